Source: an optimization exercise on an open RTL-to-GDS flow (aim: small area and a short achievable clock period). Production flows keep margins and buffers that such runs may drop. At most, simulation tests tie the RTL to the original design; equivalence was not proved. The runs stand in the order in which they began. Some may have run side by side, so a run need not build on the results above it, and the first need not be the original design. Some runs may be left out. An edit can pass the tests and still lose a function that they never use. The RTL of run 1 was laid out without a check of its function. Power is estimated from default activity; no workload was simulated.

[flow/design.v]
`default_nettype none
`timescale 1ns/1ps
package gmii_rx_pkg;
        typedef logic [9-1:0] frame_word_t;
        typedef logic [19-1:0]   rx_ts_t;
        typedef logic [0:0]                 port_id_t;
        typedef enum logic [2:0] {
                RD_IDLE    = 3'd0,
                RD_HEAD    = 3'd1,
                RD_TRAN    = 3'd2,
                RD_DISCARD = 3'd3,
                RD_UFLOW   = 3'd4
        } rd_state_e;
        typedef enum logic {
                MG_IDLE = 1'b0,
                MG_HOLD = 1'b1
        } mg_state_e;
        typedef struct packed {
                logic        wr;
                frame_word_t word;
                rx_ts_t      ts;
                logic        tail;
                logic        underflow;
        } rx_beat_s;
        typedef struct packed {
                port_id_t port;
                rx_beat_s beat;
        } mrg_beat_s;
endpackage
`default_nettype wire
`timescale 1ns/1ps
`default_nettype none
module gmii_rx_top
(
        input  wire logic       i_clk,
        input  wire logic       i_rst_n,
        input  wire logic [7:0] i_rxd0,
        input  wire logic       i_rx_dv0,
        input  wire logic [7:0] i_rxd1,
        input  wire logic       i_rx_dv1,
        input  wire logic [18:0] i_timer,
        output logic            o_port,
        output logic            o_wr,
        output logic [8:0]      o_word,
        output logic [18:0]     o_ts,
        output logic            o_tail,
        output logic            o_underflow
);
        logic [1:0] dv;
        logic [7:0] rxd [2];
        assign dv     = {i_rx_dv1, i_rx_dv0};
        assign rxd[0] = i_rxd0;
        assign rxd[1] = i_rxd1;
        logic [1:0] bcnt [2];
        logic [7:0] hold [2];
        logic [1:0] wr;
        logic [1:0] wmark;
        logic [7:0] mem_d0 [64];
        logic [7:0] mem_d1 [64];
        logic [63:0] mem_m0;
        logic [63:0] mem_m1;
        logic [6:0] wptr [2];
        logic [6:0] rptr [2];
        logic [1:0] empty;
        logic [1:0] rd;
        logic [1:0] st_idle, st_head, st_tran, st_disc;
        logic [1:0] dly [2];
        logic [1:0] vld;
        logic [1:0] rmark;
        logic [7:0] rdata;
        logic [1:0] req, grant;
        logic       mg_hold, cur, prio;
        logic       b_wr, b_head, b_tail, b_uflow;
        logic [7:0] b_data;
        logic [18:0] timer_d;
        genvar p;
        generate
                for (p = 0; p < 2; p++) begin : g_port
                        always_ff @(posedge i_clk or negedge i_rst_n) begin
                                if (!i_rst_n) begin
                                        bcnt[p] <= 2'd0;
                                end else if (!dv[p]) begin
                                        bcnt[p] <= 2'd0;
                                end else if (!bcnt[p][1]) begin
                                        bcnt[p] <= bcnt[p] + 2'd1;
                                end
                        end
                        always_ff @(posedge i_clk) begin
                                hold[p] <= rxd[p];
                        end
                        assign wr[p]    = bcnt[p][1] | (bcnt[p][0] & dv[p]);
                        assign wmark[p] = bcnt[p][0] | !dv[p];
                        logic eq_w, eq_r;
                        assign eq_w = (7'(wptr[p] + 7'd1) == rptr[p]);
                        assign eq_r = (wptr[p] == 7'(rptr[p] + 7'd1));
                        always_ff @(posedge i_clk or negedge i_rst_n) begin
                                if (!i_rst_n) begin
                                        wptr[p]  <= '0;
                                        rptr[p]  <= '0;
                                        empty[p] <= 1'b1;
                                end else begin
                                        if (wr[p]) wptr[p] <= wptr[p] + 7'd1;
                                        if (rd[p]) rptr[p] <= rptr[p] + 7'd1;
                                        if (rd[p]) empty[p] <= !wr[p] && eq_r;
                                        else if (wr[p]) empty[p] <= eq_w;
                                end
                        end
                        assign req[p] = st_idle[p] && !empty[p];
                        always_comb begin
                                rd[p] = 1'b0;
                                if (st_idle[p]) rd[p] = grant[p] && !empty[p] && dly[p][1];
                                if (st_head[p]) rd[p] = !empty[p];
                                if (st_tran[p] || st_disc[p]) rd[p] = !empty[p] && !(vld[p] && rmark[p]);
                        end
                        always_ff @(posedge i_clk or negedge i_rst_n) begin
                                if (!i_rst_n) begin
                                        st_idle[p] <= 1'b1;
                                        st_head[p] <= 1'b0;
                                        st_tran[p] <= 1'b0;
                                        st_disc[p] <= 1'b0;
                                        dly[p]     <= 2'd0;
                                        vld[p]     <= 1'b0;
                                end else begin
                                        vld[p] <= rd[p];
                                        if (st_idle[p]) begin
                                                if (grant[p] && !empty[p]) begin
                                                        if (dly[p][1]) begin
                                                                dly[p]     <= 2'd0;
                                                                st_idle[p] <= 1'b0;
                                                                st_head[p] <= 1'b1;
                                                        end else begin
                                                                dly[p] <= dly[p] + 2'd1;
                                                        end
                                                end else begin
                                                        dly[p] <= 2'd0;
                                                end
                                        end
                                        if (st_head[p]) begin
                                                st_head[p] <= 1'b0;
                                                if (vld[p] && rmark[p]) st_tran[p] <= 1'b1;
                                                else st_disc[p] <= 1'b1;
                                        end
                                        if (st_tran[p]) begin
                                                if (!vld[p]) begin
                                                        st_tran[p] <= 1'b0;
                                                        st_disc[p] <= 1'b1;
                                                end else if (rmark[p]) begin
                                                        st_tran[p] <= 1'b0;
                                                        st_idle[p] <= 1'b1;
                                                end
                                        end
                                        if (st_disc[p]) begin
                                                if (vld[p] && rmark[p]) begin
                                                        st_disc[p] <= 1'b0;
                                                        st_idle[p] <= 1'b1;
                                                end
                                        end
                                end
                        end
                end
        endgenerate
        always_ff @(posedge i_clk) begin
                if (wr[0]) begin
                        mem_d0[wptr[0][5:0]] <= hold[0];
                        mem_m0[wptr[0][5:0]] <= wmark[0];
                end
                if (wr[1]) begin
                        mem_d1[wptr[1][5:0]] <= hold[1];
                        mem_m1[wptr[1][5:0]] <= wmark[1];
                end
        end
        logic [63:0] rsel0, rsel1;
        logic [7:0]  rd_d0, rd_d1;
        logic        rd_m0, rd_m1;
        always_comb begin
                for (int i = 0; i < 64; i++) begin
                        rsel0[i] = (rptr[0][5:0] == 6'(i));
                        rsel1[i] = (rptr[1][5:0] == 6'(i));
                end
                rd_d0 = '0;
                rd_d1 = '0;
                rd_m0 = |(mem_m0 & rsel0);
                rd_m1 = |(mem_m1 & rsel1);
                for (int i = 0; i < 64; i++) begin
                        rd_d0 = rd_d0 | (mem_d0[i] & {8{rsel0[i]}});
                        rd_d1 = rd_d1 | (mem_d1[i] & {8{rsel1[i]}});
                end
        end
        always_ff @(posedge i_clk) begin
                rmark[0] <= rd_m0;
                rmark[1] <= rd_m1;
                rdata    <= cur ? rd_d1 : rd_d0;
                b_data   <= rdata;
                timer_d  <= i_timer;
        end
        logic [1:0] e_head, e_body, e_tail, e_uflow;
        assign e_head  = st_head & vld & rmark;
        assign e_uflow = st_tran & ~vld;
        assign e_tail  = st_tran & vld & rmark;
        assign e_body  = st_tran & vld & ~rmark;
        always_ff @(posedge i_clk or negedge i_rst_n) begin
                if (!i_rst_n) begin
                        b_wr    <= 1'b0;
                        b_head  <= 1'b0;
                        b_tail  <= 1'b0;
                        b_uflow <= 1'b0;
                end else begin
                        b_wr    <= |(e_head | e_body | e_tail | e_uflow);
                        b_head  <= |e_head;
                        b_tail  <= |e_tail;
                        b_uflow <= |e_uflow;
                end
        end
        assign grant[0] = mg_hold && !cur;
        assign grant[1] = mg_hold && cur;
        always_ff @(posedge i_clk or negedge i_rst_n) begin
                if (!i_rst_n) begin
                        mg_hold     <= 1'b0;
                        cur         <= 1'b0;
                        prio        <= 1'b0;
                        o_port      <= 1'b0;
                        o_wr        <= 1'b0;
                        o_word      <= '0;
                        o_ts        <= '0;
                        o_tail      <= 1'b0;
                        o_underflow <= 1'b0;
                end else begin
                        if (!mg_hold) begin
                                if (req[0] || req[1]) begin
                                        mg_hold <= 1'b1;
                                        cur     <= (req[0] && req[1]) ? prio : req[1];
                                end
                        end else if (b_tail || b_uflow) begin
                                mg_hold <= 1'b0;
                                prio    <= !cur;
                        end
                        o_port      <= b_wr && cur;
                        o_wr        <= b_wr;
                        o_word[8]   <= b_head || b_tail || b_uflow;
                        o_word[7:0] <= (b_wr && !b_uflow) ? b_data : 8'd0;
                        o_ts        <= b_head ? timer_d : 19'd0;
                        o_tail      <= b_tail;
                        o_underflow <= b_uflow;
                end
        end
endmodule
`default_nettype wire
[flow/run.sh]
#!/bin/bash
# synth_recipe.tcl (not shown) runs the flow's synth.tcl, then flattens the netlist and writes it again
# the make line also repeats each setting of config.mk as NAME=value (left out here)
make -C /OpenROAD-flow-scripts/flow DESIGN_CONFIG=/design/flow/config.mk WORK_HOME=/design/flow/orfs CLKGATE_MAP_FILE= SYNTH_SCRIPT=/design/flow/synth_recipe.tcl finish
[flow/config.mk]
export PLATFORM = sky130hd
export DESIGN_NAME = gmii_rx_top
export DESIGN_NICKNAME = gmii_rx_top
export VERILOG_FILES = /design/flow/design.v
export SDC_FILE = /design/flow/constraint.sdc
export NUM_CORES = 4
export LEC_CHECK = 0
export CAP_MARGIN = 20
export CORE_MARGIN = 2
export CORE_UTILIZATION = 40
export SLEW_MARGIN = 20
[flow/constraint.sdc]
create_clock -name core_clock -period 4.0 [get_ports {i_clk}]
set_input_delay 0.8000 -clock core_clock [delete_from_list [all_inputs] [get_ports {i_clk}]]
set_output_delay 0.8000 -clock core_clock [all_outputs]
set_load 0.01 [all_outputs]
==> impl_metrics.yaml, run 1 <==
outcome:
  run_status: "failed layout checks"
  checkFailReasons: "setup timing"
sta:
  fin_crit_ns: 4.03
  min_period_over_period_pct: 101
  fmax_mhz: 248
  relSlewSlack_pct: 15.3
  finClkSkew_ns: 0.0386
  slew_violations: 0
  setup_violations: 1
  tightest_slew_ns: 1.26
  final-hold-violation-count: 0
  rsz0062_at_grt: "false"
  layout_setup_ws_ns: -0.0347
  finalSetupTns_ns: -0.0347
placed_design:
  post_dp_cell_area_um2: 55700
  pre_cts_slack_ns: -0.165
  port_buffers: 70
  gp_congestion: 1.10
  hpwl_um: 149000
yosys:
  ys_seq_area_share_pct: 74.7
  synth_edf_count: 1152
  syn_avg_cell_area_um2: 15.0
  yosys.area.top_type_share_pct: 68.3
  syn_area_um2: 50600
  yosys_warnings: 7
  ys_ff_latch: 1292
  synth_flop_cell: "edfxtp_1"
  synthTopCellsByArea: "edfxtp_1 (68%), a22oi_1 (5.8%), dfrtp_1 (4.1%)"
  yosysUniqueCellTypes: 80
  ys_async_sr_fraction_pct: 6.73
  synth_area_leader_cell: "edfxtp_1"
  syn-instance-count: 3386
  syn_nets: 3443
die:
  core_um2: 126000
  dieArea_um2: 129000
  start_util_pct: 40.3
  die_h_um: 360
  io_pins: 71
  rows: 130
  die_w_um: 360
worst_hold_path:
  holdCritPathClass: "input port to asynchronous set/reset pin"
route:
  remaining_drc_errors: 0
  wire_per_inst_um: 38.0
  drt_wl_total_um: 212000
  postRouteAntennaNets: 0
  drt_iter0_drc: 6524
  vias: 36400
  firstDrtPassIters: 8
  viasPerCell: 6.53
cts:
  worst_skew_pair.late_latency_ns: 0.81
  clk_pin_slew_ns: 0.06
  htree_levels: 4
  clk_path_buf_depth: 3
  cts_tree: "done"
  root_buffer: "clkbuf_16"
  clock-sinks: 1292
  post-cts-setup-buffers: 0
  cts_buffers: 137
finish:
  final_area_um2: 60300
  layout.nets: 3868
  layout_commonest_cell: "edfxtp_1"
  fin_util_pct: 48.0
  final_cell_mix: "edfxtp_1 (1152), a22oi_1 (394), buf_4 (353), nor2_1 (255), and3_1 (158)"
  drive_gt1_share_pct: 17.5
  syn_to_final_growth_pct: 19.0
pwr:
  ir_worst_vdd_mv: 0.518
  p_leak_nw: 20.8
  p_per_area_nw_per_um2: 548
  power_w: 0.0330
critical_path:
  cp-end-kind: "flip-flop"
  worstPathMaxFanout: 11
  rr_worst_depth: 9
  worst-r2r-setup-slack_ns: -0.03
  critical_path_required_ns: 4.64
  worstPathArrival_ns: 4.67
  start_kind: "flip-flop"
  r2r_start: "rptr[1][1]"
  path_class: "flip-flop to flip-flop"
  timing.rr.end: "rdata[7]"
grt:
  grt_pass1_vias: 33600
  gr-total-overflow: 0
  grt_start_max_net_pins: 71
  grt_first_pass_wirelength_um: 285000
  grt_antenna_before_repair: 12
  grt_usage_pct: 32.1
run:
  drv_cap: 0
==> flip-flops by register name (all words and copies together), names as in the netlist, 2 cells and up, named ones only <==
name     count
mem_m0      64
rdata        8
rmark        2
bcnt         4
b_data       8
timer_d     19
hold        16
rptr        14
st_idle      2
dly          4
o_word       9
st_head      2
vld          2
wptr        14
mem_d0     512
mem_m1      64
empty        2
mem_d1     512
st_disc      2
o_ts        19
==> metrics by stage <==
step	hold WS, ns	std cells
2_1_floorplan	0.310	3386
3_3_place_gp	0.314	5317
3_5_place_dp	0.318	5321
4_1_cts	0.0578	5575
5_1_grt	0.0892	5576
6_report	0.0577	5581
==> final cells by class <==
type	count	area (µm²)
tap	1650	2060
antenna	5	12.5
inverter	23	86.3
timing repair buffer	427	3420
clock inverter	70	703
sequential	1292	37900
multi-input combinational	1930	12300
fill	10900	65300
clock buffer	184	3820
==> how the worst max path moves through the flow <==
stage,startpoint,slack (ns),to,cells after the start
floorplan,i_rx_dv1,0.75,mem_d1[13][0],5
detailed placement,rptr[1][0],-0.17,rdata[4],9
global route,rptr[1][0],0.02,rdata[6],10
CTS,rptr[1][0],0.007,rdata[6],10
global placement,rptr[1][0],-0.48,rdata[7],9
finish,rptr[1][1],-0.03,rdata[7],9
==> critical path, stage by stage, from the launching register on <==
cell and delay (ns):
dfrtp_1 0.46, inv_1 0.11, ha_1 0.42, and3b_1 0.39, buf_4 0.21, and3_1 0.20
a2111oi_0 0.96, nand3_1 0.29, nor4_2 0.66, a22oi_1 0.15
==> timing repair <==
item	4_1_cts	5_1_grt
hold buffers	0	0
hold endpoints to repair	0	0
gates resized for setup	2	5
setup endpoints to repair	2	4
==> synthesized netlist by cell type, types with 4 or more instances <==
cell type  number
nor4_1         37
ha_1           18
o21a_1          4
nor3b_1        15
xor2_1         16
nor2_1        280
a2111oi_0      50
o21ai_0       127
buf_2          21
a32oi_1        26
nor2_4          4
a31oi_1         6
or3_1          10
dfxtp_1        53
nand3_1       137
dfrtp_1        83
and3_1        158
or4_1           4
inv_1          21
and3b_1        10
nand4_1        90
or3b_2          7
o31ai_1         7
a21oi_1        25
and2_0          6
dfstp_2         4
nand2b_1       26
a22oi_1       394
nand2_1       157
a222oi_1        6
xnor2_1        41
o22ai_1         4
nor2b_1        15
clkbuf_1      112
a22o_1         54
nand3b_1       22
mux2_2         35
and2_1         45
or2_2           4
nor3_1         38
edfxtp_1     1152
buf_1           5
==> cells by family (layout without fill, tap and decap cells) <==
logic type      Yosys count  in the layout  share of synthesized area (%)
flops                  1292           1292                           74.7
xor+xnor                 57             57                          0.986
compound gates          736            736                           10.6
simple gates           1080           1080                           11.1
buf+inv                 164            704                           1.29
fa+ha+maj                18             18                          0.445
mux                      39             39                          0.863
other cells               0              5                              0
==> routing by layer <==
layer	GRT usage [%]	vias up	share of wire [%]
li1	-	14400	-
met1	41.3	18200	35
met2	47.5	3119	43
met3	9.42	751	13
met4	20.9	12	8.0
met5	0	-	0.038
==> where the power goes <==
group | total, W | switching [W] | leakage (nW) | internal [W]
Sequential | 0.0164 | 0.000720 | 12.1 | 0.0156
Clock | 0.0128 | 0.00563 | 2.22 | 0.00720
Combinational | 0.00385 | 0.00280 | 6.49 | 0.00105
Total | 0.0330 | 0.00915 | 20.8 | 0.0239
==> run 2, diff against run 1 <==
--- a/flow/design.v
+++ b/flow/design.v
@@ -57,6 +57,4 @@
         logic [1:0] wmark;
-        logic [7:0] mem_d0 [64];
-        logic [7:0] mem_d1 [64];
-        logic [63:0] mem_m0;
-        logic [63:0] mem_m1;
+        logic [8:0] mem0 [64];
+        logic [8:0] mem1 [64];
         logic [6:0] wptr [2];
@@ -64,2 +62,4 @@
         logic [1:0] empty;
+        logic [7:0] rlo [2];
+        logic [7:0] rhi [2];
         logic [1:0] rd;
@@ -100,2 +100,4 @@
                                         empty[p] <= 1'b1;
+                                        rlo[p]   <= 8'd1;
+                                        rhi[p]   <= 8'd1;
                                 end else begin
@@ -103,2 +105,4 @@
                                         if (rd[p]) rptr[p] <= rptr[p] + 7'd1;
+                                        if (rd[p]) rlo[p] <= {rlo[p][6:0], rlo[p][7]};
+                                        if (rd[p] && rlo[p][7]) rhi[p] <= {rhi[p][6:0], rhi[p][7]};
                                         if (rd[p]) empty[p] <= !wr[p] && eq_r;
@@ -162,26 +166,26 @@
         always_ff @(posedge i_clk) begin
-                if (wr[0]) begin
-                        mem_d0[wptr[0][5:0]] <= hold[0];
-                        mem_m0[wptr[0][5:0]] <= wmark[0];
-                end
-                if (wr[1]) begin
-                        mem_d1[wptr[1][5:0]] <= hold[1];
-                        mem_m1[wptr[1][5:0]] <= wmark[1];
-                end
-        end
-        logic [63:0] rsel0, rsel1;
-        logic [7:0]  rd_d0, rd_d1;
-        logic        rd_m0, rd_m1;
+                if (wr[0]) mem0[wptr[0][5:0]] <= {wmark[0], hold[0]};
+                if (wr[1]) mem1[wptr[1][5:0]] <= {wmark[1], hold[1]};
+        end
+        logic [8:0] grp0 [8];
+        logic [8:0] grp1 [8];
+        logic [8:0] rd_w0, rd_w1;
+        logic [7:0] rd_d;
         always_comb begin
-                for (int i = 0; i < 64; i++) begin
-                        rsel0[i] = (rptr[0][5:0] == 6'(i));
-                        rsel1[i] = (rptr[1][5:0] == 6'(i));
-                end
-                rd_d0 = '0;
-                rd_d1 = '0;
-                rd_m0 = |(mem_m0 & rsel0);
-                rd_m1 = |(mem_m1 & rsel1);
-                for (int i = 0; i < 64; i++) begin
-                        rd_d0 = rd_d0 | (mem_d0[i] & {8{rsel0[i]}});
-                        rd_d1 = rd_d1 | (mem_d1[i] & {8{rsel1[i]}});
+                for (int h = 0; h < 8; h++) begin
+                        grp0[h] = '0;
+                        grp1[h] = '0;
+                        for (int l = 0; l < 8; l++) begin
+                                grp0[h] = grp0[h] | (mem0[8*h+l] & {9{rlo[0][l]}});
+                                grp1[h] = grp1[h] | (mem1[8*h+l] & {9{rlo[1][l]}});
+                        end
+                end
+                rd_w0 = '0;
+                rd_w1 = '0;
+                rd_d  = '0;
+                for (int h = 0; h < 8; h++) begin
+                        rd_w0 = rd_w0 | (grp0[h] & {9{rhi[0][h]}});
+                        rd_w1 = rd_w1 | (grp1[h] & {9{rhi[1][h]}});
+                        rd_d  = rd_d | (grp0[h][7:0] & {8{rhi[0][h] & !cur}})
+                                     | (grp1[h][7:0] & {8{rhi[1][h] & cur}});
                 end
@@ -189,5 +193,5 @@
         always_ff @(posedge i_clk) begin
-                rmark[0] <= rd_m0;
-                rmark[1] <= rd_m1;
-                rdata    <= cur ? rd_d1 : rd_d0;
+                rmark[0] <= rd_w0[8];
+                rmark[1] <= rd_w1[8];
+                rdata    <= rd_d;
                 b_data   <= rdata;
--- a/flow/config.mk
+++ b/flow/config.mk
@@ -9,3 +9,6 @@
 export CORE_MARGIN = 2
-export CORE_UTILIZATION = 40
+export CORE_UTILIZATION = 45
+export CTS_CLUSTER_DIAMETER = 100
+export CTS_CLUSTER_SIZE = 24
+export SETUP_SLACK_MARGIN = 1.5
 export SLEW_MARGIN = 20
==> impl_metrics.yaml, run 2 <==
grt:
  gr-total-overflow: 0
  grt_antenna_before_repair: 4
  grt_usage_pct: 24.0
  grt_start_max_net_pins: 97
  grt_pass1_vias: 26500
  grt_first_pass_wirelength_um: 190000
placed_design:
  gp_congestion: 0.866
  hpwl_um: 80400
  port_buffers: 70
sta:
  fin_crit_ns: 2.58
  tightest_slew_ns: 0.943
  finalSetupTns_ns: 0
  rsz0062_at_grt: "true"
  relSlewSlack_pct: 37.1
  setup_violations: 0
  slew_violations: 0
  finClkSkew_ns: 0.0249
  final-hold-violation-count: 0
  fmax_mhz: 387
  min_period_over_period_pct: 64.6
route:
  firstDrtPassIters: 5
  drt_iter0_drc: 4049
  viasPerCell: 6.33
  postRouteAntennaNets: 0
  vias: 27400
  wire_per_inst_um: 31.0
  remaining_drc_errors: 0
  drt_wl_total_um: 134000
die:
  dieArea_um2: 109000
  die_h_um: 331
  io_pins: 71
  rows: 119
  die_w_um: 331
  core_um2: 106000
  start_util_pct: 45.4
cts:
  htree_levels: 3
  root_buffer: "clkbuf_16"
  worst_skew_pair.late_latency_ns: 0.66
  clk_pin_slew_ns: 0.09
  holdBufCountCts: 0
  cts_buffers: 66
  clk_path_buf_depth: 3
  clock-sinks: 1324
  cts_tree: "done"
finish:
  antenna_cells: 0
  multi_input_area_um2: 9170
  regArea_um2: 38800
  fillers: 8396
  layout.nets: 2924
  final_cell_mix: "edfxtp_1 (1152), a22oi_1 (582), buf_4 (153), a41oi_1 (117), nor2_1 (115)"
  syn_to_final_growth_pct: 12.8
  layout_commonest_cell: "edfxtp_1"
  drive_gt1_share_pct: 14.7
critical_path:
  worstPathArrival_ns: 2.88
  critPathSlowestCell: "clkdlybuf4s50_1"
  worstPathMaxFanout: 9
  critPathTopFamily: "simple AND/OR/NAND/NOR gates"
  cp_slowest_stage_delay_ns: 0.58
  critical_path_required_ns: 4.30
  worstPathCellList: "clkdlybuf4s50_1 -> a21oi_2 -> nor2_1 -> nand2_1 -> nor2_2"
  worst-r2r-setup-slack_ns: 1.47
  cp.depth: 5
  timing.rr.end: "rdata[5]"
  cp-end-kind: "flip-flop"
  path_class: "input port to flip-flop"
  r2r_start: "rlo[0][5]"
  start_kind: "input port"
  rr_worst_depth: 5
  cp_num_buf_inv: 1
pwr:
  ir_worst_vdd_mv: 0.272
  p_per_area_nw_per_um2: 462
  power_w: 0.0250
  p_leak_nw: 16.2
yosys:
  ys_async_sr_fraction_pct: 8.99
  synth.most_common_cell: "edfxtp_1"
  synth_edf_count: 1152
  synth_area_leader_cell: "edfxtp_1"
  synth_flop_cell: "edfxtp_1"
  syn_nets: 2777
  syn_avg_cell_area_um2: 17.5
  ys_ff_latch: 1324
  netlist_top_cells_count: "edfxtp_1 (1152), a22oi_1 (584), nor2_1 (155), a41oi_1 (128), clkbuf_1 (121)"
  yosysUniqueCellTypes: 57
  yosys.area.top_type_share_pct: 72.1
  ys_seq_area_share_pct: 80.5
  yosys_warnings: 11
  syn_area_um2: 48000
  synthTopCellsByArea: "edfxtp_1 (72%), a22oi_1 (9.1%), dfrtp_1 (5.8%)"
  syn-instance-count: 2734
worst_hold_path:
  holdCritPathClass: "input port to asynchronous set/reset pin"
outcome:
  run_status: "finished clean"
run:
  drv_cap: 0
run 2: cell types whose count changed after synthesis, moves of 59 or more:
| cell | delta |
|---|---|
| o21ai_0 | -114 |
| nor2_1 | -125 |
| nand4_1 | -59 |
| nand3_1 | -118 |
| and3_1 | -155 |
| nand2_1 | -106 |
| a22oi_1 | +190 |
| a41oi_1 | +127 |
run 2: cell families after synthesis:
logic type	Yosys count	synth area share, %
AOI/OAI and AO/OA	757	12.1
DFF	1324	80.5
buffers and inverters	176	1.41
xor gates and xnor gates	52	0.949
muxes	35	0.822
and+or+nand+nor	386	4.02
adders and majority gates	4	0.104
run 2: what timing repair did:
| item | in CTS | in global routing |
|---|---|---|
| resized for setup | 90 | 41 |
| endpoints found under the setup margin | 365 | 453 |
| cloned | 0 | 0 |
| setup buffers | 12 | 12 |
| pin swaps | 5 | 12 |
run 2: metal layers:
metal | wire length [µm] | vias to the layer above | track usage (%)
li1 | - | 11500 | -
met1 | 54900 | 14200 | 35.0
met2 | 62500 | 1553 | 37.6
met3 | 12700 | 177 | 3.56
met4 | 4030 | 4 | 7.18
met5 | 27 | - | 0
run 2: through the flow:
stage	worst slack (ns)	hold slack [ns]	instances	instance area (µm²)	utilization (%)
after global routing	1.36	0.326	4326	54100	51.3
after global placement	0.535	0.315	4180	51100	48.4
after CTS	1.36	0.270	4314	53700	50.9
after floorplan	1.67	0.310	2734	48000	-
after detailed placement	0.392	0.316	4180	51100	48.4
final	1.42	0.252	4326	54100	51.3
run 2: worst max-delay path by stage:
stage | startpoint | to | slack (ns)
detailed placement | i_rx_dv1 | mem1[45][1] | 0.39
finish | i_rx_dv1 | mem1[8][5] | 1.42
floorplan | i_rx_dv0 | mem0[55][0] | 1.67
global placement | i_rx_dv1 | mem1[45][1] | 0.53
global route | i_rx_dv1 | mem1[40][1] | 1.36
CTS | i_rx_dv1 | mem1[5][0] | 1.36
run 2: final cells by class:
class / count / area share, %
flip-flops and latches: 1324 / 71.6
multi-input cells: 1234 / 16.9
repair buffers: 248 / 4.37
clock buffers: 118 / 3.69
well taps: 1391 / 3.22
clock inverters: 4 / 0.0994
inverters: 7 / 0.0485
run 2: where the power goes:
part           internal, W  leakage (nW)  switching, W
sequential          0.0154          12.4      0.000531
clock              0.00346         0.978       0.00426
combinational     0.000416          2.85      0.000923
run 2: worst reg2reg max path: cells and delay by family, from the launching register on:
| kind | cells | cell delay [ns] |
|---|---|---|
| simple gates | 2 | 0.73 |
| flops | 1 | 0.65 |
| compound gates | 2 | 0.64 |
| buf+inv | 1 | 0.32 |
==> run 3, diff against run 2 <==
--- a/flow/config.mk
+++ b/flow/config.mk
@@ -12,3 +12,3 @@
 export CTS_CLUSTER_SIZE = 24
-export SETUP_SLACK_MARGIN = 1.5
+export SETUP_SLACK_MARGIN = 2.0
 export SLEW_MARGIN = 20
==> impl_metrics.yaml, run 3 <==
outcome:
  run_status: "finished clean"
yosys:
  synth_edf_count: 1152
  syn_area_um2: 48000
  netlist_top_cells_count: "edfxtp_1 (1152), a22oi_1 (584), nor2_1 (155), a41oi_1 (128), clkbuf_1 (121)"
  synth_area_leader_cell: "edfxtp_1"
  synth_flop_cell: "edfxtp_1"
  syn-instance-count: 2734
  ys_async_sr_fraction_pct: 8.99
  yosysUniqueCellTypes: 57
  synthTopCellsByArea: "edfxtp_1 (72%), a22oi_1 (9.1%), dfrtp_1 (5.8%)"
  syn_avg_cell_area_um2: 17.5
  yosys.area.top_type_share_pct: 72.1
  ys_ff_latch: 1324
  syn_nets: 2777
  ys_seq_area_share_pct: 80.5
  synth.most_common_cell: "edfxtp_1"
  yosys_warnings: 11
grt:
  grt_start_max_net_pins: 68
  grt_pass1_vias: 26800
  grt_usage_pct: 25.5
  gr-total-overflow: 0
  grt_antenna_before_repair: 5
  grt_first_pass_wirelength_um: 198000
route:
  drt_wl_total_um: 142000
  remaining_drc_errors: 0
  viasPerCell: 6.53
  postRouteAntennaNets: 0
  vias: 28200
  wire_per_inst_um: 33.0
  firstDrtPassIters: 6
  drt_iter0_drc: 4197
placed_design:
  gp_congestion: 0.941
  pre_cts_slack_ns: 0.560
  port_buffers: 70
  hpwl_um: 82700
sta:
  final-hold-violation-count: 0
  finClkSkew_ns: 0.0302
  relSlewSlack_pct: 30.6
  rsz0062_at_grt: "true"
  fmax_mhz: 467
  setup_violations: 0
  finalSetupTns_ns: 0
  layout_setup_ws_ns: 1.86
  min_period_over_period_pct: 53.6
  slew_violations: 0
  fin_crit_ns: 2.14
  tightest_slew_ns: 1.04
pwr:
  seqPwrFrac_pct: 64.3
  p_leak_nw: 16.3
  power.switching_w: 0.00605
  p_int_w: 0.0189
  p_per_area_nw_per_um2: 444
  combPwrFrac_pct: 7.0
  ir_worst_vdd_mv: 0.413
  power.share.switching_pct: 24.3
  p_clk_share_pct: 28.6
cts:
  clock-sinks: 1324
  clk_pin_slew_ns: 0.10
  clk_path_buf_depth: 3
  htree_levels: 2
  cts_tree: "done"
  worst_skew_pair.late_latency_ns: 0.73
  cts_buffers: 61
  holdBufCountCts: 0
  root_buffer: "clkbuf_16"
critical_path:
  critical_path_required_ns: 4.59
  path_class: "flip-flop to flip-flop"
  rr_worst_depth: 7
  startpoint: "rlo[0][4]"
  r2r_start: "rlo[0][4]"
  worstPathMaxFanout: 14
  start_kind: "flip-flop"
  cp-end-kind: "flip-flop"
  worstPathArrival_ns: 2.74
finish:
  fillers: 8107
  drive_gt1_share_pct: 24.9
  regArea_um2: 38800
  layout.nets: 2917
  syn_to_final_growth_pct: 17.0
  antenna_cells: 0
  final_cell_mix: "edfxtp_1 (1152), a22oi_1 (492), nor2_4 (109), buf_4 (103), a22oi_2 (92)"
  layout_commonest_cell: "edfxtp_1"
  multi_input_area_um2: 11200
die:
  core_um2: 106000
  start_util_pct: 45.4
  die_w_um: 331
  dieArea_um2: 109000
  rows: 119
  io_pins: 71
  die_h_um: 331
run:
  drv_cap: 0
worst_hold_path:
  holdCritPathClass: "input port to asynchronous set/reset pin"
-- run 3: cell type report --
class / count / share of cell area (%)
Clock inverter: 5 / 0.118
Sequential cell: 1324 / 69.1
Multi-Input combinational cell: 1242 / 20.0
Clock buffer: 111 / 3.05
Timing Repair Buffer: 238 / 4.60
Inverter: 7 / 0.0513
Tap cell: 1391 / 3.10
-- run 3: stage by stage --
stage	hold slack [ns]	power [W]	cells	instance area (µm²)	util (%)
floorplan	0.310	0.0170	2734	48700	-
global placement	0.315	0.0178	4100	51200	48.5
detailed placement	0.315	0.0178	4100	51200	48.5
CTS	0.0698	0.0250	4292	54900	52.0
global route	0.101	0.0256	4318	56100	53.2
finish	0.0745	0.0249	4318	56100	53.2
-- run 3: power by group through the flow --
stage	registers [W]	clock network, W	logic [W]
6_report	0.0160	0.00714	0.00175
5_1_grt	0.0161	0.00769	0.00184
4_1_cts	0.0160	0.00724	0.00169
3_5_place_dp	0.0163	0	0.00150
3_3_place_gp	0.0163	0	0.00149
2_1_floorplan	0.0159	0	0.00113
-- run 3: final timing paths --
check                       endpoint  slack [ns]
max                         rdata[5]        1.86
min                        rhi[0][2]        0.07
max reg2reg                 rdata[5]        1.86
min reg2reg                b_data[1]        0.33
max in group asynchronous  rlo[1][2]        3.00
min in group core_clock    b_data[1]        0.33
-- run 3: what timing repair did --
action,CTS,global route
pin swaps,51,73
cloned,7,6
resized for setup,346,164
setup endpoints to repair,1242,699
setup buffers,69,20
-- run 3: metal layers --
layer	wire, µm	GRT usage, %	vias up
met1	55700	36.6	14500
met2	65500	39.5	1945
met4	5910	9.67	0
met5	0	0	-
met3	15400	3.98	280
li1	-	-	11500
-- run 3: cell families after synthesis --
group | share of synthesized area (%)
xor gates and xnor gates | 0.949
DFF | 80.5
and+or+nand+nor | 4.02
muxes | 0.822
adders and majority gates | 0.104
buffers and inverters | 1.41
AOI/OAI and AO/OA | 12.1
-- run 3: critical path: stages, from the launching register on --
cell and delay (ns):
dfrtp_4 0.59, buf_12 0.18, buf_8 0.17, a22oi_2 0.18
a41oi_2 0.24, nor4_2 0.35, buf_4 0.21, nand4_1 0.09
==> run 4, diff against run 3 <==
--- a/flow/config.mk
+++ b/flow/config.mk
@@ -12,3 +12,3 @@
 export CTS_CLUSTER_SIZE = 24
-export SETUP_SLACK_MARGIN = 2.0
+export SETUP_SLACK_MARGIN = 2.4
 export SLEW_MARGIN = 20
==> impl_metrics.yaml, run 4 <==
grt:
  grt_antenna_before_repair: 3
  grt_pass1_vias: 29300
  grt_start_max_net_pins: 82
  grt_usage_pct: 28.3
  gr-total-overflow: 0
  grt_first_pass_wirelength_um: 219000
yosys:
  syn_nets: 2777
  netlist_top_cells_count: "edfxtp_1 (1152), a22oi_1 (584), nor2_1 (155), a41oi_1 (128), clkbuf_1 (121)"
  yosys_warnings: 11
  synthTopCellsByArea: "edfxtp_1 (72%), a22oi_1 (9.1%), dfrtp_1 (5.8%)"
  synth_edf_count: 1152
  syn_avg_cell_area_um2: 17.5
  syn-instance-count: 2734
  synth_flop_cell: "edfxtp_1"
  yosys.area.top_type_share_pct: 72.1
  ys_async_sr_fraction_pct: 8.99
  syn_area_um2: 48000
  ys_ff_latch: 1324
  yosysUniqueCellTypes: 57
  ys_seq_area_share_pct: 80.5
  synth_area_leader_cell: "edfxtp_1"
  synth.most_common_cell: "edfxtp_1"
die:
  rows: 119
  die_w_um: 331
  start_util_pct: 45.4
  dieArea_um2: 109000
  die_h_um: 331
  core_um2: 106000
  io_pins: 71
cts:
  clk_path_buf_depth: 3
  cts_tree: "done"
  root_buffer: "clkbuf_16"
  cts_buffers: 61
  clock-sinks: 1324
  holdBufCountCts: 0
  htree_levels: 2
  worst_skew_pair.late_latency_ns: 0.72
  clk_pin_slew_ns: 0.10
finish:
  final_cell_mix: "edfxtp_1 (1152), a22oi_1 (456), nor2_4 (251), buf_4 (147), a22oi_2 (128)"
  final_area_um2: 62300
  layout.nets: 3286
  drive_gt1_share_pct: 36.3
  layout_commonest_cell: "edfxtp_1"
  syn_to_final_growth_pct: 29.8
route:
  wire_per_inst_um: 34.7
  remaining_drc_errors: 0
  postRouteAntennaNets: 0
  viasPerCell: 6.59
  firstDrtPassIters: 6
  drt_iter0_drc: 5352
  vias: 30900
  drt_wl_total_um: 163000
placed_design:
  port_buffers: 70
  hpwl_um: 82100
  post_dp_cell_area_um2: 51600
  gp_congestion: 0.918
pwr:
  p_int_w: 0.0206
  seqPwrFrac_pct: 56.2
  power.switching_w: 0.00773
  p_per_area_nw_per_um2: 454
  p_leak_nw: 18.5
  p_clk_share_pct: 25.5
  ir_worst_vdd_mv: 0.345
  power.share.switching_pct: 27.3
  combPwrFrac_pct: 18.3
sta:
  finClkSkew_ns: 0.0313
  slew_violations: 0
  fin_crit_ns: 2.21
  final-hold-violation-count: 0
  relSlewSlack_pct: 28.2
  rsz0062_at_grt: "true"
  setup_violations: 0
  finalSetupTns_ns: 0
  tightest_slew_ns: 1.08
  min_period_over_period_pct: 55.4
  fmax_mhz: 452
critical_path:
  start_kind: "flip-flop"
  worstPathMaxFanout: 11
  path_class: "flip-flop to flip-flop"
  cp-end-kind: "flip-flop"
  worstPathArrival_ns: 2.79
  critical_path_required_ns: 4.58
run:
  drv_cap: 0
worst_hold_path:
  holdCritPathClass: "input port to asynchronous set/reset pin"
outcome:
  run_status: "finished clean"
[run 4: cell counts after synthesis]
Identical to the previous run, type by type.
[run 4: what timing repair did]
item | 4_1_cts | 5_1_grt
gates resized for setup | 634 | 287
setup endpoints to repair | 1378 | 1245
pin swaps | 271 | 208
setup buffers | 225 | 96
gates cloned | 150 | 23
[run 4: power groups by stage]
stage          clock network, W  registers [W]  logic [W]
2_1_floorplan                 0         0.0159    0.00140
3_3_place_gp                  0         0.0163    0.00163
3_5_place_dp                  0         0.0163    0.00165
4_1_cts                 0.00726         0.0159    0.00433
5_1_grt                 0.00774         0.0159    0.00529
6_report                0.00721         0.0159    0.00518
[run 4: path summary, 6_finish.rpt]
path                       slack [ns]  cells after the start      start   endpoint
hold / removal                   0.09                      1    i_rst_n  rhi[0][4]
max in group asynchronous        3.03                      2    i_rst_n   empty[1]
setup reg to reg                 1.79                      7  rlo[0][1]   rdata[3]
setup / recovery                 1.79                      7  rlo[0][1]   rdata[3]
min in group core_clock          0.39                      0   rdata[7]  b_data[7]
hold reg to reg                  0.39                      0   rdata[7]  b_data[7]
[run 4: per-layer routing]
layer | track usage, % | part of all wire (%) | up-vias
met5 | 0 | 0.0086 | -
met4 | 11.3 | 4.6 | 2
met3 | 7.26 | 14 | 381
met2 | 42.3 | 44 | 2444
met1 | 39.8 | 37 | 15700
li1 | - | - | 12400
[run 4: metrics by stage]
stage	power (W)	worst slack [ns]	hold slack (ns)	util, %	std cells
3_5_place_dp	0.0180	0.979	0.371	48.9	4077
2_1_floorplan	0.0173	1.95	0.310	-	2734
5_1_grt	0.0290	1.80	0.151	59.0	4688
4_1_cts	0.0275	1.94	0.122	56.4	4568
6_report	0.0283	1.79	0.0942	59.0	4688
3_3_place_gp	0.0180	1.03	0.373	48.9	4077
[run 4: worst max-delay path, stage by stage (launching register included)]
cell and delay [ns]:
dfrtp_4 0.53, buf_12 0.17, buf_12 0.14, clkbuf_16 0.19, a22oi_1 0.32, a41oi_1 0.36, nor4_2 0.25, nand4_1 0.11
[run 4: kinds of logic (layout without fill, tap and decap cells)]
kind of cell | after synthesis | count (layout) | synth area share, %
fa+ha+maj | 4 | 4 | 0.104
xor+xnor | 52 | 52 | 0.949
flops | 1324 | 1324 | 80.5
simple gates | 386 | 528 | 4.02
mux | 35 | 35 | 0.822
other cells | 0 | 1 | 0
compound gates | 757 | 757 | 12.1
buf+inv | 176 | 596 | 1.41
[run 4: final cells by class]
class,count,area [µm²]
tap,1391,1740
timing repair buffer,473,6020
antenna,1,2.50
inverter,7,43.8
fill,7412,43300
clock inverter,3,32.5
sequential,1324,38800
clock buffer,113,1770
multi-input combinational,1376,13900
==> run 5, diff against run 4 <==
--- a/flow/config.mk
+++ b/flow/config.mk
@@ -9,6 +9,6 @@
 export CORE_MARGIN = 2
-export CORE_UTILIZATION = 45
+export CORE_UTILIZATION = 55
 export CTS_CLUSTER_DIAMETER = 100
 export CTS_CLUSTER_SIZE = 24
-export SETUP_SLACK_MARGIN = 2.4
+export SETUP_SLACK_MARGIN = 2.0
 export SLEW_MARGIN = 20
==> impl_metrics.yaml, run 5 <==
cts:
  htree_levels: 2
  clk_path_buf_depth: 3
  cts_tree: "done"
  root_buffer: "clkbuf_16"
  clk_pin_slew_ns: 0.10
  cts_buffers: 61
  clock-sinks: 1324
  worst_skew_pair.late_latency_ns: 0.68
  holdBufCountCts: 0
yosys:
  synth_flop_cell: "edfxtp_1"
  synth.most_common_cell: "edfxtp_1"
  synthMuxAreaShare_pct: 0.822
  synth_edf_count: 1152
  ys_async_sr_fraction_pct: 8.99
  synthAdderAreaFrac_pct: 0.104
  syn_area_um2: 48000
  synth_area_leader_cell: "edfxtp_1"
  synth_xor_area_share_pct: 0.949
  syn_nets: 2777
  yosysUniqueCellTypes: 57
  ys_ff_latch: 1324
  synthSimpleGateAreaFrac_pct: 4.02
  syn_avg_cell_area_um2: 17.5
  synthTopCellsByArea: "edfxtp_1 (72%), a22oi_1 (9.1%), dfrtp_1 (5.8%)"
  yosys.area.top_type_share_pct: 72.1
  yosys_warnings: 11
  synth_comb_area_leader: "compound AO/OA/AOI/OAI gates"
  synth_compound_area_share_pct: 12.1
  syn-instance-count: 2734
  netlist_top_cells_count: "edfxtp_1 (1152), a22oi_1 (584), nor2_1 (155), a41oi_1 (128), clkbuf_1 (121)"
  ys_seq_area_share_pct: 80.5
route:
  viasPerCell: 6.86
  remaining_drc_errors: 0
  drt_wl_total_um: 143000
  drt_iter0_drc: 4234
  firstDrtPassIters: 5
  vias: 28100
  wire_per_inst_um: 35.0
  postRouteAntennaNets: 0
grt:
  grt_antenna_before_repair: 0
  grt_usage_pct: 31.8
  grt_first_pass_wirelength_um: 203000
  grt_pass1_vias: 27300
  gr-total-overflow: 0
  grt_start_max_net_pins: 90
run:
  drv_cap: 0
critical_path:
  path_class: "flip-flop to flip-flop"
  worstPathArrival_ns: 2.67
  start_kind: "flip-flop"
  critical_path_required_ns: 4.41
  cp-end-kind: "flip-flop"
  worstPathMaxFanout: 18
die:
  start_util_pct: 55.4
  dieArea_um2: 89600
  core_um2: 86600
  die_w_um: 299
  io_pins: 71
  rows: 108
  die_h_um: 299
finish:
  layout_commonest_cell: "edfxtp_1"
  drive_gt1_share_pct: 26.8
  final_area_um2: 56500
  layout.nets: 2930
  syn_to_final_growth_pct: 17.7
  fillers: 5836
  final_cell_mix: "edfxtp_1 (1152), a22oi_1 (460), a22oi_2 (124), nor2_4 (115), buf_4 (114)"
  antenna_cells: 0
sta:
  final-hold-violation-count: 0
  relSlewSlack_pct: 31.7
  rsz0062_at_grt: "true"
  finClkSkew_ns: 0.0263
  fin_crit_ns: 2.26
  tightest_slew_ns: 1.02
  setup_violations: 0
  slew_violations: 0
  finalSetupTns_ns: 0
  min_period_over_period_pct: 56.6
  finalHoldWorstSlack_ns: 0.188
  fmax_mhz: 442
pwr:
  p_per_area_nw_per_um2: 440
  ir_worst_vdd_mv: 0.335
  power_w: 0.0249
  p_leak_nw: 16.5
placed_design:
  post_dp_cell_area_um2: 50900
  hpwl_um: 81500
  port_buffers: 70
  gp_congestion: 0.894
worst_hold_path:
  holdCritPathClass: "input port to asynchronous set/reset pin"
outcome:
  run_status: "finished clean"
==> run 5: cell counts after synthesis <==
No cell type changed its count.
==> run 5: power breakdown <==
part	switching (W)	internal, W
logic	0.00123	0.000497
registers	0.000596	0.0155
clock network	0.00416	0.00293
total	0.00598	0.0189
==> run 5: path summary, 6_finish.rpt <==
| check | from | to | slack (ns) | cells after the start |
|---|---|---|---|---|
| max | rlo[0][4] | rmark[0] | 1.74 | 5 |
| min | i_rst_n | rlo[0][5] | 0.19 | 1 |
| max reg2reg | rlo[0][4] | rmark[0] | 1.74 | 5 |
| min reg2reg | rdata[5] | b_data[5] | 0.34 | 0 |
| max in group asynchronous | i_rst_n | rhi[1][0] | 2.88 | 2 |
| min in group core_clock | rdata[5] | b_data[5] | 0.34 | 0 |
==> run 5: cell type report <==
| type | instances | area [µm²] | area share (%) |
|---|---|---|---|
| flip-flops and latches | 1324 | 38800 | 68.7 |
| multi-input cells | 1237 | 11600 | 20.5 |
| repair buffers | 256 | 2900 | 5.13 |
| clock buffers | 112 | 1720 | 3.04 |
| well taps | 1155 | 1450 | 2.56 |
| clock inverters | 3 | 37.5 | 0.0665 |
| inverters | 7 | 28.8 | 0.0510 |
==> run 5: repair_timing <==
action,4_1_cts,5_1_grt
gates resized for setup,455,113
setup buffers,90,13
pin swaps,86,67
endpoints found under the setup margin,1233,440
gates cloned,14,2
endpoints found under the hold margin,0,0
==> run 5: worst max-delay path: stages (launching register included) <==
cell and delay (ns):
dfrtp_4 0.59, buf_6 0.21, a22oi_2 0.21, nand4_1 0.29, a22oi_1 0.27, nand4_1 0.39
==> run 5: cells by family (layout without fill, tap and decap cells) <==
| logic type | count (synthesis) | in the layout |
|---|---|---|
| xor gates and xnor gates | 52 | 52 |
| AOI/OAI and AO/OA | 757 | 757 |
| adders and majority gates | 4 | 4 |
| buffers and inverters | 176 | 378 |
| and+or+nand+nor | 386 | 389 |
| muxes | 35 | 35 |
| DFF | 1324 | 1324 |
==> run 5: per-layer routing <==
layer	wire (µm)	GRT usage [%]	share of wire [%]	up-vias
li1	-	-	-	11500
met1	57700	47.9	40	14500
met2	63400	46.7	44	1855
met3	17700	7.49	12	227
met4	4670	9.02	3.3	0
met5	0	0	0	-
==> run 5: stage by stage <==
step                      setup WS [ns]  std cells  utilization, %
after global routing               1.78       4094            65.2
after floorplan                    1.87       2734               -
final                              1.74       4094            65.2
after detailed placement          0.519       3860            58.8
after global placement            0.633       3860            58.8
after CTS                          1.81       4079            64.2
==> run 6, diff against run 5 <==
--- a/flow/config.mk
+++ b/flow/config.mk
@@ -9,6 +9,6 @@
 export CORE_MARGIN = 2
-export CORE_UTILIZATION = 55
+export CORE_UTILIZATION = 45
 export CTS_CLUSTER_DIAMETER = 100
 export CTS_CLUSTER_SIZE = 24
-export SETUP_SLACK_MARGIN = 2.0
+export SETUP_SLACK_MARGIN = 1.8
 export SLEW_MARGIN = 20
==> impl_metrics.yaml, run 6 <==
pwr:
  p_per_area_nw_per_um2: 446
  ir_worst_vdd_mv: 0.351
  p_leak_nw: 16.6
  power_w: 0.0248
sta:
  finalHoldWorstSlack_ns: 0.239
  layout_setup_ws_ns: 1.73
  fmax_mhz: 440
  slew_violations: 0
  setup_violations: 0
  rsz0062_at_grt: "true"
  finalSetupTns_ns: 0
  relSlewSlack_pct: 22.4
  final-hold-violation-count: 0
  fin_crit_ns: 2.27
  min_period_over_period_pct: 56.8
  finClkSkew_ns: 0.0375
  tightest_slew_ns: 1.16
route:
  viasPerCell: 6.42
  drt_iter0_drc: 3949
  drt_wl_total_um: 139000
  firstDrtPassIters: 9
  postRouteAntennaNets: 0
  vias: 28100
  remaining_drc_errors: 0
  wire_per_inst_um: 31.8
finish:
  final_cell_mix: "edfxtp_1 (1152), a22oi_1 (526), buf_4 (149), dfrtp_1 (94), nor2_1 (88)"
  layout_commonest_cell: "edfxtp_1"
  syn_to_final_growth_pct: 15.8
  regArea_um2: 38800
  drive_gt1_share_pct: 20.2
  multi_input_area_um2: 10200
  layout.nets: 2969
  fillers: 8182
critical_path:
  r2r_start: "rlo[1][7]"
  cp-end-kind: "flip-flop"
  path_class: "flip-flop to flip-flop"
  worstPathArrival_ns: 2.76
  worstPathCellList: "buf_4 -> buf_8 -> a22oi_1 -> a41oi_1 -> buf_4 -> nor4_4 -> nand4_1"
  crit_end: "rdata[4]"
  cp_num_buf_inv: 3
  critPathSlowestCell: "dfrtp_4"
  startpoint: "rlo[1][7]"
  rr_worst_depth: 7
  cp.depth: 7
  critPathTopFamily: "simple AND/OR/NAND/NOR gates"
  critical_path_required_ns: 4.49
  worstPathMaxFanout: 11
  start_kind: "flip-flop"
  timing.rr.end: "rdata[4]"
  crit_top_cell: "buf_4"
  cp_slowest_stage_delay_ns: 0.51
  worst-r2r-setup-slack_ns: 1.73
cts:
  cts_tree: "done"
  htree_levels: 2
  worst_skew_pair.late_latency_ns: 0.70
  clock-sinks: 1324
  clk_pin_slew_ns: 0.09
  cts_buffers: 61
  clk_path_buf_depth: 3
  root_buffer: "clkbuf_16"
  holdBufCountCts: 0
run:
  drv_cap: 0
die:
  die_h_um: 331
  io_pins: 71
  die_w_um: 331
  rows: 119
  core_um2: 106000
  dieArea_um2: 109000
  start_util_pct: 45.4
yosys:
  syn_area_um2: 48000
  ys_async_sr_fraction_pct: 8.99
  syn_avg_cell_area_um2: 17.5
  synth_compound_area_share_pct: 12.1
  synthTopCellsByArea: "edfxtp_1 (72%), a22oi_1 (9.1%), dfrtp_1 (5.8%)"
  yosysUniqueCellTypes: 57
  yosys.area.top_type_share_pct: 72.1
  synth_xor_area_share_pct: 0.949
  syn-instance-count: 2734
  synth_area_leader_cell: "edfxtp_1"
  yosys_warnings: 11
  syn_nets: 2777
  synthAdderAreaFrac_pct: 0.104
  synthSimpleGateAreaFrac_pct: 4.02
  synth_flop_cell: "edfxtp_1"
  ys_ff_latch: 1324
  ys_seq_area_share_pct: 80.5
  synth_comb_area_leader: "compound AO/OA/AOI/OAI gates"
  netlist_top_cells_count: "edfxtp_1 (1152), a22oi_1 (584), nor2_1 (155), a41oi_1 (128), clkbuf_1 (121)"
  synth.most_common_cell: "edfxtp_1"
  synthMuxAreaShare_pct: 0.822
  synth_edf_count: 1152
grt:
  grt_usage_pct: 24.9
  grt_antenna_before_repair: 4
  gr-total-overflow: 0
  grt_start_max_net_pins: 98
  grt_first_pass_wirelength_um: 195000
  grt_pass1_vias: 27000
placed_design:
  port_buffers: 70
  pre_cts_slack_ns: 0.467
  hpwl_um: 80000
  gp_congestion: 0.903
outcome:
  run_status: "finished clean"
worst_hold_path:
  holdCritPathClass: "input port to asynchronous set/reset pin"
## run 6: worst min path at each step
stage / startpoint / to / slack (ns) / cells past startpoint
2_1_floorplan: rdata[0] / b_data[0] / 0.31 / 0
3_3_place_gp: rdata[3] / b_data[3] / 0.31 / 0
3_5_place_dp: rdata[3] / b_data[3] / 0.32 / 0
4_1_cts: i_rst_n / o_ts[13] / 0.24 / 1
5_1_grt: i_rst_n / o_ts[13] / 0.29 / 1
6_report: i_rst_n / o_ts[13] / 0.24 / 1
## run 6: worst reg2reg max path: cells and delay by family (launching register included)
family	cells	cell delay, ns
AND/OR/NAND/NOR	2	0.68
buffers and inverters	3	0.54
flip-flops	1	0.51
AO/OA/AOI/OAI	2	0.32
## run 6: timing repair
item | in CTS | in global routing
setup endpoints to repair | 831 | 741
resized for setup | 247 | 127
pin swaps | 23 | 45
setup buffers | 59 | 22
gates cloned | 0 | 8
## run 6: area by class of cell
class	count	area share, %
well taps	1391	3.13
clock buffers	112	3.21
multi-input cells	1240	18.3
diodes	1	0.00450
repair buffers	292	5.41
clock inverters	4	0.0968
flip-flops and latches	1324	69.8
inverters	7	0.0473
## run 6: cells by family after synthesis
| family | after synthesis |
|---|---|
| AND/OR/NAND/NOR | 386 |
| multiplexers | 35 |
| XOR/XNOR | 52 |
| flip-flops | 1324 |
| buffers and inverters | 176 |
| adder cells (fa/ha/maj) | 4 |
| AO/OA/AOI/OAI | 757 |
## run 6: routing by layer
layer	vias to the layer above	routed length (µm)	global-route usage, %
met5	-	0	0
met4	0	4990	8.50
met3	222	14400	4.41
met2	1787	64500	38.9
met1	14500	54900	35.4
li1	11600	-	-
## run 6: through the flow
step	std cells	instance area [µm²]	util, %
2_1_floorplan	2734	48000	-
3_3_place_gp	4165	51000	48.3
3_5_place_dp	4165	51000	48.3
4_1_cts	4340	54600	51.7
5_1_grt	4370	55500	52.6
6_report	4371	55600	52.6
## run 6: power breakdown
part / total [W] / switching [W] / internal, W
combinational: 0.00154 / 0.00109 / 0.000452
sequential: 0.0160 / 0.000526 / 0.0154
clock: 0.00727 / 0.00417 / 0.00310
==> run 7, diff against run 6 <==
--- a/flow/design.v
+++ b/flow/design.v
@@ -57,2 +57,6 @@
         logic [1:0] wmark;
+        logic [1:0] pw;
+        logic [8:0] pd [2];
+        logic [5:0] pa [2];
+        logic [1:0] byp;
         logic [8:0] mem0 [64];
@@ -64,2 +68,3 @@
         logic [7:0] rhi [2];
+        logic [7:0] rlon [2];
         logic [1:0] rd;
@@ -89,3 +94,13 @@
                                 hold[p] <= rxd[p];
-                        end
+                                pd[p]   <= {wmark[p], hold[p]};
+                                pa[p]   <= wptr[p][5:0];
+                        end
+                        always_ff @(posedge i_clk or negedge i_rst_n) begin
+                                if (!i_rst_n) begin
+                                        pw[p] <= 1'b0;
+                                end else begin
+                                        pw[p] <= wr[p];
+                                end
+                        end
+                        assign byp[p] = pw[p] && (rptr[p][5:0] == pa[p]);
                         assign wr[p]    = bcnt[p][1] | (bcnt[p][0] & dv[p]);
@@ -101,2 +116,3 @@
                                         rlo[p]   <= 8'd1;
+                                        rlon[p]  <= 8'hfe;
                                         rhi[p]   <= 8'd1;
@@ -106,2 +122,3 @@
                                         if (rd[p]) rlo[p] <= {rlo[p][6:0], rlo[p][7]};
+                                        if (rd[p]) rlon[p] <= {rlon[p][6:0], rlon[p][7]};
                                         if (rd[p] && rlo[p][7]) rhi[p] <= {rhi[p][6:0], rhi[p][7]};
@@ -166,4 +183,4 @@
         always_ff @(posedge i_clk) begin
-                if (wr[0]) mem0[wptr[0][5:0]] <= {wmark[0], hold[0]};
-                if (wr[1]) mem1[wptr[1][5:0]] <= {wmark[1], hold[1]};
+                if (pw[0]) mem0[pa[0]] <= pd[0];
+                if (pw[1]) mem1[pa[1]] <= pd[1];
         end
@@ -178,4 +195,4 @@
                         for (int l = 0; l < 8; l++) begin
-                                grp0[h] = grp0[h] | (mem0[8*h+l] & {9{rlo[0][l]}});
-                                grp1[h] = grp1[h] | (mem1[8*h+l] & {9{rlo[1][l]}});
+                                grp0[h] = grp0[h] | (mem0[8*h+l] & {{4{!rlon[0][l]}}, {5{rlo[0][l]}}});
+                                grp1[h] = grp1[h] | (mem1[8*h+l] & {{4{!rlon[1][l]}}, {5{rlo[1][l]}}});
                         end
@@ -186,7 +203,10 @@
                 for (int h = 0; h < 8; h++) begin
-                        rd_w0 = rd_w0 | (grp0[h] & {9{rhi[0][h]}});
-                        rd_w1 = rd_w1 | (grp1[h] & {9{rhi[1][h]}});
-                        rd_d  = rd_d | (grp0[h][7:0] & {8{rhi[0][h] & !cur}})
-                                     | (grp1[h][7:0] & {8{rhi[1][h] & cur}});
-                end
+                        rd_w0 = rd_w0 | (grp0[h] & {9{rhi[0][h] & !byp[0]}});
+                        rd_w1 = rd_w1 | (grp1[h] & {9{rhi[1][h] & !byp[1]}});
+                        rd_d  = rd_d | (grp0[h][7:0] & {8{rhi[0][h] & !byp[0] & !cur}})
+                                     | (grp1[h][7:0] & {8{rhi[1][h] & !byp[1] & cur}});
+                end
+                rd_w0 = rd_w0 | (pd[0] & {9{byp[0]}});
+                rd_w1 = rd_w1 | (pd[1] & {9{byp[1]}});
+                rd_d  = rd_d | (pd[0][7:0] & {8{byp[0] & !cur}}) | (pd[1][7:0] & {8{byp[1] & cur}});
         end
--- a/flow/config.mk
+++ b/flow/config.mk
@@ -12,3 +12,3 @@
 export CTS_CLUSTER_SIZE = 24
-export SETUP_SLACK_MARGIN = 1.8
+export SETUP_SLACK_MARGIN = 2.0
 export SLEW_MARGIN = 20
==> impl_metrics.yaml, run 7 <==
critical_path:
  start_kind: "flip-flop"
  path_class: "flip-flop to flip-flop"
  rr_worst_depth: 6
  timing.rr.end: "rdata[2]"
  startpoint: "rlo[1][7]"
  r2r_start: "rlo[1][7]"
  cp-end-kind: "flip-flop"
  worstPathArrival_ns: 3.21
  critical_path_required_ns: 4.59
  worstPathMaxFanout: 5
  crit_end: "rdata[2]"
  worst-r2r-setup-slack_ns: 1.38
route:
  vias: 30500
  drt_wl_total_um: 154000
  firstDrtPassIters: 6
  remaining_drc_errors: 0
  viasPerCell: 6.37
  drt_iter0_drc: 4816
  postRouteAntennaNets: 0
  wire_per_inst_um: 32.2
sta:
  relSlewSlack_pct: 33.2
  fin_crit_ns: 2.62
  finalHoldWorstSlack_ns: 0.0527
  slew_violations: 0
  final-hold-violation-count: 0
  finalSetupTns_ns: 0
  rsz0062_at_grt: "true"
  tightest_slew_ns: 1.00
  finClkSkew_ns: 0.0574
  setup_violations: 0
  fmax_mhz: 381
  min_period_over_period_pct: 65.6
finish:
  final_cell_mix: "edfxtp_1 (1152), a22oi_1 (498), buf_4 (214), nand4_1 (92), dfrtp_1 (91)"
  fin_util_pct: 54.3
  fillers: 8432
  final_area_um2: 59200
  syn_to_final_growth_pct: 19.3
  layout_commonest_cell: "edfxtp_1"
  final_cell_count_no_fill: 4778
  drive_gt1_share_pct: 24.9
  layout.nets: 3287
yosys:
  synth_edf_count: 1152
  ys_async_sr_fraction_pct: 9.99
  synth_area_leader_cell: "edfxtp_1"
  ys_seq_area_share_pct: 80.0
  syn_nets: 2975
  synth_flop_cell: "edfxtp_1"
  syn-instance-count: 2932
  netlist_top_cells_count: "edfxtp_1 (1152), a22oi_1 (577), nor2_1 (160), clkbuf_1 (137), dfrtp_1 (115)"
  yosys_warnings: 14
  yosysUniqueCellTypes: 67
  synth.most_common_cell: "edfxtp_1"
  ys_ff_latch: 1372
  syn_avg_cell_area_um2: 16.9
  synthTopCellsByArea: "edfxtp_1 (70%), a22oi_1 (8.7%), dfrtp_1 (5.8%)"
  syn_area_um2: 49600
  yosys.area.top_type_share_pct: 69.7
pwr:
  p_leak_nw: 19.1
  ir_worst_vdd_mv: 0.336
  p_per_area_nw_per_um2: 446
worst_hold_path:
  holdCritPathClass: "input port to asynchronous set/reset pin"
die:
  dieArea_um2: 113000
  die_h_um: 336
  core_um2: 109000
  die_w_um: 336
  start_util_pct: 45.5
  rows: 121
  io_pins: 71
placed_design:
  hpwl_um: 87100
  gp_congestion: 0.882
  post-place-cells: 4454
  port_buffers: 70
  post_dp_cell_area_um2: 52700
grt:
  grt_start_max_net_pins: 66
  grt_util_met1_pct: 37.9
  gr-total-overflow: 0
  busiest_layer: "met2"
  grt_first_pass_wirelength_um: 213000
  grt_usage_pct: 26.4
  gr-usage-met2_pct: 39.2
  grt_antenna_before_repair: 5
  grt_pass1_vias: 28700
  use_met3_pct: 7.35
cts:
  htree_levels: 3
  root_buffer: "clkbuf_16"
  clock-sinks: 1372
  cts_buffers: 68
  clk_path_buf_depth: 3
  worst_skew_pair.late_latency_ns: 0.70
  holdBufCountCts: 0
  cts_tree: "done"
  clk_pin_slew_ns: 0.10
outcome:
  run_status: "finished clean"
run:
  drv_cap: 0
run 7: cell types whose count changed after synthesis, sizes merged, moves of 27 or more:
cell / delta
a41oi: -64
nand4: +61
inv: +37
a21oi: +33
dfxtp: +30
nand2: +28
nor4: -27
run 7: cell families after synthesis:
kind of cell	count (synthesis)	share of synthesized area, %
AOI/OAI and AO/OA	786	11.8
xor gates and xnor gates	70	1.24
adders and majority gates	4	0.101
buffers and inverters	203	1.61
DFF	1372	80.0
muxes	29	0.640
and+or+nand+nor	468	4.66
run 7: critical path: stages (launching register included):
cell      delay, ns
dfrtp_4        0.56
buf_12         0.16
a22oi_2        0.13
nand4_1        0.25
a222oi_1       0.75
a21oi_2        0.22
or4_1          0.44
run 7: report_power, final:
| group | leakage (nW) | switching, W | internal (W) |
|---|---|---|---|
| sequential | 12.8 | 0.000651 | 0.0160 |
| clock | 0.987 | 0.00454 | 0.00340 |
| combinational | 5.28 | 0.00125 | 0.000569 |
| total | 19.1 | 0.00644 | 0.0200 |
run 7: cell type report:
type / instances / area [µm²] / area share [%]
Timing Repair Buffer: 395 / 4260 / 7.19
Sequential cell: 1372 / 39800 / 67.2
Antenna cell: 2 / 5.00 / 0.00845
Timing Repair inverter: 6 / 62.6 / 0.106
Clock buffer: 117 / 1930 / 3.26
Clock inverter: 9 / 153 / 0.258
Tap cell: 1476 / 1850 / 3.12
Multi-Input combinational cell: 1357 / 10900 / 18.3
Inverter: 44 / 300 / 0.507
run 7: metal layers:
layer,share of wire (%),wire length [µm]
met3,13,20000
met5,0.0084,13
met4,3.7,5710
met2,44,68300
met1,39,59900
run 7: metrics by stage:
step	setup WS (ns)	power [W]
6_report	1.38	0.0264
5_1_grt	1.38	0.0271
4_1_cts	1.50	0.0262
3_5_place_dp	0.817	0.0183
3_3_place_gp	0.395	0.0182
2_1_floorplan	1.95	0.0175
run 7: worst min path at each step:
| stage | end | cells after the start |
|---|---|---|
| floorplan | b_data[0] | 0 |
| global placement | pd[0][3] | 0 |
| detailed placement | pd[0][3] | 0 |
| CTS | o_word[2] | 1 |
| global route | o_word[2] | 1 |
| finish | o_word[2] | 1 |
run 7: timing repair:
action                     in CTS  in global routing
resized for setup             509                183
pin swaps                      76                109
gates cloned                    8                  4
setup endpoints to repair     915                703
setup buffers                 105                 79
==> run 8, diff against run 7 <==
--- a/flow/design.v
+++ b/flow/design.v
@@ -68,3 +68,2 @@
         logic [7:0] rhi [2];
-        logic [7:0] rlon [2];
         logic [1:0] rd;
@@ -116,3 +115,2 @@
                                         rlo[p]   <= 8'd1;
-                                        rlon[p]  <= 8'hfe;
                                         rhi[p]   <= 8'd1;
@@ -122,3 +120,2 @@
                                         if (rd[p]) rlo[p] <= {rlo[p][6:0], rlo[p][7]};
-                                        if (rd[p]) rlon[p] <= {rlon[p][6:0], rlon[p][7]};
                                         if (rd[p] && rlo[p][7]) rhi[p] <= {rhi[p][6:0], rhi[p][7]};
@@ -195,4 +192,4 @@
                         for (int l = 0; l < 8; l++) begin
-                                grp0[h] = grp0[h] | (mem0[8*h+l] & {{4{!rlon[0][l]}}, {5{rlo[0][l]}}});
-                                grp1[h] = grp1[h] | (mem1[8*h+l] & {{4{!rlon[1][l]}}, {5{rlo[1][l]}}});
+                                grp0[h] = grp0[h] | (mem0[8*h+l] & {9{rlo[0][l]}});
+                                grp1[h] = grp1[h] | (mem1[8*h+l] & {9{rlo[1][l]}});
                         end
==> impl_metrics.yaml, run 8 <==
outcome:
  run_status: "finished clean"
route:
  viasPerCell: 6.29
  postRouteAntennaNets: 0
  drt_iter0_drc: 3801
  wire_per_inst_um: 30.0
  firstDrtPassIters: 5
  vias: 28900
  remaining_drc_errors: 0
  drt_wl_total_um: 138000
grt:
  grt_first_pass_wirelength_um: 198000
  grt_pass1_vias: 28100
  grt_start_max_net_pins: 89
  grt_usage_pct: 24.2
  grt_antenna_before_repair: 5
  gr-total-overflow: 0
sta:
  layout_setup_ws_ns: 1.39
  finalSetupTns_ns: 0
  setup_violations: 0
  fin_crit_ns: 2.61
  final-hold-violation-count: 0
  slew_violations: 0
  min_period_over_period_pct: 65.3
  relSlewSlack_pct: 29.1
  fmax_mhz: 383
  rsz0062_at_grt: "true"
  finClkSkew_ns: 0.0420
  tightest_slew_ns: 1.06
cts:
  clock-sinks: 1356
  clk_path_buf_depth: 3
  cts_tree: "done"
  cts_buffers: 67
  htree_levels: 3
  root_buffer: "clkbuf_16"
  clk_pin_slew_ns: 0.10
  worst_skew_pair.late_latency_ns: 0.67
die:
  rows: 121
  die_w_um: 335
  io_pins: 71
  core_um2: 109000
  dieArea_um2: 112000
  start_util_pct: 45.3
  die_h_um: 335
critical_path:
  worstPathArrival_ns: 3.16
  critical_path_required_ns: 4.55
  cp-end-kind: "flip-flop"
  worstPathMaxFanout: 4
  start_kind: "flip-flop"
  path_class: "flip-flop to flip-flop"
  rr_worst_depth: 6
yosys:
  ys_seq_area_share_pct: 79.9
  synth_edf_count: 1152
  syn_nets: 2930
  syn-instance-count: 2887
  ys_async_sr_fraction_pct: 8.92
  yosys.area.top_type_share_pct: 70.3
  syn_avg_cell_area_um2: 17.0
  synthTopCellsByArea: "edfxtp_1 (70%), a22oi_1 (9.4%), dfrtp_1 (5.7%)"
  synth.most_common_cell: "edfxtp_1"
  synth_flop_cell: "edfxtp_1"
  yosys_warnings: 13
  ys_ff_latch: 1356
  yosysUniqueCellTypes: 73
  synth_area_leader_cell: "edfxtp_1"
  syn_area_um2: 49200
  netlist_top_cells_count: "edfxtp_1 (1152), a22oi_1 (619), nor2_1 (157), nand4_1 (156), dfrtp_1 (113)"
placed_design:
  pre_cts_slack_ns: 1.11
  hpwl_um: 78200
  port_buffers: 70
  gp_congestion: 0.829
worst_hold_path:
  hold_depth: 0
  holdCritPathClass: "flip-flop to flip-flop"
pwr:
  p_per_area_nw_per_um2: 451
  p_leak_nw: 18.3
  ir_worst_vdd_mv: 0.348
finish:
  fin_util_pct: 53.0
  fillers: 8530
  final_cell_mix: "edfxtp_1 (1152), a22oi_1 (539), buf_4 (160), nand4_1 (156), dfrtp_1 (91)"
  drive_gt1_share_pct: 21.9
  layout.nets: 3172
  layout_commonest_cell: "edfxtp_1"
  syn_to_final_growth_pct: 17.0
run:
  drv_cap: 0
==> run 8: cell count changes in the layout (fill, tap and decap cells not counted), sizes merged, moves of 6 or more <==
cell and delta:
a41oi -57, a21oi -25, a22o +6, o21ai -23
nand4 +64, a22oi +42, a2111oi -8, inv -34
a31oi -8, buf -44, dfstp -14, clkbuf -11
nor3 -6
==> run 8: path summary, 6_finish.rpt <==
path | endpoint | from | slack [ns]
max reg2reg | rdata[7] | rlo[1][1] | 1.39
min | pd[1][3] | hold[1][3] | 0.33
min in group asynchronous | rhi[0][3] | i_rst_n | 0.58
max | rdata[7] | rlo[1][1] | 1.39
max in group asynchronous | o_ts[1] | i_rst_n | 2.35
min reg2reg | pd[1][3] | hold[1][3] | 0.33
==> run 8: layer usage <==
layer	GRT usage, %	wire, µm	vias to the layer above
li1	-	-	12100
met1	33.7	55200	15100
met2	39.0	66500	1483
met3	4.01	12100	205
met4	7.59	3860	2
met5	0	13	-
==> run 8: logic make-up after synthesis <==
family                   synth area share, %
AO/OA/AOI/OAI                           11.0
flip-flops                              79.9
XOR/XNOR                                1.15
adder cells (fa/ha/maj)                0.102
multiplexers                           0.610
buffers and inverters                   1.76
AND/OR/NAND/NOR                         5.55
==> run 8: final cells by class <==
cell class	count	area [µm²]	share of cell area [%]
sequential	1356	39400	68.4
clock buffer	110	1900	3.30
multi-input combinational	1340	10400	18.1
timing repair buffer	351	3940	6.85
antenna	1	2.50	0.00435
tap	1414	1770	3.07
inverter	13	58.8	0.102
clock inverter	6	62.6	0.109
==> run 8: power breakdown <==
group	total, W	internal (W)	switching, W
sequential	0.0165	0.0159	0.000622
combinational	0.00183	0.000579	0.00125
clock	0.00765	0.00332	0.00433
total	0.0260	0.0198	0.00620
==> run 8: timing repair <==
action,CTS,global route
hold endpoints to repair,0,2
setup endpoints to repair,1020,1038
resized for setup,433,149
cloned,9,0
pin swaps,94,66
setup buffers,121,47
hold buffers,0,1
==> run 8: critical path: stages (launching register included) <==
cell and delay (ns):
dfrtp_4 0.58, buf_12 0.16, a22oi_1 0.20, nand4_1 0.29
a222oi_1 0.71, a21oi_1 0.17, a2111o_1 0.38
==> run 8: stage by stage <==
| stage | power, W | cell area, µm² | hold WS, ns | std cells |
|---|---|---|---|---|
| 2_1_floorplan | 0.0174 | 49200 | 0.310 | 2887 |
| 3_3_place_gp | 0.0180 | 51800 | 0.310 | 4295 |
| 3_5_place_dp | 0.0181 | 51800 | 0.312 | 4295 |
| 4_1_cts | 0.0257 | 56300 | 0.274 | 4541 |
| 5_1_grt | 0.0267 | 57600 | 0.334 | 4590 |
| 6_report | 0.0260 | 57600 | 0.331 | 4591 |
==> run 9, diff against run 8 <==
--- a/flow/design.v
+++ b/flow/design.v
@@ -57,6 +57,2 @@
         logic [1:0] wmark;
-        logic [1:0] pw;
-        logic [8:0] pd [2];
-        logic [5:0] pa [2];
-        logic [1:0] byp;
         logic [8:0] mem0 [64];
@@ -64,2 +60,4 @@
         logic [6:0] wptr [2];
+        logic [7:0] wlo [2];
+        logic [7:0] whi [2];
         logic [6:0] rptr [2];
@@ -68,2 +66,3 @@
         logic [7:0] rhi [2];
+        logic [7:0] rlon [2];
         logic [1:0] rd;
@@ -93,13 +92,3 @@
                                 hold[p] <= rxd[p];
-                                pd[p]   <= {wmark[p], hold[p]};
-                                pa[p]   <= wptr[p][5:0];
-                        end
-                        always_ff @(posedge i_clk or negedge i_rst_n) begin
-                                if (!i_rst_n) begin
-                                        pw[p] <= 1'b0;
-                                end else begin
-                                        pw[p] <= wr[p];
-                                end
-                        end
-                        assign byp[p] = pw[p] && (rptr[p][5:0] == pa[p]);
+                        end
                         assign wr[p]    = bcnt[p][1] | (bcnt[p][0] & dv[p]);
@@ -112,2 +101,4 @@
                                         wptr[p]  <= '0;
+                                        wlo[p]   <= 8'd1;
+                                        whi[p]   <= 8'd1;
                                         rptr[p]  <= '0;
@@ -115,2 +106,3 @@
                                         rlo[p]   <= 8'd1;
+                                        rlon[p]  <= 8'hfe;
                                         rhi[p]   <= 8'd1;
@@ -118,4 +110,7 @@
                                         if (wr[p]) wptr[p] <= wptr[p] + 7'd1;
+                                        if (wr[p]) wlo[p] <= {wlo[p][6:0], wlo[p][7]};
+                                        if (wr[p] && wlo[p][7]) whi[p] <= {whi[p][6:0], whi[p][7]};
                                         if (rd[p]) rptr[p] <= rptr[p] + 7'd1;
                                         if (rd[p]) rlo[p] <= {rlo[p][6:0], rlo[p][7]};
+                                        if (rd[p]) rlon[p] <= {rlon[p][6:0], rlon[p][7]};
                                         if (rd[p] && rlo[p][7]) rhi[p] <= {rhi[p][6:0], rhi[p][7]};
@@ -180,4 +175,6 @@
         always_ff @(posedge i_clk) begin
-                if (pw[0]) mem0[pa[0]] <= pd[0];
-                if (pw[1]) mem1[pa[1]] <= pd[1];
+                for (int i = 0; i < 64; i++) begin
+                        if (wr[0] && wlo[0][i % 8] && whi[0][i / 8]) mem0[i] <= {wmark[0], hold[0]};
+                        if (wr[1] && wlo[1][i % 8] && whi[1][i / 8]) mem1[i] <= {wmark[1], hold[1]};
+                end
         end
@@ -192,4 +189,4 @@
                         for (int l = 0; l < 8; l++) begin
-                                grp0[h] = grp0[h] | (mem0[8*h+l] & {9{rlo[0][l]}});
-                                grp1[h] = grp1[h] | (mem1[8*h+l] & {9{rlo[1][l]}});
+                                grp0[h] = grp0[h] | (mem0[8*h+l] & {{4{!rlon[0][l]}}, {5{rlo[0][l]}}});
+                                grp1[h] = grp1[h] | (mem1[8*h+l] & {{4{!rlon[1][l]}}, {5{rlo[1][l]}}});
                         end
@@ -200,10 +197,7 @@
                 for (int h = 0; h < 8; h++) begin
-                        rd_w0 = rd_w0 | (grp0[h] & {9{rhi[0][h] & !byp[0]}});
-                        rd_w1 = rd_w1 | (grp1[h] & {9{rhi[1][h] & !byp[1]}});
-                        rd_d  = rd_d | (grp0[h][7:0] & {8{rhi[0][h] & !byp[0] & !cur}})
-                                     | (grp1[h][7:0] & {8{rhi[1][h] & !byp[1] & cur}});
-                end
-                rd_w0 = rd_w0 | (pd[0] & {9{byp[0]}});
-                rd_w1 = rd_w1 | (pd[1] & {9{byp[1]}});
-                rd_d  = rd_d | (pd[0][7:0] & {8{byp[0] & !cur}}) | (pd[1][7:0] & {8{byp[1] & cur}});
+                        rd_w0 = rd_w0 | (grp0[h] & {9{rhi[0][h]}});
+                        rd_w1 = rd_w1 | (grp1[h] & {9{rhi[1][h]}});
+                        rd_d  = rd_d | (grp0[h][7:0] & {8{rhi[0][h] & !cur}})
+                                     | (grp1[h][7:0] & {8{rhi[1][h] & cur}});
+                end
         end
==> impl_metrics.yaml, run 9 <==
critical_path:
  critical_path_required_ns: 4.53
  path_class: "flip-flop to flip-flop"
  cp-end-kind: "flip-flop"
  worstPathMaxFanout: 8
  r2r_start: "rlon[1][3]"
  startpoint: "rlon[1][3]"
  rr_worst_depth: 6
  timing.rr.end: "rdata[7]"
  critPathTopFamily: "simple AND/OR/NAND/NOR gates"
  cp.depth: 6
  worstPathCellList: "clkinvlp_4 -> buf_12 -> a22oi_2 -> a41oi_2 -> nor4_4 -> nand4_1"
  cp_num_buf_inv: 2
  critPathSlowestCell: "dfstp_2"
  cp_slowest_stage_delay_ns: 0.57
  start_kind: "flip-flop"
  crit_end: "rdata[7]"
  worstPathArrival_ns: 2.97
  worst-r2r-setup-slack_ns: 1.56
grt:
  grt_usage_pct: 27.4
  gr-total-overflow: 0
  grt_antenna_before_repair: 5
  grt_start_max_net_pins: 81
  grt_first_pass_wirelength_um: 220000
  grt_pass1_vias: 29000
finish:
  layout.nets: 3094
  layout_commonest_cell: "edfxtp_1"
  syn_to_final_growth_pct: 18.4
  final_cell_mix: "edfxtp_1 (1152), a22oi_1 (424), a22oi_2 (153), buf_4 (126), dfrtp_1 (121)"
  drive_gt1_share_pct: 27.7
sta:
  min_period_over_period_pct: 61.0
  finClkSkew_ns: 0.0326
  tightest_slew_ns: 0.995
  relSlewSlack_pct: 33.6
  fin_crit_ns: 2.44
  fmax_mhz: 410
  slew_violations: 0
  setup_violations: 0
  final-hold-violation-count: 0
  finalSetupTns_ns: 0
  rsz0062_at_grt: "true"
yosys:
  ys_seq_area_share_pct: 80.0
  yosysUniqueCellTypes: 53
  synth_edf_count: 1152
  syn_area_um2: 49800
  netlist_top_cells_count: "edfxtp_1 (1152), a22oi_1 (577), a41oi_1 (141), dfrtp_1 (141), clkbuf_1 (138)"
  ys_async_sr_fraction_pct: 12.2
  synthTopCellsByArea: "edfxtp_1 (69%), a22oi_1 (8.7%), dfrtp_1 (7.1%)"
  yosys.area.top_type_share_pct: 69.4
  syn_avg_cell_area_um2: 17.4
  synth_flop_cell: "edfxtp_1"
  synth_area_leader_cell: "edfxtp_1"
  ys_ff_latch: 1372
  synth.most_common_cell: "edfxtp_1"
  syn_nets: 2905
  syn-instance-count: 2862
  yosys_warnings: 16
cts:
  clk_path_buf_depth: 3
  htree_levels: 3
  worst_skew_pair.late_latency_ns: 0.67
  cts_tree: "done"
  cts_buffers: 68
  root_buffer: "clkbuf_16"
  clk_pin_slew_ns: 0.09
  clock-sinks: 1372
route:
  drt_iter0_drc: 4489
  vias: 30200
  remaining_drc_errors: 0
  viasPerCell: 6.57
  postRouteAntennaNets: 0
  firstDrtPassIters: 6
  drt_wl_total_um: 158000
  wire_per_inst_um: 34.4
pwr:
  ir_worst_vdd_mv: 0.341
  power_w: 0.0248
  power.switching_w: 0.00530
  combPwrFrac_pct: 3.1
  p_clk_share_pct: 32.5
  p_leak_nw: 19.3
  p_int_w: 0.0195
  seqPwrFrac_pct: 64.4
  p_per_area_nw_per_um2: 421
  power.share.switching_pct: 21.4
outcome:
  run_status: "finished clean"
placed_design:
  port_buffers: 70
  hpwl_um: 91300
  gp_congestion: 0.909
die:
  die_w_um: 337
  start_util_pct: 45.2
  dieArea_um2: 113000
  rows: 122
  die_h_um: 337
  core_um2: 110000
  io_pins: 71
worst_hold_path:
  holdCritPathClass: "input port to asynchronous set/reset pin"
run:
  drv_cap: 0
==> run 9: worst min-delay path by stage <==
stage / start / end / slack, ns / cells after the start
after global routing: i_rst_n / o_ts[7] / 0.21 / 1
after CTS: i_rst_n / o_ts[2] / 0.17 / 1
after detailed placement: rdata[3] / b_data[3] / 0.32 / 0
after global placement: rdata[3] / b_data[3] / 0.31 / 0
final: i_rst_n / o_ts[7] / 0.15 / 1
after floorplan: rdata[0] / b_data[0] / 0.31 / 0
==> run 9: through the flow <==
step                      area, µm²  utilization, %  hold WS [ns]  cells  setup WS (ns)
after global routing          59000            53.5         0.210   4594           1.56
after CTS                     57700            52.3         0.173   4566           1.63
after floorplan               50000               -         0.310   2862           2.01
after detailed placement      52600            47.7         0.315   4323          0.716
final                         59000            53.5         0.154   4599           1.56
after global placement        52600            47.7         0.314   4323          0.695
==> run 9: logic make-up (layout without fill, tap and decap cells) <==
kind of cell	Yosys count	in the layout	share of synthesized area (%)
XOR/XNOR	52	52	0.914
AND/OR/NAND/NOR	394	394	4.37
multiplexers	35	35	0.768
AO/OA/AOI/OAI	797	799	12.3
adder cells (fa/ha/maj)	4	4	0.100
buffers and inverters	208	449	1.58
other	0	6	0
flip-flops	1372	1372	80.0
==> run 9: final cells by class <==
cell class	instances	area, µm²
inverter	36	191
clock buffer	119	2010
multi-input combinational	1284	11700
fill	8541	51200
sequential	1372	40000
antenna	6	15.0
clock inverter	5	98.8
timing repair buffer	286	3090
tap	1488	1860
timing repair inverter	3	22.5
==> run 9: routing by layer <==
layer	vias up	global-route usage [%]	wire, µm
li1	12100	-	-
met1	15700	38.3	59900
met2	2098	41.9	71900
met3	345	6.30	19700
met4	0	10.7	6800
met5	-	0	0
==> run 9: repair_timing <==
action	CTS	global route
hold buffers	0	0
pin swaps	83	91
endpoints found under the setup margin	1034	398
cloned	8	6
setup buffers	111	21
gates resized for setup	474	187
==> run 9: power groups by stage <==
stage | clock, W | sequential [W] | combinational [W]
final | 0.00807 | 0.0160 | 0.000778
after global routing | 0.00862 | 0.0160 | 0.000835
after CTS | 0.00813 | 0.0160 | 0.000766
after detailed placement | 0 | 0.0163 | 0.000741
after global placement | 0 | 0.0163 | 0.000729
after floorplan | 0 | 0.0161 | 0.000482
==> run 9: worst register-to-register path, stage by stage, from the launching register on <==
cell and delay [ns]:
dfstp_2 0.57, clkinvlp_4 0.24, buf_12 0.24, a22oi_2 0.26, a41oi_2 0.22, nor4_4 0.57
nand4_1 0.19
==> run 10, diff against run 9 <==
--- a/flow/design.v
+++ b/flow/design.v
@@ -60,4 +60,2 @@
         logic [6:0] wptr [2];
-        logic [7:0] wlo [2];
-        logic [7:0] whi [2];
         logic [6:0] rptr [2];
@@ -101,4 +99,2 @@
                                         wptr[p]  <= '0;
-                                        wlo[p]   <= 8'd1;
-                                        whi[p]   <= 8'd1;
                                         rptr[p]  <= '0;
@@ -110,4 +106,2 @@
                                         if (wr[p]) wptr[p] <= wptr[p] + 7'd1;
-                                        if (wr[p]) wlo[p] <= {wlo[p][6:0], wlo[p][7]};
-                                        if (wr[p] && wlo[p][7]) whi[p] <= {whi[p][6:0], whi[p][7]};
                                         if (rd[p]) rptr[p] <= rptr[p] + 7'd1;
@@ -175,6 +169,4 @@
         always_ff @(posedge i_clk) begin
-                for (int i = 0; i < 64; i++) begin
-                        if (wr[0] && wlo[0][i % 8] && whi[0][i / 8]) mem0[i] <= {wmark[0], hold[0]};
-                        if (wr[1] && wlo[1][i % 8] && whi[1][i / 8]) mem1[i] <= {wmark[1], hold[1]};
-                end
+                if (wr[0]) mem0[wptr[0][5:0]] <= {wmark[0], hold[0]};
+                if (wr[1]) mem1[wptr[1][5:0]] <= {wmark[1], hold[1]};
         end
==> impl_metrics.yaml, run 10 <==
outcome:
  run_status: "finished clean"
route:
  vias: 29700
  firstDrtPassIters: 6
  drt_iter0_drc: 4629
  drt_wl_total_um: 154000
  remaining_drc_errors: 0
  viasPerCell: 6.60
  wire_per_inst_um: 34.2
  postRouteAntennaNets: 0
placed_design:
  hpwl_um: 89000
  port_buffers: 70
  gp_congestion: 0.883
  post-place-cells: 4232
cts:
  clk_pin_slew_ns: 0.10
  htree_levels: 3
  root_buffer: "clkbuf_16"
  clock-sinks: 1340
  cts_buffers: 67
  cts_tree: "done"
  clk_path_buf_depth: 3
  worst_skew_pair.late_latency_ns: 0.68
die:
  core_um2: 107000
  io_pins: 71
  die_h_um: 334
  dieArea_um2: 111000
  die_w_um: 334
  rows: 120
  start_util_pct: 45.5
grt:
  gr-total-overflow: 0
  grt_pass1_vias: 28600
  grt_first_pass_wirelength_um: 214000
  grt_start_max_net_pins: 69
  grt_usage_pct: 27.0
  grt_antenna_before_repair: 3
yosys:
  synth_edf_count: 1152
  synth_flop_cell: "edfxtp_1"
  ys_async_sr_fraction_pct: 10.1
  yosysUniqueCellTypes: 68
  syn_area_um2: 48900
  synth.most_common_cell: "edfxtp_1"
  syn-instance-count: 2855
  ys_seq_area_share_pct: 79.9
  yosys.area.top_type_share_pct: 70.8
  syn_nets: 2898
  yosys_warnings: 12
  synth_area_leader_cell: "edfxtp_1"
  syn_avg_cell_area_um2: 17.1
  netlist_top_cells_count: "edfxtp_1 (1152), a22oi_1 (577), clkbuf_1 (148), a41oi_1 (141), nor2_1 (138)"
  synthTopCellsByArea: "edfxtp_1 (71%), a22oi_1 (8.9%), dfrtp_1 (5.8%)"
  ys_ff_latch: 1340
sta:
  fmax_mhz: 422
  final-hold-violation-count: 0
  slew_violations: 0
  tightest_slew_ns: 1.17
  min_period_over_period_pct: 59.3
  finClkSkew_ns: 0.0369
  setup_violations: 0
  rsz0062_at_grt: "true"
  finalHoldWorstSlack_ns: 0.154
  finalSetupTns_ns: 0
  fin_crit_ns: 2.37
  relSlewSlack_pct: 21.8
finish:
  multi_input_area_um2: 12200
  layout_commonest_cell: "edfxtp_1"
  fin_util_pct: 54.5
  antenna_cells: 0
  final_cell_mix: "edfxtp_1 (1152), a22oi_1 (422), a22oi_2 (155), buf_4 (140), nand2_1 (113)"
  fillers: 8090
  regArea_um2: 39200
  drive_gt1_share_pct: 28.5
  syn_to_final_growth_pct: 19.6
  final_cell_count_no_fill: 4505
  layout.nets: 3091
pwr:
  p_per_area_nw_per_um2: 448
  p_leak_nw: 17.9
  ir_worst_vdd_mv: 0.289
critical_path:
  worstPathMaxFanout: 5
  worstPathArrival_ns: 2.90
  path_class: "flip-flop to flip-flop"
  rr_worst_depth: 6
  start_kind: "flip-flop"
  critical_path_required_ns: 4.53
  cp-end-kind: "flip-flop"
run:
  drv_cap: 0
worst_hold_path:
  holdCritPathClass: "input port to asynchronous set/reset pin"
-- run 10: final timing paths --
path / from / end / slack (ns)
max reg2reg: rlon[1][2] / rmark[1] / 1.63
min in group core_clock: rdata[0] / b_data[0] / 0.39
min reg2reg: rdata[0] / b_data[0] / 0.39
max in group asynchronous: i_rst_n / rhi[1][0] / 3.14
max: rlon[1][2] / rmark[1] / 1.63
min: i_rst_n / st_disc[1] / 0.15
-- run 10: where the power goes --
part / internal [W] / switching, W
sequential: 0.0156 / 0.000565
combinational: 0.000721 / 0.00149
clock: 0.00334 / 0.00444
total: 0.0197 / 0.00650
-- run 10: final cells by class --
class	instances	share of cell area, %
Clock buffer	114	3.24
Tap cell	1403	3.00
Timing Repair Buffer	288	5.12
Sequential cell	1340	67.0
Inverter	39	0.426
Timing Repair inverter	4	0.0599
Multi-Input combinational cell	1308	20.9
Clock inverter	9	0.205
-- run 10: metal layers --
metal / global-route usage, % / routed length [µm] / vias to the layer above
met2: 39.8 / 68600 / 2147
met3: 7.05 / 18500 / 284
met1: 38.5 / 60900 / 15300
met4: 10.4 / 5830 / 2
li1: - / - / 12000
met5: 0 / 13 / -
-- run 10: logic make-up after synthesis --
| logic type | after synthesis | synth area share [%] |
|---|---|---|
| DFF | 1340 | 79.9 |
| adders and majority gates | 4 | 0.102 |
| xor gates and xnor gates | 53 | 0.949 |
| buffers and inverters | 213 | 1.76 |
| AOI/OAI and AO/OA | 781 | 12.3 |
| muxes | 21 | 0.527 |
| and+or+nand+nor | 443 | 4.43 |
-- run 10: what timing repair did --
item,in CTS,in global routing
endpoints found under the setup margin,1233,376
resized for setup,562,135
hold buffers,0,0
gates cloned,6,7
setup buffers,86,51
pin swaps,84,80
-- run 10: critical path, stage by stage (launching register included) --
cell	delay, ns
dfstp_4	0.68
inv_12	0.06
a22oi_2	0.25
nand4_1	0.40
a2111oi_4	0.58
buf_4	0.20
nand2_4	0.07
-- run 10: per-stage QoR --
stage | area, µm² | total power, W | setup WS, ns
after detailed placement | 51900 | 0.0181 | 0.675
after floorplan | 49500 | 0.0173 | 1.80
after global routing | 58500 | 0.0269 | 1.71
after CTS | 57000 | 0.0260 | 1.81
after global placement | 51900 | 0.0181 | 0.725
final | 58500 | 0.0262 | 1.63
==> run 11, diff against run 10 <==
--- a/flow/design.v
+++ b/flow/design.v
@@ -59,4 +59,4 @@
         logic [8:0] mem1 [64];
-        logic [6:0] wptr [2];
-        logic [6:0] rptr [2];
+        logic [5:0] wptr [2];
+        logic [6:0] fill [2];
         logic [1:0] empty;
@@ -64,3 +64,2 @@
         logic [7:0] rhi [2];
-        logic [7:0] rlon [2];
         logic [1:0] rd;
@@ -94,4 +93,4 @@
                         logic eq_w, eq_r;
-                        assign eq_w = (7'(wptr[p] + 7'd1) == rptr[p]);
-                        assign eq_r = (wptr[p] == 7'(rptr[p] + 7'd1));
+                        assign eq_w = (fill[p] == 7'd127);
+                        assign eq_r = (fill[p] == 7'd1);
                         always_ff @(posedge i_clk or negedge i_rst_n) begin
@@ -99,12 +98,11 @@
                                         wptr[p]  <= '0;
-                                        rptr[p]  <= '0;
+                                        fill[p]  <= '0;
                                         empty[p] <= 1'b1;
                                         rlo[p]   <= 8'd1;
-                                        rlon[p]  <= 8'hfe;
                                         rhi[p]   <= 8'd1;
                                 end else begin
-                                        if (wr[p]) wptr[p] <= wptr[p] + 7'd1;
-                                        if (rd[p]) rptr[p] <= rptr[p] + 7'd1;
+                                        if (wr[p]) wptr[p] <= wptr[p] + 6'd1;
+                                        if (wr[p] && !rd[p]) fill[p] <= fill[p] + 7'd1;
+                                        else if (rd[p] && !wr[p]) fill[p] <= fill[p] - 7'd1;
                                         if (rd[p]) rlo[p] <= {rlo[p][6:0], rlo[p][7]};
-                                        if (rd[p]) rlon[p] <= {rlon[p][6:0], rlon[p][7]};
                                         if (rd[p] && rlo[p][7]) rhi[p] <= {rhi[p][6:0], rhi[p][7]};
@@ -169,4 +167,4 @@
         always_ff @(posedge i_clk) begin
-                if (wr[0]) mem0[wptr[0][5:0]] <= {wmark[0], hold[0]};
-                if (wr[1]) mem1[wptr[1][5:0]] <= {wmark[1], hold[1]};
+                if (wr[0]) mem0[wptr[0]] <= {wmark[0], hold[0]};
+                if (wr[1]) mem1[wptr[1]] <= {wmark[1], hold[1]};
         end
@@ -181,4 +179,4 @@
                         for (int l = 0; l < 8; l++) begin
-                                grp0[h] = grp0[h] | (mem0[8*h+l] & {{4{!rlon[0][l]}}, {5{rlo[0][l]}}});
-                                grp1[h] = grp1[h] | (mem1[8*h+l] & {{4{!rlon[1][l]}}, {5{rlo[1][l]}}});
+                                grp0[h] = grp0[h] | (mem0[8*h+l] & {9{rlo[0][l]}});
+                                grp1[h] = grp1[h] | (mem1[8*h+l] & {9{rlo[1][l]}});
                         end
==> impl_metrics.yaml, run 11 <==
finish:
  multi_input_area_um2: 11400
  layout.nets: 2911
  syn_to_final_growth_pct: 18.5
  final_area_um2: 56500
  final_cell_mix: "edfxtp_1 (1152), a22oi_1 (457), a22oi_2 (128), buf_4 (122), nor2_4 (110)"
  antenna_cells: 0
  layout_commonest_cell: "edfxtp_1"
  drive_gt1_share_pct: 27.3
  regArea_um2: 38700
  fillers: 8145
die:
  core_um2: 105000
  die_h_um: 329
  start_util_pct: 45.3
  rows: 119
  die_w_um: 329
  dieArea_um2: 109000
  io_pins: 71
yosys:
  ys_seq_area_share_pct: 81.0
  yosys.area.top_type_share_pct: 72.6
  synth_xor_area_share_pct: 0.441
  yosys_warnings: 11
  synthSimpleGateAreaFrac_pct: 3.86
  ys_ff_latch: 1322
  synth.most_common_cell: "edfxtp_1"
  yosysUniqueCellTypes: 58
  synthAdderAreaFrac_pct: 0.315
  synth_area_leader_cell: "edfxtp_1"
  syn_area_um2: 47700
  synth_compound_area_share_pct: 12.3
  syn_nets: 2734
  synthTopCellsByArea: "edfxtp_1 (73%), a22oi_1 (9.2%), dfrtp_1 (5.7%)"
  netlist_top_cells_count: "edfxtp_1 (1152), a22oi_1 (585), nor2_1 (145), a41oi_1 (128), dfrtp_1 (109)"
  synth_edf_count: 1152
  synthMuxAreaShare_pct: 0.774
  synth_flop_cell: "edfxtp_1"
  syn_avg_cell_area_um2: 17.8
  syn-instance-count: 2683
  ys_async_sr_fraction_pct: 8.85
  synth_comb_area_leader: "compound AO/OA/AOI/OAI gates"
grt:
  grt_usage_pct: 25.0
  grt_antenna_before_repair: 3
  grt_start_max_net_pins: 118
  gr-total-overflow: 0
  grt_pass1_vias: 26800
  grt_first_pass_wirelength_um: 195000
sta:
  min_period_over_period_pct: 58.3
  final-hold-violation-count: 0
  slew_violations: 0
  relSlewSlack_pct: 33.4
  finalHoldWorstSlack_ns: 0.206
  finalSetupTns_ns: 0
  tightest_slew_ns: 0.999
  fmax_mhz: 429
  setup_violations: 0
  finClkSkew_ns: 0.0335
  layout_setup_ws_ns: 1.67
  rsz0062_at_grt: "true"
  fin_crit_ns: 2.33
route:
  drt_wl_total_um: 138000
  postRouteAntennaNets: 0
  wire_per_inst_um: 32.0
  drt_iter0_drc: 4011
  firstDrtPassIters: 8
  vias: 27500
  remaining_drc_errors: 0
  viasPerCell: 6.39
cts:
  clk_path_buf_depth: 3
  clk_pin_slew_ns: 0.09
  htree_levels: 2
  root_buffer: "clkbuf_16"
  holdBufCountCts: 0
  clock-sinks: 1322
  worst_skew_pair.late_latency_ns: 0.70
  cts_tree: "done"
  cts_buffers: 61
critical_path:
  cp-end-kind: "flip-flop"
  startpoint: "rlo[0][7]"
  worstPathCellList: "buf_4 -> a22oi_1 -> a41oi_1 -> nor4_4 -> nand4_1"
  critical_path_required_ns: 4.53
  path_class: "flip-flop to flip-flop"
  r2r_start: "rlo[0][7]"
  worstPathMaxFanout: 20
  cp_slowest_stage_delay_ns: 0.57
  critPathSlowestCell: "dfrtp_4"
  start_kind: "flip-flop"
  worstPathArrival_ns: 2.86
pwr:
  power_w: 0.0252
  p_int_w: 0.0191
  p_per_area_nw_per_um2: 446
  p_clk_share_pct: 28.5
  ir_worst_vdd_mv: 0.364
  power.switching_w: 0.00607
  seqPwrFrac_pct: 63.9
  power.share.switching_pct: 24.1
  p_leak_nw: 16.4
  combPwrFrac_pct: 7.6
placed_design:
  port_buffers: 70
  post_dp_cell_area_um2: 51200
  gp_congestion: 0.906
  pre_cts_slack_ns: 0.628
  hpwl_um: 78700
run:
  drv_cap: 0
worst_hold_path:
  holdCritPathClass: "input port to asynchronous set/reset pin"
outcome:
  run_status: "finished clean"
## run 11: cell count changes after synthesis, sizes merged, moves of 13 or more
| cell | delta |
|---|---|
| clkbuf | -41 |
| dfstp | -14 |
| inv | -28 |
| nand2 | -86 |
| buf | +28 |
| mux2 | +20 |
| xnor2 | -23 |
| a41oi | -13 |
## run 11: cells by family (layout without fill, tap and decap cells)
| family | after synthesis | in the layout |
|---|---|---|
| buf+inv | 172 | 388 |
| xor+xnor | 24 | 24 |
| compound gates | 760 | 760 |
| simple gates | 360 | 374 |
| flops | 1322 | 1322 |
| mux | 33 | 33 |
| fa+ha+maj | 12 | 12 |
## run 11: path summary, 6_finish.rpt
kind                              end  slack [ns]  cells after the start
setup reg to reg             rdata[7]        1.67                      5
hold reg to reg             b_data[6]        0.34                      0
hold / removal             fill[0][5]        0.21                      2
max in group asynchronous   rlo[1][6]        3.20                      2
min in group core_clock     b_data[6]        0.34                      0
setup / recovery             rdata[7]        1.67                      5
## run 11: layer usage
layer	share of wire [%]	vias up	GRT usage, %
met5	0.016	-	0
met4	4.1	4	8.85
met3	10	302	5.76
met2	47	1656	39.8
met1	39	14100	34.0
li1	-	11400	-
## run 11: worst max-delay path: cells and delay by family, from the launching register on
family / cells / cell delay (ns)
simple gates: 2 / 0.69
compound gates: 2 / 0.66
buf+inv: 1 / 0.25
flops: 1 / 0.57
## run 11: cell type report
cell class,instances,share of cell area (%)
Clock buffer,114,3.17
Clock inverter,2,0.0510
Inverter,11,0.0842
Multi-Input combinational cell,1203,20.2
Sequential cell,1322,68.6
Tap cell,1391,3.08
Timing Repair Buffer,261,4.87
## run 11: power by group through the flow
stage | sequential, W | combinational (W) | clock (W)
final | 0.0161 | 0.00192 | 0.00718
after global routing | 0.0162 | 0.00203 | 0.00775
after CTS | 0.0161 | 0.00183 | 0.00728
after detailed placement | 0.0164 | 0.00159 | 0
after global placement | 0.0164 | 0.00156 | 0
after floorplan | 0.0161 | 0.00116 | 0
## run 11: timing repair
item                        CTS  global route
setup buffers                96            14
resized for setup           340           187
gates cloned                 12             2
setup endpoints to repair  1205           700
pin swaps                    77            66
## run 11: per-stage QoR
| step | std cells | util [%] |
|---|---|---|
| 2_1_floorplan | 2683 | - |
| 3_3_place_gp | 4064 | 48.7 |
| 3_5_place_dp | 4064 | 48.7 |
| 4_1_cts | 4288 | 52.6 |
| 5_1_grt | 4304 | 53.7 |
| 6_report | 4304 | 53.7 |
==> run 12, diff against run 11 <==
--- a/flow/config.mk
+++ b/flow/config.mk
@@ -12,3 +12,3 @@
 export CTS_CLUSTER_SIZE = 24
-export SETUP_SLACK_MARGIN = 2.0
+export SETUP_SLACK_MARGIN = 2.15
 export SLEW_MARGIN = 20
==> impl_metrics.yaml, run 12 <==
sta:
  finalHoldWorstSlack_ns: 0.140
  rsz0062_at_grt: "true"
  finalSetupTns_ns: 0
  min_period_over_period_pct: 59.4
  setup_violations: 0
  final-hold-violation-count: 0
  finClkSkew_ns: 0.0334
  fmax_mhz: 421
  slew_violations: 0
  tightest_slew_ns: 1.04
  fin_crit_ns: 2.38
  layout_setup_ws_ns: 1.62
  relSlewSlack_pct: 30.4
yosys:
  yosysUniqueCellTypes: 58
  synth_area_leader_cell: "edfxtp_1"
  synth.most_common_cell: "edfxtp_1"
  yosys.area.top_type_share_pct: 72.6
  syn_area_um2: 47700
  synth_flop_cell: "edfxtp_1"
  netlist_top_cells_count: "edfxtp_1 (1152), a22oi_1 (585), nor2_1 (145), a41oi_1 (128), dfrtp_1 (109)"
  syn-instance-count: 2683
  ys_seq_area_share_pct: 81.0
  syn_nets: 2734
  yosys_warnings: 11
  synthTopCellsByArea: "edfxtp_1 (73%), a22oi_1 (9.2%), dfrtp_1 (5.7%)"
  syn_avg_cell_area_um2: 17.8
  ys_ff_latch: 1322
  synth_edf_count: 1152
  ys_async_sr_fraction_pct: 8.85
outcome:
  run_status: "finished clean"
run:
  drv_cap: 0
grt:
  grt_first_pass_wirelength_um: 201000
  grt_pass1_vias: 27100
  grt_start_max_net_pins: 82
  grt_antenna_before_repair: 3
  gr-total-overflow: 0
  grt_usage_pct: 25.8
critical_path:
  critPathTopFamily: "compound AO/OA/AOI/OAI gates"
  cp_slowest_stage_delay_ns: 0.58
  worstPathCellList: "buf_4 -> a22oi_1 -> a41oi_2 -> nor4_1 -> buf_4 -> nand4_1"
  path_class: "flip-flop to flip-flop"
  r2r_start: "rlo[1][6]"
  critical_path_required_ns: 4.52
  worstPathArrival_ns: 2.89
  worst-r2r-setup-slack_ns: 1.62
  critPathSlowestCell: "dfrtp_4"
  start_kind: "flip-flop"
  cp-end-kind: "flip-flop"
  cp_num_buf_inv: 2
  startpoint: "rlo[1][6]"
  crit_top_cell: "buf_4"
  worstPathMaxFanout: 11
placed_design:
  pre_cts_slack_ns: 0.623
  post_dp_cell_area_um2: 51300
  gp_congestion: 0.869
  port_buffers: 70
  hpwl_um: 80200
finish:
  fillers: 8033
  layout_commonest_cell: "edfxtp_1"
  multi_input_area_um2: 12100
  regArea_um2: 38700
  layout.nets: 2957
  syn_to_final_growth_pct: 21.0
  final_area_um2: 57700
  drive_gt1_share_pct: 30.2
  final_cell_mix: "edfxtp_1 (1152), a22oi_1 (434), nor2_4 (156), a22oi_2 (151), buf_4 (112)"
pwr:
  power_w: 0.0256
  p_per_area_nw_per_um2: 443
  ir_worst_vdd_mv: 0.355
  p_leak_nw: 16.7
route:
  wire_per_inst_um: 33.1
  vias: 28200
  postRouteAntennaNets: 0
  drt_wl_total_um: 144000
  firstDrtPassIters: 6
  drt_iter0_drc: 4558
  remaining_drc_errors: 0
  viasPerCell: 6.47
die:
  io_pins: 71
  dieArea_um2: 109000
  core_um2: 105000
  start_util_pct: 45.3
  rows: 119
  die_w_um: 329
  die_h_um: 329
cts:
  cts_buffers: 61
  clk_pin_slew_ns: 0.10
  htree_levels: 2
  clk_path_buf_depth: 3
  worst_skew_pair.late_latency_ns: 0.72
  root_buffer: "clkbuf_16"
  holdBufCountCts: 0
  clock-sinks: 1322
  cts_tree: "done"
worst_hold_path:
  holdCritPathClass: "input port to asynchronous set/reset pin"
==> run 12: cell counts after synthesis <==
No cell type changed its count.
==> run 12: timing repair <==
item	4_1_cts	5_1_grt
setup endpoints to repair	1234	877
pin swaps	91	151
resized for setup	383	223
setup buffers	105	44
gates cloned	18	24
==> run 12: layer usage <==
metal | wire length, µm | track usage (%)
met1 | 58100 | 38.1
met2 | 65500 | 39.2
met3 | 16100 | 5.04
met4 | 4230 | 7.52
met5 | 0 | 0
==> run 12: path summary, 6_finish.rpt <==
path / to / depth (start not counted)
worst max-delay path: rdata[0] / 6
worst min register to register: b_data[6] / 0
worst min-delay path: dly[1][1] / 1
min in group core_clock: b_data[6] / 0
max in group asynchronous: rhi[1][0] / 2
worst max register to register: rdata[0] / 6
==> run 12: where the power goes <==
| group | switching (W) | internal, W | leakage (nW) |
|---|---|---|---|
| combinational | 0.00155 | 0.000687 | 3.50 |
| clock | 0.00424 | 0.00294 | 0.843 |
| sequential | 0.000645 | 0.0155 | 12.3 |
==> run 12: worst reg2reg max path, stage by stage, from the launching register on <==
cell and delay [ns]:
dfrtp_4 0.58, buf_4 0.25, a22oi_1 0.37, a41oi_2 0.26, nor4_1 0.30, buf_4 0.19, nand4_1 0.23
==> run 12: through the flow <==
step           util [%]  instances
2_1_floorplan         -       2683
3_3_place_gp       48.8       4043
3_5_place_dp       48.8       4043
4_1_cts            53.1       4282
5_1_grt            54.9       4350
6_report           54.9       4352
==> run 12: cell type report <==
cell class                      count  share of cell area, %
Tap cell                         1391                   3.02
Clock inverter                      5                  0.115
Clock buffer                      111                   2.97
Timing Repair Buffer              286                   5.69
Multi-Input combinational cell   1224                   21.0
Inverter                           11                 0.0824
Antenna cell                        2                0.00868
Sequential cell                  1322                   67.1
==> run 12: logic make-up after synthesis <==
family / Yosys count / share of synthesized area [%]
adders and majority gates: 12 / 0.315
and+or+nand+nor: 360 / 3.86
buffers and inverters: 172 / 1.38
AOI/OAI and AO/OA: 760 / 12.3
DFF: 1322 / 81.0
muxes: 33 / 0.774
xor gates and xnor gates: 24 / 0.441
==> run 13, diff against run 12 <==
--- a/flow/config.mk
+++ b/flow/config.mk
@@ -12,3 +12,3 @@
 export CTS_CLUSTER_SIZE = 24
-export SETUP_SLACK_MARGIN = 2.15
+export SETUP_SLACK_MARGIN = 1.9
 export SLEW_MARGIN = 20
==> impl_metrics.yaml, run 13 <==
yosys:
  synth_flop_cell: "edfxtp_1"
  synth_edf_count: 1152
  syn_nets: 2734
  ys_ff_latch: 1322
  synthTopCellsByArea: "edfxtp_1 (73%), a22oi_1 (9.2%), dfrtp_1 (5.7%)"
  yosys_warnings: 11
  ys_seq_area_share_pct: 81.0
  syn_avg_cell_area_um2: 17.8
  synth_area_leader_cell: "edfxtp_1"
  synth.most_common_cell: "edfxtp_1"
  ys_async_sr_fraction_pct: 8.85
  yosys.area.top_type_share_pct: 72.6
  netlist_top_cells_count: "edfxtp_1 (1152), a22oi_1 (585), nor2_1 (145), a41oi_1 (128), dfrtp_1 (109)"
  syn_area_um2: 47700
  yosysUniqueCellTypes: 58
  syn-instance-count: 2683
grt:
  grt_start_max_net_pins: 102
  gr-total-overflow: 0
  grt_pass1_vias: 26700
  grt_first_pass_wirelength_um: 197000
  grt_antenna_before_repair: 0
  grt_usage_pct: 25.4
cts:
  root_buffer: "clkbuf_16"
  clock-sinks: 1322
  clk_pin_slew_ns: 0.10
  clk_path_buf_depth: 3
  cts_tree: "done"
  htree_levels: 2
  cts_buffers: 61
  holdBufCountCts: 0
  worst_skew_pair.late_latency_ns: 0.71
die:
  core_um2: 105000
  dieArea_um2: 109000
  io_pins: 71
  rows: 119
  die_w_um: 329
  die_h_um: 329
  start_util_pct: 45.3
pwr:
  ir_worst_vdd_mv: 0.440
  power_w: 0.0251
  p_leak_nw: 16.5
  p_per_area_nw_per_um2: 443
route:
  firstDrtPassIters: 7
  drt_iter0_drc: 3989
  remaining_drc_errors: 0
  wire_per_inst_um: 32.5
  drt_wl_total_um: 140000
  postRouteAntennaNets: 0
  viasPerCell: 6.50
  vias: 28000
sta:
  tightest_slew_ns: 1.03
  rsz0062_at_grt: "true"
  min_period_over_period_pct: 57.5
  slew_violations: 0
  fmax_mhz: 435
  finClkSkew_ns: 0.0397
  fin_crit_ns: 2.30
  finalSetupTns_ns: 0
  setup_violations: 0
  final-hold-violation-count: 0
  relSlewSlack_pct: 31.6
  finalHoldWorstSlack_ns: 0.208
placed_design:
  hpwl_um: 78300
  port_buffers: 70
  gp_congestion: 0.946
critical_path:
  r2r_start: "rlo[1][6]"
  worstPathMaxFanout: 8
  startpoint: "rlo[1][6]"
  path_class: "flip-flop to flip-flop"
  worstPathArrival_ns: 2.86
  start_kind: "flip-flop"
  critical_path_required_ns: 4.56
  cp-end-kind: "flip-flop"
finish:
  final_cell_mix: "edfxtp_1 (1152), a22oi_1 (447), a22oi_2 (138), nor2_4 (106), buf_4 (101)"
  antenna_cells: 0
  drive_gt1_share_pct: 28.0
  syn_to_final_growth_pct: 18.7
  layout.nets: 2917
  layout_commonest_cell: "edfxtp_1"
  fillers: 8101
worst_hold_path:
  holdCritPathClass: "input port to asynchronous set/reset pin"
outcome:
  run_status: "finished clean"
run:
  drv_cap: 0
## run 13: cell counts after synthesis
Identical to the previous run, type by type.
## run 13: kinds of logic after synthesis
family | Yosys count | synth area share [%]
compound gates | 760 | 12.3
xor+xnor | 24 | 0.441
fa+ha+maj | 12 | 0.315
buf+inv | 172 | 1.38
flops | 1322 | 81.0
mux | 33 | 0.774
simple gates | 360 | 3.86
## run 13: timing repair
action                     4_1_cts  5_1_grt
setup endpoints to repair     1210      624
gates resized for setup        443      121
setup buffers                  101       15
pin swaps                      119       76
gates cloned                    12       18
## run 13: path summary, 6_finish.rpt
kind                        endpoint  slack [ns]  cells past startpoint
setup / recovery            rdata[7]        1.70                      5
hold / removal               o_ts[5]        0.21                      1
setup reg to reg            rdata[7]        1.70                      5
hold reg to reg            b_data[3]        0.34                      0
max in group asynchronous  rhi[0][0]        2.80                      2
min in group core_clock    b_data[3]        0.34                      0
## run 13: routing by layer
metal  up-vias  track usage (%)  wire [µm]
li1      11400                -          -
met1     14500             37.6      57100
met2      1833             38.1      63100
met3       266             4.42      14400
met4         0             8.96       5580
met5         -                0          0
## run 13: power by group
part	switching (W)	internal, W	leakage (nW)
logic	0.00131	0.000554	3.35
registers	0.000622	0.0155	12.3
clock network	0.00417	0.00293	0.832
## run 13: worst max-delay path, cell delays in order, from the launching register on
cell and delay, ns:
dfrtp_4 0.61, buf_12 0.19, a22oi_1 0.28, a41oi_2 0.36, nor4_4 0.51, nand4_1 0.19
## run 13: final cells by class
cell class / instances / area [µm²] / share of cell area (%)
clock buffer: 110 / 1710 / 3.02
clock inverter: 4 / 45.0 / 0.0796
inverter: 11 / 41.3 / 0.0729
multi-input combinational: 1217 / 11600 / 20.4
sequential: 1322 / 38700 / 68.4
tap: 1391 / 1740 / 3.07
timing repair buffer: 253 / 2780 / 4.90
## run 13: per-stage QoR
stage | std cells | area (µm²) | util (%) | worst slack (ns)
finish | 4308 | 56600 | 53.8 | 1.70
global route | 4308 | 56600 | 53.8 | 1.77
CTS | 4275 | 55700 | 53.0 | 1.72
detailed placement | 4048 | 50900 | 48.4 | 0.619
global placement | 4048 | 50900 | 48.4 | 0.724
floorplan | 2683 | 48400 | - | 1.76
==> run 14, diff against run 13 <==
--- a/flow/design.v
+++ b/flow/design.v
@@ -59,4 +59,4 @@
         logic [8:0] mem1 [64];
-        logic [5:0] wptr [2];
-        logic [6:0] fill [2];
+        logic [6:0] wptr [2];
+        logic [6:0] rptr [2];
         logic [1:0] empty;
@@ -93,4 +93,4 @@
                         logic eq_w, eq_r;
-                        assign eq_w = (fill[p] == 7'd127);
-                        assign eq_r = (fill[p] == 7'd1);
+                        assign eq_w = (7'(wptr[p] + 7'd1) == rptr[p]);
+                        assign eq_r = (wptr[p] == 7'(rptr[p] + 7'd1));
                         always_ff @(posedge i_clk or negedge i_rst_n) begin
@@ -98,3 +98,3 @@
                                         wptr[p]  <= '0;
-                                        fill[p]  <= '0;
+                                        rptr[p]  <= '0;
                                         empty[p] <= 1'b1;
@@ -103,5 +103,4 @@
                                 end else begin
-                                        if (wr[p]) wptr[p] <= wptr[p] + 6'd1;
-                                        if (wr[p] && !rd[p]) fill[p] <= fill[p] + 7'd1;
-                                        else if (rd[p] && !wr[p]) fill[p] <= fill[p] - 7'd1;
+                                        if (wr[p]) wptr[p] <= wptr[p] + 7'd1;
+                                        if (rd[p]) rptr[p] <= rptr[p] + 7'd1;
                                         if (rd[p]) rlo[p] <= {rlo[p][6:0], rlo[p][7]};
@@ -167,4 +166,4 @@
         always_ff @(posedge i_clk) begin
-                if (wr[0]) mem0[wptr[0]] <= {wmark[0], hold[0]};
-                if (wr[1]) mem1[wptr[1]] <= {wmark[1], hold[1]};
+                if (wr[0]) mem0[wptr[0][5:0]] <= {wmark[0], hold[0]};
+                if (wr[1]) mem1[wptr[1][5:0]] <= {wmark[1], hold[1]};
         end
--- a/flow/config.mk
+++ b/flow/config.mk
@@ -9,6 +9,6 @@
 export CORE_MARGIN = 2
-export CORE_UTILIZATION = 45
+export CORE_UTILIZATION = 50
 export CTS_CLUSTER_DIAMETER = 100
 export CTS_CLUSTER_SIZE = 24
-export SETUP_SLACK_MARGIN = 1.9
+export SETUP_SLACK_MARGIN = 2.0
 export SLEW_MARGIN = 20
==> impl_metrics.yaml, run 14 <==
yosys:
  synth_area_leader_cell: "edfxtp_1"
  syn_area_um2: 48000
  yosysUniqueCellTypes: 57
  syn-instance-count: 2734
  ys_async_sr_fraction_pct: 8.99
  synth_flop_cell: "edfxtp_1"
  syn_nets: 2777
  netlist_top_cells_count: "edfxtp_1 (1152), a22oi_1 (584), nor2_1 (155), a41oi_1 (128), clkbuf_1 (121)"
  synth_edf_count: 1152
  synth.most_common_cell: "edfxtp_1"
  yosys_warnings: 11
  ys_ff_latch: 1324
  ys_seq_area_share_pct: 80.5
  synthTopCellsByArea: "edfxtp_1 (72%), a22oi_1 (9.1%), dfrtp_1 (5.8%)"
  syn_avg_cell_area_um2: 17.5
  yosys.area.top_type_share_pct: 72.1
critical_path:
  cp_slowest_stage_delay_ns: 0.59
  critical_path_required_ns: 4.45
  critPathSlowestCell: "dfrtp_4"
  worstPathArrival_ns: 2.64
  cp_num_buf_inv: 2
  path_class: "flip-flop to flip-flop"
  critPathTopFamily: "flip-flops"
  worst-r2r-setup-slack_ns: 1.81
  worstPathMaxFanout: 7
  cp-end-kind: "flip-flop"
  start_kind: "flip-flop"
  worstPathCellList: "buf_12 -> buf_8 -> a22oi_2 -> nand4_1 -> a22oi_2 -> nand4_1"
cts:
  htree_levels: 2
  clk_path_buf_depth: 3
  root_buffer: "clkbuf_16"
  worst_skew_pair.late_latency_ns: 0.70
  clock-sinks: 1324
  cts_tree: "done"
  cts_buffers: 61
  clk_pin_slew_ns: 0.10
  holdBufCountCts: 0
sta:
  relSlewSlack_pct: 28.9
  slew_violations: 0
  finalHoldWorstSlack_ns: 0.0956
  tightest_slew_ns: 1.07
  fmax_mhz: 457
  finalSetupTns_ns: 0
  setup_violations: 0
  fin_crit_ns: 2.19
  min_period_over_period_pct: 54.7
  rsz0062_at_grt: "true"
  finClkSkew_ns: 0.0211
  final-hold-violation-count: 0
die:
  die_w_um: 314
  io_pins: 71
  start_util_pct: 50.5
  rows: 113
  core_um2: 95000
  dieArea_um2: 98400
  die_h_um: 314
finish:
  layout.nets: 2959
  final_area_um2: 56700
  final_cell_mix: "edfxtp_1 (1152), a22oi_1 (468), nor2_4 (142), a22oi_2 (116), buf_4 (101)"
  fin_util_pct: 59.7
  layout_commonest_cell: "edfxtp_1"
  syn_to_final_growth_pct: 18.3
  drive_gt1_share_pct: 27.3
  antenna_cells: 0
worst_hold_path:
  holdCritPathClass: "input port to asynchronous set/reset pin"
placed_design:
  post_dp_cell_area_um2: 51000
  hpwl_um: 82200
  port_buffers: 70
  gp_congestion: 0.913
pwr:
  ir_worst_vdd_mv: 0.384
  p_per_area_nw_per_um2: 446
  p_leak_nw: 16.5
route:
  viasPerCell: 6.77
  firstDrtPassIters: 8
  vias: 28700
  postRouteAntennaNets: 0
  drt_iter0_drc: 4391
  drt_wl_total_um: 144000
  remaining_drc_errors: 0
  wire_per_inst_um: 34.1
grt:
  grt_first_pass_wirelength_um: 202000
  gr-total-overflow: 0
  grt_pass1_vias: 27300
  grt_usage_pct: 28.7
  grt_antenna_before_repair: 1
  grt_start_max_net_pins: 66
outcome:
  run_status: "finished clean"
run:
  drv_cap: 0
## run 14: cell count changes after synthesis, sizes merged, moves of 6 or more
cell	before	now
nand3	14	20
xnor2	13	34
buf	54	47
ha	12	4
xor2	11	18
nand2	39	53
clkbuf	107	122
nor2	147	155
## run 14: layout make-up
cell class / instances / area [µm²]
flip-flops and latches: 1324 / 38800
clock buffers: 112 / 1760
fillers: 6840 / 38300
multi-input cells: 1280 / 12000
clock inverters: 4 / 33.8
repair buffers: 242 / 2570
well taps: 1265 / 1580
inverters: 7 / 41.3
## run 14: timing repair
item / 4_1_cts / 5_1_grt
pin swaps: 117 / 67
gates resized for setup: 460 / 137
gates cloned: 43 / 7
setup buffers: 88 / 17
endpoints found under the setup margin: 1244 / 769
## run 14: path summary, 6_finish.rpt
path                       cells past startpoint  startpoint    endpoint
min                                            1     i_rst_n  bcnt[0][0]
max                                            6   rlo[1][3]    rmark[1]
max reg2reg                                    6   rlo[1][3]    rmark[1]
min reg2reg                                    0    rdata[5]   b_data[5]
min in group core_clock                        0    rdata[5]   b_data[5]
max in group asynchronous                      2     i_rst_n    empty[1]
## run 14: worst register-to-register path: stages, from the launching register on
cell	delay, ns
dfrtp_4	0.59
buf_12	0.20
buf_8	0.16
a22oi_2	0.18
nand4_1	0.23
a22oi_2	0.26
nand4_1	0.34
## run 14: cell families after synthesis
logic type	after synthesis	synth area share [%]
xor gates and xnor gates	52	0.949
AOI/OAI and AO/OA	757	12.1
DFF	1324	80.5
adders and majority gates	4	0.104
and+or+nand+nor	386	4.02
muxes	35	0.822
buffers and inverters	176	1.41
## run 14: stage by stage
stage	std cells	setup WS [ns]	power (W)
after floorplan	2734	1.87	0.0170
after global placement	3963	0.770	0.0178
after detailed placement	3963	0.699	0.0178
after CTS	4210	1.86	0.0252
after global routing	4234	1.81	0.0260
final	4234	1.81	0.0253
## run 14: power by group
part	leakage, nW	total (W)	switching (W)	internal (W)
Clock	0.853	0.00718	0.00417	0.00300
Sequential	12.4	0.0160	0.000579	0.0154
Combinational	3.25	0.00213	0.00150	0.000629
## run 14: metal layers
metal / share of wire (%) / GRT usage [%]
met1: 40 / 43.0
met2: 45 / 43.0
met3: 12 / 5.02
met4: 3.6 / 9.13
met5: 0 / 0

[afterwards: timing with drivers on the ports]
No port has a modelled driver above. Below, the same layouts with a new extraction and two added sets of constraints. Step 1: set_driving_cell puts a clkbuf_16 on i_clk and a buf_2 on each other input, an assumption about the parent block. Step 2, shift: input delay + t, output delay - t, t = (earliest + latest rising clock arrival at the registers) / 2. This alone moves slack from input paths to output paths. Slacks: ideal / step 1 / step 2; pairs: ideal / step 1.
run | t (ns) | slack for setup (ns) | cell pins on the clock port's net
run 1 | 0.868 | -0.035 / -0.035 / -0.035 | 1
run 2 | 0.715 | 1.417 / 1.457 / 0.742 | 1
run 3 | 0.786 | 1.857 / 1.857 / 1.274 | 1
run 4 | 0.768 | 1.786 / 1.786 / 1.446 | 1
run 5 | 0.737 | 1.737 / 1.737 / 1.378 | 1
run 6 | 0.767 | 1.728 / 1.728 / 1.133 | 1
run 7 | 0.750 | 1.376 / 1.376 / 1.376 | 1
run 8 | 0.716 | 1.389 / 1.389 / 1.389 | 1
run 9 | 0.735 | 1.562 / 1.562 / 1.474 | 1
run 10 | 0.730 | 1.629 / 1.629 / 1.397 | 1
run 11 | 0.752 | 1.668 / 1.668 / 1.329 | 1
run 12 | 0.768 | 1.623 / 1.623 / 1.445 | 1
run 13 | 0.770 | 1.701 / 1.701 / 1.133 | 1
run 14 | 0.757 | 1.814 / 1.804 / 1.349 | 1
The setup slack of run 2, which loses most, moves by +0.040 ns with the drivers and by -0.675 ns with both steps.
